From an optimization exercise on the open Yosys and OpenROAD flow, aimed at small area, a short achievable clock period and few clock cycles per item; shortcuts taken in it are not production practice.
At most, simulation tests tie the RTL to the original design; equivalence was not proved.
Order is by start time. A run may have started before the one above it ended, and the first run may already hold edits.
Not every run is shown, and edits may drop behaviour that the tests do not exercise.
For runs 1, 3 and 4, only the layout was checked, not whether the RTL still works.
No activity file was given, so power comes from the tool's default toggle rates.

==> design.v <==
`timescale 1ns / 1ps
package ljf_pkg;
    localparam int IDENT_W     = 8;
    localparam int LEN_W       = 16;
    localparam int TICK_W      = 16;
    localparam int COUNT_OUT_W = 5;
    localparam int QUEUE_DEPTH = 16;
    localparam logic OP_ARRIVE = 1'b0;
    localparam logic OP_TICK   = 1'b1;
    typedef struct packed {
        logic               valid;
        logic [IDENT_W-1:0] ident;
        logic [LEN_W-1:0]   length;
        logic [TICK_W-1:0]  arrival;
    } t_entry;
    typedef struct packed {
        logic insert;
        logic pop;
    } t_cell_cmd;
endpackage
`timescale 1ns / 1ps
module ljf_cell (
    input  logic               i_clk,
    input  logic               i_rst_n,
    input  ljf_pkg::t_cell_cmd i_cmd,
    input  ljf_pkg::t_entry    i_new,
    input  ljf_pkg::t_entry    i_prev,
    input  logic               i_prev_keep,
    input  ljf_pkg::t_entry    i_next,
    output ljf_pkg::t_entry    o_entry,
    output logic               o_keep
);
    ljf_pkg::t_entry r_entry;
    ljf_pkg::t_entry n_entry;
    assign o_keep  = r_entry.valid && (r_entry.length > i_new.length);
    assign o_entry = r_entry;
    always_comb begin
        n_entry = r_entry;
        if (i_cmd.pop) begin
            n_entry = i_next;
        end else if (i_cmd.insert) begin
            if (!i_prev_keep) begin
                n_entry = i_prev;
            end else if (!o_keep) begin
                n_entry = i_new;
            end
        end
    end
    always_ff @(posedge i_clk) begin
        if (!i_rst_n) begin
            r_entry.valid <= 1'b0;
        end else begin
            r_entry.valid <= n_entry.valid;
        end
        r_entry.ident   <= n_entry.ident;
        r_entry.length  <= n_entry.length;
        r_entry.arrival <= n_entry.arrival;
    end
endmodule
`timescale 1ns / 1ps
module ljf_chain #(
    parameter int DEPTH = ljf_pkg::QUEUE_DEPTH
) (
    input  logic               i_clk,
    input  logic               i_rst_n,
    input  ljf_pkg::t_cell_cmd i_cmd,
    input  ljf_pkg::t_entry    i_new,
    output ljf_pkg::t_entry    o_head,
    output logic               o_full
);
    localparam int EW = 1 + ljf_pkg::IDENT_W + ljf_pkg::LEN_W + ljf_pkg::TICK_W;
    logic [DEPTH*EW-1:0] w_entry;
    logic [DEPTH-1:0]    w_keep;
    for (genvar g = 0; g < DEPTH; g++) begin : g_cell
        ljf_pkg::t_entry w_prev;
        ljf_pkg::t_entry w_next;
        logic            w_prev_keep;
        if (g == 0) begin : g_first
            assign w_prev      = '0;
            assign w_prev_keep = 1'b1;
        end else begin : g_mid
            assign w_prev      = w_entry[(g-1)*EW +: EW];
            assign w_prev_keep = w_keep[g-1];
        end
        if (g == DEPTH - 1) begin : g_last
            assign w_next = '0;
        end else begin : g_inner
            assign w_next = w_entry[(g+1)*EW +: EW];
        end
        ljf_cell u_cell (
            .i_clk       (i_clk),
            .i_rst_n     (i_rst_n),
            .i_cmd       (i_cmd),
            .i_new       (i_new),
            .i_prev      (w_prev),
            .i_prev_keep (w_prev_keep),
            .i_next      (w_next),
            .o_entry     (w_entry[g*EW +: EW]),
            .o_keep      (w_keep[g])
        );
    end
    ljf_pkg::t_entry w_last;
    assign o_head = w_entry[0 +: EW];
    assign w_last = w_entry[(DEPTH-1)*EW +: EW];
    assign o_full = w_last.valid;
endmodule
`timescale 1ns / 1ps
module longest_job_first_scheduler #(
    parameter int QUEUE_DEPTH = ljf_pkg::QUEUE_DEPTH
) (
    input  logic                              i_clk,
    input  logic                              i_rst_n,
    input  logic                              i_in_valid,
    output logic                              o_in_stall,
    input  logic                              i_operation,
    input  logic [ljf_pkg::IDENT_W-1:0]       i_job_ident,
    input  logic [ljf_pkg::LEN_W-1:0]         i_job_length,
    output logic                              o_out_valid,
    input  logic                              i_out_stall,
    output logic                              o_accepted,
    output logic                              o_dispatch_valid,
    output logic [ljf_pkg::IDENT_W-1:0]       o_dispatch_ident,
    output logic [ljf_pkg::TICK_W-1:0]        o_dispatch_wait,
    output logic                              o_finish_valid,
    output logic [ljf_pkg::IDENT_W-1:0]       o_finish_ident,
    output logic                              o_server_busy,
    output logic [ljf_pkg::COUNT_OUT_W-1:0]   o_waiting_count
);
    localparam int CNT_W = $clog2(QUEUE_DEPTH + 1);
    logic                         r_out_valid;
    logic [ljf_pkg::TICK_W-1:0]   r_tick;
    logic                         r_run_flag;
    logic [ljf_pkg::IDENT_W-1:0]  r_run_ident;
    logic [ljf_pkg::LEN_W-1:0]    r_run_left;
    logic [CNT_W-1:0]             r_count;
    logic                         n_run_flag;
    logic [ljf_pkg::IDENT_W-1:0]  n_run_ident;
    logic [ljf_pkg::LEN_W-1:0]    n_run_left;
    logic [CNT_W-1:0]             n_count;
    logic                         r_accepted;
    logic                         r_dispatch_valid;
    logic [ljf_pkg::IDENT_W-1:0]  r_dispatch_ident;
    logic [ljf_pkg::TICK_W-1:0]   r_dispatch_wait;
    logic                         r_finish_valid;
    logic [ljf_pkg::IDENT_W-1:0]  r_finish_ident;
    logic                         w_take;
    logic                         w_tick;
    logic                         w_insert;
    logic                         w_finish;
    logic                         w_dispatch;
    logic                         w_full;
    ljf_pkg::t_entry              w_head;
    ljf_pkg::t_entry              w_new;
    ljf_pkg::t_cell_cmd           w_cmd;
    assign o_in_stall = r_out_valid;
    assign w_take     = i_in_valid && !r_out_valid;
    assign w_tick     = (i_operation == ljf_pkg::OP_TICK);
    assign w_insert   = w_take && !w_tick && !w_full && (i_job_length != '0);
    assign w_finish   = w_take && w_tick && r_run_flag && (r_run_left == '0);
    assign w_dispatch = w_take && w_tick && (!r_run_flag || w_finish) && w_head.valid;
    assign w_new.valid   = 1'b1;
    assign w_new.ident   = i_job_ident;
    assign w_new.length  = i_job_length;
    assign w_new.arrival = r_tick;
    assign w_cmd.insert = w_insert;
    assign w_cmd.pop    = w_dispatch;
    ljf_chain #(
        .DEPTH (QUEUE_DEPTH)
    ) u_chain (
        .i_clk   (i_clk),
        .i_rst_n (i_rst_n),
        .i_cmd   (w_cmd),
        .i_new   (w_new),
        .o_head  (w_head),
        .o_full  (w_full)
    );
    always_comb begin
        n_run_flag  = r_run_flag;
        n_run_ident = r_run_ident;
        n_run_left  = r_run_left;
        n_count     = r_count;
        if (w_insert) begin
            n_count = r_count + CNT_W'(1);
        end
        if (w_take && w_tick) begin
            if (w_dispatch) begin
                n_run_flag  = 1'b1;
                n_run_ident = w_head.ident;
                n_run_left  = w_head.length - ljf_pkg::LEN_W'(1);
                n_count     = r_count - CNT_W'(1);
            end else if (w_finish) begin
                n_run_flag = 1'b0;
            end else if (r_run_flag) begin
                n_run_left = r_run_left - ljf_pkg::LEN_W'(1);
            end
        end
    end
    always_ff @(posedge i_clk) begin
        if (!i_rst_n) begin
            r_out_valid <= 1'b0;
            r_tick      <= '0;
            r_run_flag  <= 1'b0;
            r_run_ident <= '0;
            r_run_left  <= '0;
            r_count     <= '0;
        end else begin
            if (w_take) begin
                r_out_valid <= 1'b1;
            end else if (!i_out_stall) begin
                r_out_valid <= 1'b0;
            end
            if (w_take && w_tick) begin
                r_tick <= r_tick + ljf_pkg::TICK_W'(1);
            end
            r_run_flag  <= n_run_flag;
            r_run_ident <= n_run_ident;
            r_run_left  <= n_run_left;
            r_count     <= n_count;
        end
    end
    always_ff @(posedge i_clk) begin
        if (w_take) begin
            r_accepted       <= w_insert;
            r_dispatch_valid <= w_dispatch;
            r_dispatch_ident <= w_dispatch ? w_head.ident : '0;
            r_dispatch_wait  <= w_dispatch ? (r_tick - w_head.arrival) : '0;
            r_finish_valid   <= w_finish;
            r_finish_ident   <= w_finish ? r_run_ident : '0;
        end
    end
    assign o_out_valid      = r_out_valid;
    assign o_accepted       = r_accepted;
    assign o_dispatch_valid = r_dispatch_valid;
    assign o_dispatch_ident = r_dispatch_ident;
    assign o_dispatch_wait  = r_dispatch_wait;
    assign o_finish_valid   = r_finish_valid;
    assign o_finish_ident   = r_finish_ident;
    assign o_server_busy    = r_run_flag;
    assign o_waiting_count  = ljf_pkg::COUNT_OUT_W'(r_count);
endmodule
==> run.sh <==
#!/bin/bash
# synth_recipe.tcl (not shown) runs the flow's synth.tcl, then flattens the netlist and writes it again
# the make line also repeats each setting of config.mk as NAME=value (left out here)
make -C /OpenROAD-flow-scripts/flow DESIGN_CONFIG=/design/flow/config.mk WORK_HOME=/design/flow/orfs CLKGATE_MAP_FILE= SYNTH_SCRIPT=/design/flow/synth_recipe.tcl finish
==> config.mk <==
export PLATFORM = sky130hd
export DESIGN_NAME = longest_job_first_scheduler
export DESIGN_NICKNAME = longest_job_first_scheduler
export VERILOG_FILES = /design/flow/design.v
export SDC_FILE = /design/flow/constraint.sdc
export NUM_CORES = 4
export LEC_CHECK = 0
export CAP_MARGIN = 20
export CORE_MARGIN = 4
export CORE_UTILIZATION = 40
export SLEW_MARGIN = 20
==> constraint.sdc <==
create_clock -name core_clock -period 5.5 [get_ports {i_clk}]
set_input_delay 1.1000 -clock core_clock [delete_from_list [all_inputs] [get_ports {i_clk}]]
set_output_delay 1.1000 -clock core_clock [all_outputs]
set_load 0.01 [all_outputs]
==> implementation parameters, run 1 <==
Parameter                              Value

Run status
  Result of the run ... no timing/DRC/antenna violations

Detailed routing
  Total wirelength of the detailed-routed design ... 146 mm
  Vias after detailed routing ... 34700
  DRC violations left ... 0
  Iteration-0 DRC count of the detailed router ... 4010
  Via density per instance ... 6.19
  Routed length per instance ... 26.1 um
  Detailed-router iteration count before antenna repair ... 6
  Remaining antenna violation count after routing ... 0

Placement
  Detail Placement HPWL ... 93.8 mm
  Weighted congestion reported at the end of routability-driven placement ... 0.932
  Input/output buffers ... 71

Clock network
  Setup bufs post-CTS ... 0
  Source-to-sink clock delay at the later pin of the worst-skew pair ... 0.68 ns
  CTS tree ... done
  Total of cells resized after clock tree synthesis ... 0
  Number of clock sinks seen by CTS ... 738
  Worst-case clock buffer depth ... 3
  Number of hold buffers added after cts ... 0
  Clock root buffer master ... clkbuf_16
  Clock transition at the register clock pins on the worst setup and hold paths after CTS ... 0.06 ns
  CTS buffer count ... 84
  Level count of the clock H-tree ... 3

Power and ir drop
  Switching part of the total power ... 28.9%
  Leakage power summed over all cells ... 19.0 nW
  Clk pwr share ... 37.3%
  Power per cell area ... 314 nW/um^2
  Internal power contribution ... 10.7 mW
  Switching power summed over all nets ... 4.37 mW
  Maximum vdd drop ... 0.290 mV
  Portion of total power attributed to sequential cells ... 47.0%
  Comb pwr share ... 15.7%
  Post-layout power ... 15.1 mW

Timing
  Top achievable clock speed ... 227 MHz
  Min Tclk post-route ... 4.41 ns
  Period utilisation layout ... 80.3%
  Setup-failing EPs final ... 0
  Actual slew at the worst max-slew pin ... 1.05 ns
  Worst slew margin ... 30.0%
  Final hold viol count ... 0
  Clock skew after layout ... 0.0468 ns
  Setup repair after global routing missed its margin ... no
  Pins Over Slew Limit ... 0
  Summed negative setup slack over all endpoints ... 0 ns

Logic synthesis
  Post-Synthesis Cell Area ... 42800 um^2
  Post-Synthesis Net Count ... 4459
  EDFF count, synth ... 635
  Top flip-flop cell by instance count after synthesis ... edfxtp_1
  Most frequently used cell type in the post-synthesis netlist ... nand2_1
  Post-synthesis cell count ... 4170
  Count of distinct cell types in the synthesized netlist ... 81
  Async set-reset flop share out of synthesis ... 0%
  Flop and latch count out of synthesis ... 738
  Area leader, netlist ... edfxtp_1
  Area share of the leading cell type in the synthesized netlist ... 44.5%
  Average instance area after synthesis ... 10.3 um^2
  Cell types occupying the most area after synthesis ... edfxtp_1 45%, mux2i_1 7.7%, ha_1 7.6%
  Commonest cells in the synthesized netlist ... 713 x nand2_1, 635 x edfxtp_1, 396 x o21ai_0
  Proportion of synthesized chip area in sequential cells ... 49.4%
  Yosys warnings ... 2

Global routing
  Vias in the first global route ... 33200
  Total global routing track utilization ... 25.2%
  Largest net degree at the start of global routing ... 228
  Overall overflow remaining after global route ... 0
  First-pass GRT wire length ... 216 mm
  Antenna violations before repair ... 1

Floorplan
  Overall die area ... 112000 um^2
  Chip Width ... 335 um
  Initial standard-cell utilization of the core ... 40.5%
  Std-Cell Core Area ... 106000 um^2
  Boundary Pins ... 72
  Row count ... 119
  Die Span Y ... 335 um

Worst setup path
  Biggest cell delay along the critical path ... 0.68 ns
  Reg2Reg Depth ... 13
  Endpoint kind of the worst setup timing path ... flop
  Critical Path, Cell by Cell ... clkdlybuf4s50_1 > inv_1 > ha_1 > o21a_1 > o211ai_1 > a211oi_1 > a2111oi_0 > a31o_2 > o21ai_0 > nand2_2 > buf_4
  Data arrival time at the worst-slack endpoint ... 4.69 ns
  Count of buffering cells on the critical path with inverters included ... 3
  Critical Path Source Type ... input pin
  Data required time at the worst endpoint ... 5.78 ns
  Number of cells on the critical path ... 11
  Crit-path slowest cell ... a31o_2
  Cell family with the largest share of critical-path delay ... compound AO/OA/AOI/OAI gates
  Critical path start-end classification ... in -> reg
  Worst-path maximum fanout ... 28

Worst hold path
  Hold path depth ... 2
  Path type of the worst min-delay path ... reg -> reg

Layout
  Share of layout cells above drive strength 1 ... 7.91%
  Layout area overhead ... 12.5%
  Number of filler instances in the final layout ... 9858
  Number of nets in the finished design ... 4427

Flow run
  Maximum capacitance violations ... 0
[placed cells by master, fill, tap and decap left out, types with 77 or more instances in the layout]
cell type and instances:
nand2_1 706, edfxtp_1 635, o21ai_0 390, mux2i_1 330, ha_1 259, nor2_1 189
a221o_1 160, a21oi_1 147, buf_4 130, dfxtp_1 103, nand3_1 91, a31oi_1 88
clkbuf_16 84, o211ai_1 77
[worst paths after layout]
| kind | start | endpoint | slack [ns] |
|---|---|---|---|
| hold reg to reg | u_chain.g_cell[15].u_cell.r_entry[9]$_SDFFE_PP0P_ | u_chain.g_cell[15].u_cell.r_entry[9]$_SDFFE_PP0P_ | 0.49 |
| setup reg to reg | r_run_left[5]$_SDFFE_PN0P_ | r_run_left[10]$_SDFFE_PN0P_ | 1.46 |
| setup / recovery | i_job_length[4] | u_chain.g_cell[12].u_cell.r_entry[17]$_DFFE_PP_ | 1.09 |
| hold / removal | u_chain.g_cell[15].u_cell.r_entry[9]$_SDFFE_PP0P_ | u_chain.g_cell[15].u_cell.r_entry[9]$_SDFFE_PP0P_ | 0.49 |
[registers in the layout (all words and copies together), names as in the netlist]
| signal | count |
|---|---|
| u_chain.g_cell.u_cell.r_entry | 656 |
| r_dispatch_wait | 16 |
| r_run_left | 16 |
| r_tick | 16 |
| r_dispatch_ident | 8 |
| r_finish_ident | 8 |
| r_run_ident | 8 |
| r_count | 5 |
| r_accepted | 1 |
| r_dispatch_valid | 1 |
| r_finish_valid | 1 |
| r_out_valid | 1 |
| r_run_flag | 1 |
[layer usage]
| layer | vias to the layer above | routed length [um] | track usage [%] |
|---|---|---|---|
| met2 | 1614 | 65000 | 39.1 |
| met4 | 2 | 5870 | 10.3 |
| met5 | - | 13 | 0 |
| met3 | 255 | 11700 | 3.87 |
| li1 | 15600 | - | - |
| met1 | 17200 | 63300 | 35.4 |
[cell type report]
cell class,count,area (um^2),share of cell area (%)
multi-input combinational,3025,20300,42.1
tap,1391,1740,3.61
clock buffer,119,2330,4.84
antenna,1,2.50,0.00519
sequential,738,21100,43.9
clock inverter,38,373,0.774
timing repair buffer,218,2030,4.21
inverter,71,275,0.571
[tightest hold or removal path: cells and delay by family, from the launching register on]
kind	cells	cell delay [ns]
flops	1	0.31
compound gates	1	0.07
simple gates	1	0.06
[metrics by stage]
step	cells	setup slack, ns	cell area (um^2)	hold slack [ns]	utilization, %
after floorplan	4170	0.328	42800	0.460	-
after global placement	5442	0.512	45400	0.472	43.0
after detailed placement	5442	0.479	45400	0.481	43.0
after CTS	5599	1.17	48100	0.489	45.5
after global routing	5600	0.946	48200	0.508	45.6
final	5601	1.09	48200	0.488	45.6
[power groups by stage]
stage	clock (mW)	sequential [mW]	combinational, mW
4_1_cts	5.71	7.08	2.33
6_report	5.63	7.10	2.38
2_1_floorplan	0	7.05	1.51
3_5_place_dp	0	7.19	2.32
5_1_grt	5.92	7.14	2.59
3_3_place_gp	0	7.19	2.27
[kinds of logic (layout without fill, tap and decap cells)]
kind of cell               after synthesis  after routing  share of synthesized area (%)
muxes                                  332            332                           7.78
buffers and inverters                  407            446                           3.94
DFF                                    738            738                           49.4
AOI/OAI and AO/OA                     1119           1119                           17.4
other                                    0              1                              0
and+or+nand+nor                       1280           1280                           13.2
adders and majority gates              260            260                           7.62
xor gates and xnor gates                34             34                          0.696
==> run 2: changes to the inputs <==
--- a/design.v
+++ b/design.v
@@ -129,2 +129,7 @@
     localparam int CNT_W = $clog2(QUEUE_DEPTH + 1);
+    logic                         r_a_valid;
+    logic                         r_a_tick;
+    logic                         r_a_lenok;
+    logic [ljf_pkg::IDENT_W-1:0]  r_a_ident;
+    logic [ljf_pkg::LEN_W-1:0]    r_a_length;
     logic                         r_out_valid;
@@ -132,2 +137,3 @@
     logic                         r_run_flag;
+    logic                         r_run_free;    
     logic [ljf_pkg::IDENT_W-1:0]  r_run_ident;
@@ -141,3 +147,2 @@
     logic                         r_dispatch_valid;
-    logic [ljf_pkg::IDENT_W-1:0]  r_dispatch_ident;
     logic [ljf_pkg::TICK_W-1:0]   r_dispatch_wait;
@@ -145,4 +150,4 @@
     logic [ljf_pkg::IDENT_W-1:0]  r_finish_ident;
+    logic                         w_go;
     logic                         w_take;
-    logic                         w_tick;
     logic                         w_insert;
@@ -154,11 +159,11 @@
     ljf_pkg::t_cell_cmd           w_cmd;
-    assign o_in_stall = r_out_valid;
-    assign w_take     = i_in_valid && !r_out_valid;
-    assign w_tick     = (i_operation == ljf_pkg::OP_TICK);
-    assign w_insert   = w_take && !w_tick && !w_full && (i_job_length != '0);
-    assign w_finish   = w_take && w_tick && r_run_flag && (r_run_left == '0);
-    assign w_dispatch = w_take && w_tick && (!r_run_flag || w_finish) && w_head.valid;
+    assign w_go       = r_a_valid && (!r_out_valid || !i_out_stall);
+    assign o_in_stall = r_a_valid && !w_go;
+    assign w_take     = i_in_valid && !o_in_stall;
+    assign w_insert   = w_go && !r_a_tick && !w_full && r_a_lenok;
+    assign w_finish   = w_go && r_a_tick && r_run_flag && r_run_free;
+    assign w_dispatch = w_go && r_a_tick && r_run_free && w_head.valid;
     assign w_new.valid   = 1'b1;
-    assign w_new.ident   = i_job_ident;
-    assign w_new.length  = i_job_length;
+    assign w_new.ident   = r_a_ident;
+    assign w_new.length  = r_a_length;
     assign w_new.arrival = r_tick;
@@ -184,3 +189,3 @@
         end
-        if (w_take && w_tick) begin
+        if (w_go && r_a_tick) begin
             if (w_dispatch) begin
@@ -199,2 +204,3 @@
         if (!i_rst_n) begin
+            r_a_valid   <= 1'b0;
             r_out_valid <= 1'b0;
@@ -202,4 +208,3 @@
             r_run_flag  <= 1'b0;
-            r_run_ident <= '0;
-            r_run_left  <= '0;
+            r_run_free  <= 1'b1;
             r_count     <= '0;
@@ -207,2 +212,7 @@
             if (w_take) begin
+                r_a_valid <= 1'b1;
+            end else if (w_go) begin
+                r_a_valid <= 1'b0;
+            end
+            if (w_go) begin
                 r_out_valid <= 1'b1;
@@ -211,3 +221,3 @@
             end
-            if (w_take && w_tick) begin
+            if (w_go && r_a_tick) begin
                 r_tick <= r_tick + ljf_pkg::TICK_W'(1);
@@ -215,4 +225,3 @@
             r_run_flag  <= n_run_flag;
-            r_run_ident <= n_run_ident;
-            r_run_left  <= n_run_left;
+            r_run_free  <= !n_run_flag || (n_run_left == '0);
             r_count     <= n_count;
@@ -221,6 +230,13 @@
     always_ff @(posedge i_clk) begin
+        r_run_ident <= n_run_ident;
+        r_run_left  <= n_run_left;
         if (w_take) begin
+            r_a_tick   <= (i_operation == ljf_pkg::OP_TICK);
+            r_a_lenok  <= (i_job_length != '0);
+            r_a_ident  <= i_job_ident;
+            r_a_length <= i_job_length;
+        end
+        if (w_go) begin
             r_accepted       <= w_insert;
             r_dispatch_valid <= w_dispatch;
-            r_dispatch_ident <= w_dispatch ? w_head.ident : '0;
             r_dispatch_wait  <= w_dispatch ? (r_tick - w_head.arrival) : '0;
@@ -233,3 +249,3 @@
     assign o_dispatch_valid = r_dispatch_valid;
-    assign o_dispatch_ident = r_dispatch_ident;
+    assign o_dispatch_ident = r_dispatch_valid ? r_run_ident : '0;
     assign o_dispatch_wait  = r_dispatch_wait;
==> run 2 against run 1 <==
Still clean; synthesized cell count increased by 1.1%; fmax increased by 0.10%; clock-buffer cell count unchanged; clock skew decreased by 0.018 ns; critical path type is now reg -> reg; largest cell class unchanged.
==> implementation parameters, run 2 <==
Parameter                              Value

Floorplan
  Row count ... 119
  Die Span Y ... 335 um
  Std-Cell Core Area ... 106000 um^2
  Initial standard-cell utilization of the core ... 40.4%
  Overall die area ... 112000 um^2
  Boundary Pins ... 72
  Chip Width ... 335 um

Worst hold path
  Hold path depth ... 2
  Path type of the worst min-delay path ... reg -> reg

Power and ir drop
  Post-layout power ... 13.9 mW
  Maximum vdd drop ... 0.215 mV
  Leakage power summed over all cells ... 18.2 nW
  Power per cell area ... 289 nW/um^2

Clock network
  Setup bufs post-CTS ... 0
  CTS buffer count ... 89
  Worst-case clock buffer depth ... 3
  Number of hold buffers added after cts ... 0
  CTS tree ... done
  Clock transition at the register clock pins on the worst setup and hold paths after CTS ... 0.06 ns
  Clock root buffer master ... clkbuf_16
  Number of clock sinks seen by CTS ... 758
  Total of cells resized after clock tree synthesis ... 0
  Source-to-sink clock delay at the later pin of the worst-skew pair ... 0.66 ns
  Level count of the clock H-tree ... 3

Worst setup path
  Endpoint kind of the worst setup timing path ... flop
  Worst Setup EP ... u_chain.g_cell[11].u_cell.r_entry[31]$_DFFE_PP_
  Worst R2R End ... u_chain.g_cell[11].u_cell.r_entry[31]$_DFFE_PP_
  Critical path start-end classification ... reg -> reg
  Worst-path maximum fanout ... 23
  Data arrival time at the worst-slack endpoint ... 4.73 ns
  Reg2Reg Depth ... 12
  Reg-to-reg critical path startpoint ... r_a_length[10]$_DFFE_PP_
  Worst-case register-to-register setup slack ... 1.09 ns
  Critical Path Source Type ... flop
  Critical Path Start ... r_a_length[10]$_DFFE_PP_
  Data required time at the worst endpoint ... 5.82 ns

Logic synthesis
  Post-Synthesis Net Count ... 4504
  Post-synthesis cell count ... 4214
  Most frequently used cell type in the post-synthesis netlist ... nand2_1
  Cell types occupying the most area after synthesis ... edfxtp_1 46%, mux2i_1 11%, o21ai_0 8.1%
  Area leader, netlist ... edfxtp_1
  Area share of the leading cell type in the synthesized netlist ... 46.5%
  Flop and latch count out of synthesis ... 758
  EDFF count, synth ... 661
  Top flip-flop cell by instance count after synthesis ... edfxtp_1
  Count of distinct cell types in the synthesized netlist ... 75
  Yosys warnings ... 2
  Commonest cells in the synthesized netlist ... 787 x nand2_1, 689 x o21ai_0, 661 x edfxtp_1
  Average instance area after synthesis ... 10.1 um^2
  Async set-reset flop share out of synthesis ... 0%
  Post-Synthesis Cell Area ... 42700 um^2
  Proportion of synthesized chip area in sequential cells ... 51.0%

Placement
  Detail Placement HPWL ... 85.5 mm
  Input/output buffers ... 71
  Weighted congestion reported at the end of routability-driven placement ... 0.858

Timing
  Min Tclk post-route ... 4.41 ns
  Final hold viol count ... 0
  Worst slew margin ... 31.6%
  Clock skew after layout ... 0.0287 ns
  Setup-failing EPs final ... 0
  Actual slew at the worst max-slew pin ... 1.02 ns
  Summed negative setup slack over all endpoints ... 0 ns
  Setup repair after global routing missed its margin ... no
  Pins Over Slew Limit ... 0
  Top achievable clock speed ... 227 MHz
  Period utilisation layout ... 80.2%

Detailed routing
  Via density per instance ... 5.68
  Detailed-router iteration count before antenna repair ... 5
  Total wirelength of the detailed-routed design ... 125 mm
  Routed length per instance ... 22.1 um
  Vias after detailed routing ... 32000
  DRC violations left ... 0
  Iteration-0 DRC count of the detailed router ... 3073
  Remaining antenna violation count after routing ... 0

Global routing
  Vias in the first global route ... 31400
  Total global routing track utilization ... 21.8%
  Largest net degree at the start of global routing ... 250
  Overall overflow remaining after global route ... 0
  Antenna violations before repair ... 3
  First-pass GRT wire length ... 191 mm

Layout
  Layout area overhead ... 12.5%
  Most common cell after layout, fill and taps aside ... nand2_1
  Number of filler instances in the final layout ... 9836
  Flip-flop count of the largest register after layout ... 656
  Top library cells by usage in the layout, fill and taps aside ... 775 x nand2_1, 688 x o21ai_0, 661 x edfxtp_1, 485 x mux2i_1, 260 x ha_1
  Number of nets in the finished design ... 4464
  Share of layout cells above drive strength 1 ... 6.33%
  Top register by number of flip-flops ... u_chain.g_cell.u_cell.r_entry

Flow run
  Maximum capacitance violations ... 0

Run status
  Result of the run ... no timing/DRC/antenna violations
==> run 2: cell count changes after synthesis, sizes merged, moves of 56 or more <==
cell    before  now
o21ai      407  694
a31oi       94    6
o211ai      77   12
a221o      160    5
and2        72   16
a21oi      150  239
nand2      713  787
buf        101   32
nand3       92   32
mux2i      330  485
==> run 2: area by class of cell <==
type	count	area (um^2)	area share, %
Inverter	72	278	0.578
Antenna cell	1	2.50	0.00521
Multi-Input combinational cell	3087	19700	41.0
Clock buffer	119	2440	5.08
Tap cell	1391	1740	3.62
Sequential cell	758	21800	45.4
Timing Repair Buffer	166	1570	3.28
Clock inverter	45	488	1.02
==> run 2: worst min-delay path by stage <==
stage	startpoint	end	slack, ns
2_1_floorplan	u_chain.g_cell[15].u_cell.r_entry[0]$_SDFFE_PP0P_	u_chain.g_cell[15].u_cell.r_entry[0]$_SDFFE_PP0P_	0.42
3_3_place_gp	u_chain.g_cell[15].u_cell.r_entry[34]$_SDFFE_PP0P_	u_chain.g_cell[15].u_cell.r_entry[34]$_SDFFE_PP0P_	0.43
3_5_place_dp	u_chain.g_cell[15].u_cell.r_entry[36]$_SDFFE_PP0P_	u_chain.g_cell[15].u_cell.r_entry[36]$_SDFFE_PP0P_	0.44
4_1_cts	u_chain.g_cell[15].u_cell.r_entry[38]$_SDFFE_PP0P_	u_chain.g_cell[15].u_cell.r_entry[38]$_SDFFE_PP0P_	0.45
5_1_grt	u_chain.g_cell[15].u_cell.r_entry[38]$_SDFFE_PP0P_	u_chain.g_cell[15].u_cell.r_entry[38]$_SDFFE_PP0P_	0.47
6_report	u_chain.g_cell[15].u_cell.r_entry[32]$_SDFFE_PP0P_	u_chain.g_cell[15].u_cell.r_entry[32]$_SDFFE_PP0P_	0.45
==> run 2: cell families after synthesis <==
| logic type | Yosys count | synth area share (%) |
|---|---|---|
| muxes | 486 | 11.4 |
| DFF | 758 | 51.0 |
| buffers and inverters | 369 | 3.31 |
| xor gates and xnor gates | 39 | 0.800 |
| AOI/OAI and AO/OA | 1073 | 13.6 |
| and+or+nand+nor | 1228 | 12.1 |
| adders and majority gates | 261 | 7.67 |
==> run 2: layer usage <==
metal  vias to the layer above  wire length (um)  GRT usage [%]
met4                         0              4000           7.31
met1                     15600             57100           30.6
met2                       983             56100           34.7
met5                         -                 0              0
met3                       192              7560           3.12
li1                      15300                 -              -
==> run 2: where the power goes <==
group	switching [mW]	total, mW	internal [mW]
Clock	2.48	6.03	3.54
Combinational	0.684	1.10	0.417
Sequential	0.231	6.76	6.53
Total	3.40	13.9	10.5
==> run 2: critical path, cell delays in order (launching register included) <==
cell and delay [ns]:
edfxtp_1 0.72, clkinv_1 0.21, buf_4 0.30, ha_1 0.33
nand2_1 0.07, nor2_1 0.04, a211oi_1 0.49, o21ai_0 0.26
o311ai_4 0.42, buf_4 0.50, o21ai_0 0.22, nand2_2 0.12
buf_4 0.34
==> run 2: metrics by stage <==
step	std cells	utilization [%]	hold WS, ns	setup slack, ns	cell area, um^2
floorplan	4214	-	0.425	0.686	42700
global placement	5474	42.7	0.433	1.17	45100
detailed placement	5474	42.7	0.441	1.14	45100
CTS	5638	45.5	0.455	1.22	48000
global route	5639	45.5	0.475	0.854	48000
finish	5639	45.5	0.450	1.09	48000
Testbench counts for the RTL of run 2, summed over its fixed seeds: cycles 12,016, items 12,000.
==> run 3: changes to the inputs <==
==> design.v (replaced) <==
`timescale 1ns / 1ps
package ljf_pkg;
    localparam int IDENT_W     = 8;
    localparam int LEN_W       = 16;
    localparam int TICK_W      = 16;
    localparam int COUNT_OUT_W = 5;
    localparam int QUEUE_DEPTH = 16;
    localparam logic OP_ARRIVE = 1'b0;
    localparam logic OP_TICK   = 1'b1;
    typedef struct packed {
        logic               valid;
        logic [IDENT_W-1:0] ident;
        logic [LEN_W-1:0]   length;
        logic [TICK_W-1:0]  arrival;
    } t_entry;
    typedef struct packed {
        logic insert;
        logic pop;
    } t_cell_cmd;
endpackage
`timescale 1ns / 1ps
module ljf_cell (
    input  logic               i_clk,
    input  logic               i_rst_n,
    input  ljf_pkg::t_cell_cmd i_cmd,
    input  ljf_pkg::t_entry    i_new,
    input  logic [ljf_pkg::LEN_W-1:0] i_new_len_n,   
    input  ljf_pkg::t_entry    i_prev,
    input  logic               i_prev_keep,
    input  ljf_pkg::t_entry    i_next,
    output ljf_pkg::t_entry    o_entry,
    output logic               o_keep
);
    localparam int LW = ljf_pkg::LEN_W;
    localparam int EW = 1 + ljf_pkg::IDENT_W + ljf_pkg::LEN_W + ljf_pkg::TICK_W;
    ljf_pkg::t_entry r_entry;
    ljf_pkg::t_entry n_entry;
    function automatic logic gt_tree(input logic [LW-1:0] a, input logic [LW-1:0] bn);
        logic [LW-1:0] g;
        logic [LW-1:0] p;
        g = a & bn;
        p = a | bn;
        for (int w = 1; w < LW; w = w * 2) begin
            for (int i = 0; i < LW; i += 2 * w) begin
                g[i + 2*w - 1] = g[i + 2*w - 1] | (p[i + 2*w - 1] & g[i + w - 1]);
                p[i + 2*w - 1] = p[i + 2*w - 1] & p[i + w - 1];
            end
        end
        gt_tree = g[LW-1];
    endfunction
    assign o_keep  = r_entry.valid && gt_tree(r_entry.length, i_new_len_n);
    assign o_entry = r_entry;
    logic s_next, s_prev, s_new, s_hold;
    assign s_next = i_cmd.pop;
    assign s_prev = i_cmd.insert && !i_prev_keep;
    assign s_new  = i_cmd.insert && i_prev_keep && !o_keep;
    assign s_hold = !(s_next || s_prev || s_new);
    assign n_entry = ({EW{s_next}} & i_next)
                   | ({EW{s_prev}} & i_prev)
                   | ({EW{s_new}}  & i_new)
                   | ({EW{s_hold}} & r_entry);
    always_ff @(posedge i_clk) begin
        if (!i_rst_n) begin
            r_entry.valid <= 1'b0;
        end else begin
            r_entry.valid <= n_entry.valid;
        end
        r_entry.ident   <= n_entry.ident;
        r_entry.length  <= n_entry.length;
        r_entry.arrival <= n_entry.arrival;
    end
endmodule
`timescale 1ns / 1ps
module ljf_chain #(
    parameter int DEPTH = ljf_pkg::QUEUE_DEPTH
) (
    input  logic               i_clk,
    input  logic               i_rst_n,
    input  ljf_pkg::t_cell_cmd i_cmd,
    input  ljf_pkg::t_entry    i_new,
    input  logic [ljf_pkg::LEN_W-1:0] i_new_len_n,
    output ljf_pkg::t_entry    o_head,
    output logic               o_full
);
    localparam int EW = 1 + ljf_pkg::IDENT_W + ljf_pkg::LEN_W + ljf_pkg::TICK_W;
    logic [DEPTH*EW-1:0] w_entry;
    logic [DEPTH-1:0]    w_keep;
    for (genvar g = 0; g < DEPTH; g++) begin : g_cell
        ljf_pkg::t_entry w_prev;
        ljf_pkg::t_entry w_next;
        logic            w_prev_keep;
        if (g == 0) begin : g_first
            assign w_prev      = '0;
            assign w_prev_keep = 1'b1;
        end else begin : g_mid
            assign w_prev      = w_entry[(g-1)*EW +: EW];
            assign w_prev_keep = w_keep[g-1];
        end
        if (g == DEPTH - 1) begin : g_last
            assign w_next = '0;
        end else begin : g_inner
            assign w_next = w_entry[(g+1)*EW +: EW];
        end
        ljf_cell u_cell (
            .i_clk       (i_clk),
            .i_rst_n     (i_rst_n),
            .i_cmd       (i_cmd),
            .i_new       (i_new),
            .i_new_len_n (i_new_len_n),
            .i_prev      (w_prev),
            .i_prev_keep (w_prev_keep),
            .i_next      (w_next),
            .o_entry     (w_entry[g*EW +: EW]),
            .o_keep      (w_keep[g])
        );
    end
    ljf_pkg::t_entry w_last;
    assign o_head = w_entry[0 +: EW];
    assign w_last = w_entry[(DEPTH-1)*EW +: EW];
    assign o_full = w_last.valid;
endmodule
`timescale 1ns / 1ps
module longest_job_first_scheduler #(
    parameter int QUEUE_DEPTH = ljf_pkg::QUEUE_DEPTH
) (
    input  logic                              i_clk,
    input  logic                              i_rst_n,
    input  logic                              i_in_valid,
    output logic                              o_in_stall,
    input  logic                              i_operation,
    input  logic [ljf_pkg::IDENT_W-1:0]       i_job_ident,
    input  logic [ljf_pkg::LEN_W-1:0]         i_job_length,
    output logic                              o_out_valid,
    input  logic                              i_out_stall,
    output logic                              o_accepted,
    output logic                              o_dispatch_valid,
    output logic [ljf_pkg::IDENT_W-1:0]       o_dispatch_ident,
    output logic [ljf_pkg::TICK_W-1:0]        o_dispatch_wait,
    output logic                              o_finish_valid,
    output logic [ljf_pkg::IDENT_W-1:0]       o_finish_ident,
    output logic                              o_server_busy,
    output logic [ljf_pkg::COUNT_OUT_W-1:0]   o_waiting_count
);
    localparam int CNT_W = $clog2(QUEUE_DEPTH + 1);
    localparam int IW    = ljf_pkg::IDENT_W;
    localparam int LW    = ljf_pkg::LEN_W;
    localparam int TW    = ljf_pkg::TICK_W;
    localparam int CW    = ljf_pkg::COUNT_OUT_W;
    localparam int RW = 1 + 1 + IW + TW + 1 + IW + 1 + CW;
    logic                 r_a_valid;
    logic                 r_a_tick;
    logic                 r_a_lenok;
    logic [IW-1:0]        r_a_ident;
    logic [LW-1:0]        r_a_len_n;     
    logic [TW-1:0]        r_tick;
    logic                 r_run_flag;
    logic                 r_run_zero;    
    logic                 r_run_free;    
    logic [IW-1:0]        r_run_ident;
    logic [LW-1:0]        r_run_left;
    logic [CNT_W-1:0]     r_count;
    logic                 n_run_flag;
    logic                 n_run_zero;
    logic [IW-1:0]        n_run_ident;
    logic [LW-1:0]        n_run_left;
    logic [CNT_W-1:0]     n_count;
    logic                 r_out_valid;
    logic [RW-1:0]        r_out0;
    logic                 r_out1_valid;
    logic [RW-1:0]        r_out1;
    logic                 w_go;
    logic                 w_take;
    logic                 w_out_take;
    logic                 w_out0_load;
    logic                 w_insert;
    logic                 w_finish;
    logic                 w_dispatch;
    logic                 w_full;
    logic [LW-1:0]        w_a_len;
    logic [RW-1:0]        w_result;
    ljf_pkg::t_entry      w_head;
    ljf_pkg::t_entry      w_new;
    ljf_pkg::t_cell_cmd   w_cmd;
    assign w_go        = r_a_valid && !r_out1_valid;
    assign o_in_stall  = r_a_valid && r_out1_valid;
    assign w_take      = i_in_valid && !o_in_stall;
    assign w_out_take  = r_out_valid && !i_out_stall;
    assign w_out0_load = !r_out_valid || w_out_take;
    assign w_a_len    = ~r_a_len_n;
    assign w_insert   = w_go && !r_a_tick && !w_full && r_a_lenok;
    assign w_finish   = w_go && r_a_tick && r_run_flag && r_run_zero;
    assign w_dispatch = w_go && r_a_tick && r_run_free && w_head.valid;
    assign w_new.valid   = 1'b1;
    assign w_new.ident   = r_a_ident;
    assign w_new.length  = w_a_len;
    assign w_new.arrival = r_tick;
    assign w_cmd.insert = w_insert;
    assign w_cmd.pop    = w_dispatch;
    ljf_chain #(
        .DEPTH (QUEUE_DEPTH)
    ) u_chain (
        .i_clk       (i_clk),
        .i_rst_n     (i_rst_n),
        .i_cmd       (w_cmd),
        .i_new       (w_new),
        .i_new_len_n (r_a_len_n),
        .o_head      (w_head),
        .o_full      (w_full)
    );
    always_comb begin
        n_run_flag  = r_run_flag;
        n_run_zero  = r_run_zero;
        n_run_ident = r_run_ident;
        n_run_left  = r_run_left;
        n_count     = r_count;
        if (w_insert) begin
            n_count = r_count + CNT_W'(1);
        end
        if (w_go && r_a_tick) begin
            if (w_dispatch) begin
                n_run_flag  = 1'b1;
                n_run_ident = w_head.ident;
                n_run_left  = w_head.length - LW'(1);
                n_run_zero  = (w_head.length == LW'(1));
                n_count     = r_count - CNT_W'(1);
            end else if (w_finish) begin
                n_run_flag = 1'b0;
            end else if (r_run_flag) begin
                n_run_left = r_run_left - LW'(1);
                n_run_zero = (r_run_left == LW'(1));
            end
        end
    end
    assign w_result = {w_insert,
                       w_dispatch,
                       w_dispatch ? w_head.ident : IW'(0),
                       w_dispatch ? (r_tick - w_head.arrival) : TW'(0),
                       w_finish,
                       w_finish ? r_run_ident : IW'(0),
                       n_run_flag,
                       CW'(n_count)};
    always_ff @(posedge i_clk) begin
        if (!i_rst_n) begin
            r_a_valid    <= 1'b0;
            r_out_valid  <= 1'b0;
            r_out1_valid <= 1'b0;
            r_tick       <= '0;
            r_run_flag   <= 1'b0;
            r_run_zero   <= 1'b0;
            r_run_free   <= 1'b1;
            r_count      <= '0;
        end else begin
            r_a_valid    <= w_take || (r_a_valid && !w_go);
            r_out_valid  <= r_out1_valid || w_go || !w_out0_load;
            r_out1_valid <= (r_out1_valid || w_go) && !w_out0_load;
            if (w_go && r_a_tick) begin
                r_tick <= r_tick + TW'(1);
            end
            r_run_flag  <= n_run_flag;
            r_run_zero  <= n_run_zero;
            r_run_free  <= !n_run_flag || n_run_zero;
            r_count     <= n_count;
        end
    end
    always_ff @(posedge i_clk) begin
        r_run_ident <= n_run_ident;
        r_run_left  <= n_run_left;
        if (w_take) begin
            r_a_tick  <= (i_operation == ljf_pkg::OP_TICK);
            r_a_lenok <= (i_job_length != '0);
            r_a_ident <= i_job_ident;
            r_a_len_n <= ~i_job_length;
        end
        if (w_out0_load) begin
            r_out0 <= r_out1_valid ? r_out1 : w_result;
        end
        if (w_go && !w_out0_load) begin
            r_out1 <= w_result;
        end
    end
    assign o_out_valid = r_out_valid;
    assign {o_accepted,
            o_dispatch_valid,
            o_dispatch_ident,
            o_dispatch_wait,
            o_finish_valid,
            o_finish_ident,
            o_server_busy,
            o_waiting_count} = r_out0;
endmodule
==> run 3 against run 2 <==
Cell area shrank 11%; total power grew 9.1%; critical endpoint is now u_chain.g_cell[10].u_cell.r_entry[6]$_DFF_P_; global-route usage grew 0.45 points; synthesized cell count shrank 2.0%; core utilization shrank 0.50 points; first-iteration DRC count grew 71%; still clean; sequential power grew 9.6%; combinational power grew 41%.
==> implementation parameters, run 3 <==
Parameter                              Value

Timing
  Period utilisation layout ... 74.0%
  Top achievable clock speed ... 246 MHz
  Clock skew after layout ... 0.0244 ns
  Setup-failing EPs final ... 0
  Actual slew at the worst max-slew pin ... 1.06 ns
  Final hold viol count ... 0
  Summed negative setup slack over all endpoints ... 0 ns
  Min Tclk post-route ... 4.07 ns
  Pins Over Slew Limit ... 0
  Setup repair after global routing missed its margin ... no
  Worst slew margin ... 29.5%

Placement
  Total placed cells including tap cells ... 5132
  Weighted congestion reported at the end of routability-driven placement ... 0.861
  Input/output buffers ... 71
  Detail Placement HPWL ... 79.2 mm

Layout
  Flip-flop count of the largest register after layout ... 656
  Number of filler instances in the final layout ... 8953
  Most common cell after layout, fill and taps aside ... dfxtp_1
  Total inserted antenna cells ... 0
  Number of cells in the finished layout apart from fillers ... 5292
  Layout area overhead ... 11.5%
  Biggest regs ... u_chain.g_cell.u_cell.r_entry x656, r_out0 x41, r_out1 x41
  Share of layout cells above drive strength 1 ... 7.70%
  Top register by number of flip-flops ... u_chain.g_cell.u_cell.r_entry
  Top library cells by usage in the layout, fill and taps aside ... 682 x dfxtp_1, 560 x nand2_1, 280 x a221o_1, 266 x o21ai_0, 217 x a222oi_1
  Number of nets in the finished design ... 4007

Clock network
  Level count of the clock H-tree ... 3
  CTS buffer count ... 86
  Worst-case clock buffer depth ... 3
  Source-to-sink clock delay at the later pin of the worst-skew pair ... 0.66 ns
  Number of clock sinks seen by CTS ... 815
  CTS tree ... done
  Clock transition at the register clock pins on the worst setup and hold paths after CTS ... 0.06 ns
  Total of cells resized after clock tree synthesis ... 0
  Clock root buffer master ... clkbuf_16
  Number of hold buffers added after cts ... 0
  Setup bufs post-CTS ... 0

Detailed routing
  Detailed-router iteration count before antenna repair ... 7
  Via density per instance ... 6.34
  Remaining antenna violation count after routing ... 0
  Routed length per instance ... 22.3 um
  Vias after detailed routing ... 33500
  Total wirelength of the detailed-routed design ... 118 mm
  DRC violations left ... 0
  Iteration-0 DRC count of the detailed router ... 5244

Logic synthesis
  Xor-xnor portion of the synthesized cell area ... 1.21%
  Top flip-flop cell by instance count after synthesis ... dfxtp_1
  Async set-reset flop share out of synthesis ... 0%
  Proportion of synthesized chip area in sequential cells ... 46.0%
  Most frequently used cell type in the post-synthesis netlist ... dfxtp_1
  Commonest cells in the synthesized netlist ... 683 x dfxtp_1, 562 x nand2_1, 280 x a221o_1
  Area share of the leading cell type in the synthesized netlist ... 35.7%
  Post-Synthesis Cell Area ... 38300 um^2
  Share of synthesized cell area in and, or, nand and nor gates ... 10.6%
  Average instance area after synthesis ... 9.28 um^2
  Synthesized-area fraction occupied by adder cells ... 0.878%
  Yosys warnings ... 2
  Count of distinct cell types in the synthesized netlist ... 85
  Main combinational cell family by area after synthesis ... compound AO/OA/AOI/OAI gates
  Area leader, netlist ... dfxtp_1
  Flop and latch count out of synthesis ... 815
  Post-synthesis cell count ... 4130
  Cell types occupying the most area after synthesis ... dfxtp_1 36%, edfxtp_1 10%, a221o_1 7.3%
  Synthesized-area fraction occupied by ao, oa, aoi and oai cells ... 33.7%
  Post-Synthesis Net Count ... 4182
  Share of synthesized area spent on multiplexers ... 0.829%
  EDFF count, synth ... 132

Global routing
  Vias in the first global route ... 31100
  Total global routing track utilization ... 22.2%
  Largest net degree at the start of global routing ... 167
  Antenna violations before repair ... 3
  Overall overflow remaining after global route ... 0
  First-pass GRT wire length ... 187 mm

Worst setup path
  Data required time at the worst endpoint ... 6.08 ns
  Worst-path maximum fanout ... 31
  Worst-case register-to-register setup slack ... 1.43 ns
  Worst R2R End ... u_chain.g_cell[10].u_cell.r_entry[6]$_DFF_P_
  Data arrival time at the worst-slack endpoint ... 4.65 ns
  Critical Path Source Type ... flop
  Endpoint kind of the worst setup timing path ... flop
  Reg-to-reg critical path startpoint ... r_a_len_n[12]$_DFFE_PP_
  Critical path start-end classification ... reg -> reg
  Reg2Reg Depth ... 9

Floorplan
  Row count ... 113
  Boundary Pins ... 72
  Overall die area ... 101000 um^2
  Die Span Y ... 318 um
  Chip Width ... 318 um
  Std-Cell Core Area ... 95000 um^2
  Initial standard-cell utilization of the core ... 40.4%

Worst hold path
  Hold path depth ... 2
  Path type of the worst min-delay path ... reg -> reg
  Min-Delay Endpoint ... u_chain.g_cell[5].u_cell.r_entry[6]$_DFF_P_
  Startpoint of the most critical hold path ... u_chain.g_cell[5].u_cell.r_entry[6]$_DFF_P_

Run status
  Result of the run ... no timing/DRC/antenna violations

Power and ir drop
  Maximum vdd drop ... 0.224 mV
  Power per cell area ... 354 nW/um^2
  Leakage power summed over all cells ... 15.7 nW

Flow run
  Maximum capacitance violations ... 0
## run 3: final cells by class
type / instances / area [um^2] / share of cell area (%)
Multi-Input combinational cell: 2713 / 18400 / 42.9
Tap cell: 1265 / 1580 / 3.70
Timing Repair Buffer: 167 / 1520 / 3.55
Inverter: 172 / 653 / 1.53
Clock buffer: 111 / 2400 / 5.61
Clock inverter: 49 / 608 / 1.42
Sequential cell: 815 / 17600 / 41.3
## run 3: cell families (layout without fill, tap and decap cells)
group	after synthesis	in the layout
AO/OA/AOI/OAI	1660	1660
AND/OR/NAND/NOR	942	942
flip-flops	815	815
buffers and inverters	602	499
XOR/XNOR	53	53
multiplexers	31	31
adder cells (fa/ha/maj)	27	27
## run 3: worst max path at each step
stage,startpoint,end
3_3_place_gp,r_a_valid$_SDFF_PN0_,u_chain.g_cell[1].u_cell.r_entry[14]$_DFF_P_
6_report,r_a_len_n[12]$_DFFE_PP_,u_chain.g_cell[10].u_cell.r_entry[6]$_DFF_P_
3_5_place_dp,r_a_valid$_SDFF_PN0_,u_chain.g_cell[1].u_cell.r_entry[9]$_DFF_P_
2_1_floorplan,r_tick[0]$_SDFFE_PN0P_,r_out0[25]$_DFFE_PN_
4_1_cts,r_a_valid$_SDFF_PN0_,u_chain.g_cell[1].u_cell.r_entry[28]$_DFF_P_
5_1_grt,r_a_len_n[12]$_DFFE_PP_,u_chain.g_cell[10].u_cell.r_entry[12]$_DFF_P_
## run 3: metal layers
metal	wire, um	track usage, %	vias to the layer above
li1	-	-	15700
met1	54700	33.0	16200
met2	51000	33.7	1522
met3	9580	3.13	171
met4	2610	6.03	2
met5	13	0	-
## run 3: worst max-delay path, cell delays in order, from the launching register on
cell	delay [ns]
edfxtp_1	0.75
buf_12	0.33
nor2_1	0.18
nor2_1	0.10
a211o_1	0.30
a22o_1	0.23
nor2_1	0.33
and2_2	0.53
and2_1	0.90
a221o_1	0.30
## run 3: report_power, final
part / leakage (nW) / switching, mW / internal, mW
Clock: 1.46 / 2.53 / 3.67
Sequential: 6.89 / 0.771 / 6.64
Combinational: 7.34 / 0.855 / 0.694
Total: 15.7 / 4.15 / 11.0
## run 3: through the flow
stage | utilization, % | worst slack [ns] | cell area, um^2 | power [mW] | hold slack (ns)
3_3_place_gp | 41.8 | 1.52 | 39700 | 9.01 | 0.440
4_1_cts | 45.0 | 1.48 | 42800 | 15.2 | 0.462
2_1_floorplan | - | 2.72 | 38300 | 8.40 | 0.424
3_5_place_dp | 41.8 | 1.49 | 39700 | 9.03 | 0.447
5_1_grt | 45.0 | 1.26 | 42800 | 15.8 | 0.475
6_report | 45.0 | 1.43 | 42800 | 15.1 | 0.460
==> run 4: changes to the inputs <==
--- a/design.v
+++ b/design.v
@@ -149,2 +149,3 @@
     localparam int RW = 1 + 1 + IW + TW + 1 + IW + 1 + CW;
+    localparam int R1W = 1 + 1 + TW + 1 + IW;
     logic                 r_a_valid;
@@ -169,3 +170,4 @@
     logic                 r_out1_valid;
-    logic [RW-1:0]        r_out1;
+    logic [R1W-1:0]       r_out1;
+    logic [RW-1:0]        w_out1;
     logic                 w_go;
@@ -264,2 +266,10 @@
     end
+    assign w_out1 = {r_out1[R1W-1],
+                     r_out1[R1W-2],
+                     r_out1[R1W-2] ? r_run_ident : IW'(0),
+                     r_out1[R1W-3 -: TW],
+                     r_out1[IW],
+                     r_out1[IW-1:0],
+                     r_run_flag,
+                     CW'(r_count)};
     always_ff @(posedge i_clk) begin
@@ -274,6 +284,6 @@
         if (w_out0_load) begin
-            r_out0 <= r_out1_valid ? r_out1 : w_result;
+            r_out0 <= r_out1_valid ? w_out1 : w_result;
         end
         if (w_go && !w_out0_load) begin
-            r_out1 <= w_result;
+            r_out1 <= {w_result[RW-1 -: 2], w_result[RW-3-IW -: TW + 1 + IW]};
         end
--- a/config.mk
+++ b/config.mk
@@ -10,2 +10,3 @@
 export CORE_UTILIZATION = 40
+export SETUP_SLACK_MARGIN = 2.5
 export SLEW_MARGIN = 20
==> run 4 against run 3 <==
Register-to-register slack better by 1.1 ns; clock-buffer cell count is 9 higher; clock skew is 0.014 ns higher; fmax is 35% higher; sequential share of layout area is 2.2 points lower; sequential cell count is 14 lower; core utilization is 2.2 points higher; die area is 1.6% lower; critical path depth is 1 higher; combinational power is 35% higher; critical path type unchanged; largest cell class unchanged; largest power group unchanged.
==> implementation parameters, run 4 <==
Parameter                              Value

Run status
  Result of the run ... no timing/DRC/antenna violations

Logic synthesis
  Top flip-flop cell by instance count after synthesis ... dfxtp_1
  Area leader, netlist ... dfxtp_1
  Post-Synthesis Cell Area ... 37700 um^2
  Commonest cells in the synthesized netlist ... 683 x dfxtp_1, 453 x nand2_1, 278 x clkbuf_1
  Yosys warnings ... 2
  Proportion of synthesized chip area in sequential cells ... 45.7%
  Flop and latch count out of synthesis ... 801
  Post-synthesis cell count ... 4094
  Count of distinct cell types in the synthesized netlist ... 88
  Cell types occupying the most area after synthesis ... dfxtp_1 36%, edfxtp_1 9.4%, a221o_1 6.2%
  EDFF count, synth ... 118
  Async set-reset flop share out of synthesis ... 0%
  Average instance area after synthesis ... 9.21 um^2
  Most frequently used cell type in the post-synthesis netlist ... dfxtp_1
  Post-Synthesis Net Count ... 4146
  Area share of the leading cell type in the synthesized netlist ... 36.3%

Detailed routing
  Total wirelength of the detailed-routed design ... 136 mm
  Detailed-router iteration count before antenna repair ... 11
  Vias after detailed routing ... 35200
  Via density per instance ... 6.55
  Routed length per instance ... 25.3 um
  Remaining antenna violation count after routing ... 0
  Iteration-0 DRC count of the detailed router ... 5507
  DRC violations left ... 0

Worst setup path
  Critical Path Source Type ... flop
  Critical Path Start ... r_a_len_n[10]$_DFFE_PP_
  Endpoint kind of the worst setup timing path ... flop
  Reg-to-reg critical path startpoint ... r_a_len_n[10]$_DFFE_PP_
  Critical path start-end classification ... reg -> reg
  Worst-path maximum fanout ... 40
  Data required time at the worst endpoint ... 6.02 ns
  Data arrival time at the worst-slack endpoint ... 3.54 ns

Layout
  Number of nets in the finished design ... 4099
  Layout area overhead ... 17.1%
  Flip-flop count of the largest register after layout ... 656
  Total inserted antenna cells ... 0
  Biggest regs ... u_chain.g_cell.u_cell.r_entry x656, r_out0 x41, r_out1 x27
  Number of filler instances in the final layout ... 8750
  Top library cells by usage in the layout, fill and taps aside ... 679 x dfxtp_1, 449 x nand2_1, 234 x o21ai_0, 232 x a221o_1, 211 x a222oi_1
  Share of layout cells above drive strength 1 ... 12.2%
  Most common cell after layout, fill and taps aside ... dfxtp_1
  Top register by number of flip-flops ... u_chain.g_cell.u_cell.r_entry
  Post-route cell area ... 44100 um^2

Global routing
  Overall overflow remaining after global route ... 0
  Largest net degree at the start of global routing ... 190
  Total global routing track utilization ... 25.7%
  First-pass GRT wire length ... 202 mm
  Vias in the first global route ... 32500
  Antenna violations before repair ... 2

Clock network
  Clock transition at the register clock pins on the worst setup and hold paths after CTS ... 0.06 ns
  Worst-case clock buffer depth ... 3
  Level count of the clock H-tree ... 3
  CTS buffer count ... 87
  CTS tree ... done
  Number of clock sinks seen by CTS ... 801
  Number of hold buffers added after cts ... 0
  Clock root buffer master ... clkbuf_16
  Source-to-sink clock delay at the later pin of the worst-skew pair ... 0.67 ns

Placement
  Weighted congestion reported at the end of routability-driven placement ... 0.855
  Detail Placement HPWL ... 81.4 mm
  Input/output buffers ... 71
  Cell area after placement ... 39200 um^2

Floorplan
  Boundary Pins ... 72
  Overall die area ... 99200 um^2
  Std-Cell Core Area ... 93500 um^2
  Die Span Y ... 315 um
  Initial standard-cell utilization of the core ... 40.3%
  Chip Width ... 315 um
  Row count ... 112

Timing
  Period utilisation layout ... 54.8%
  Worst slew margin ... 27.8%
  Final hold viol count ... 0
  Clock skew after layout ... 0.0381 ns
  Summed negative setup slack over all endpoints ... 0 ns
  Min Tclk post-route ... 3.01 ns
  Setup repair after global routing missed its margin ... yes
  Pins Over Slew Limit ... 0
  Actual slew at the worst max-slew pin ... 1.08 ns
  Setup-failing EPs final ... 0
  Top achievable clock speed ... 332 MHz

Power and ir drop
  Post-layout power ... 16.2 mW
  Power per cell area ... 366 nW/um^2
  Leakage power summed over all cells ... 15.7 nW
  Maximum vdd drop ... 0.238 mV

Flow run
  Maximum capacitance violations ... 0

Worst hold path
  Startpoint of the most critical hold path ... u_chain.g_cell[15].u_cell.r_entry[25]$_DFF_P_
  Path type of the worst min-delay path ... reg -> reg
-- run 4: power breakdown --
group | switching, mW | total (mW) | internal, mW
sequential | 1.02 | 7.83 | 6.81
combinational | 1.11 | 2.09 | 0.976
clock | 2.56 | 6.23 | 3.67
-- run 4: cell type report --
cell class	count	area [um^2]	area share (%)
clock buffers	120	2460	5.58
clock inverters	41	561	1.27
inverters	229	920	2.08
multi-input cells	2663	18600	42.2
flip-flops and latches	801	17200	39.0
well taps	1254	1570	3.55
repair buffers	265	2800	6.34
-- run 4: kinds of logic (layout without fill, tap and decap cells) --
logic type,count (synthesis),after routing,synth area share [%]
fa+ha+maj,28,28,0.923
mux,2,2,0.0531
compound gates,1660,1663,34.4
buf+inv,647,655,7.30
xor+xnor,56,56,1.30
simple gates,900,914,10.3
flops,801,801,45.7
-- run 4: repair_timing --
item,4_1_cts,5_1_grt
gates cloned,14,6
pin swaps,39,20
setup buffers,74,28
endpoints found under the setup margin,676,608
resized for setup,117,82
-- run 4: critical path, stage by stage, from the launching register on --
cell and delay, ns:
edfxtp_1 0.47, buf_4 0.20, and2_4 0.21, a22o_1 0.23
o21ai_0 0.14, a21boi_2 0.17, buf_4 0.18, o31ai_4 0.36
o21ai_1 0.16, and2_4 0.40, a221o_1 0.37
-- run 4: layer usage --
metal	part of all wire, %	global-route usage (%)	up-vias	routed length, um
met4	3.4	9.25	2	4690
met3	8.7	4.23	240	11900
li1	-	-	15800	-
met2	46	41.1	1796	62100
met1	42	35.2	17300	57300
met5	0.0096	0	-	13
-- run 4: metrics by stage --
stage / hold slack (ns) / instances / setup WS, ns / utilization (%)
after floorplan: 0.425 / 4094 / 2.78 / -
after global placement: 0.434 / 5089 / 1.33 / 41.9
after detailed placement: 0.444 / 5090 / 1.30 / 41.9
after CTS: 0.458 / 5339 / 2.42 / 46.6
after global routing: 0.478 / 5373 / 2.40 / 47.2
final: 0.453 / 5373 / 2.49 / 47.2
-- run 4: final timing paths --
kind	to	slack, ns	depth (start not counted)
setup / recovery	u_chain.g_cell[4].u_cell.r_entry[28]$_DFF_P_	2.49	10
hold / removal	u_chain.g_cell[15].u_cell.r_entry[25]$_DFF_P_	0.45	2
setup reg to reg	u_chain.g_cell[4].u_cell.r_entry[28]$_DFF_P_	2.49	10
hold reg to reg	u_chain.g_cell[15].u_cell.r_entry[25]$_DFF_P_	0.45	2
==> run 5: changes to the inputs <==
--- a/design.v
+++ b/design.v
@@ -10,6 +10,5 @@
     typedef struct packed {
-        logic               valid;
         logic [IDENT_W-1:0] ident;
         logic [LEN_W-1:0]   length;
-        logic [TICK_W-1:0]  arrival;
+        logic [TICK_W-1:0]  arrival;    
     } t_entry;
@@ -23,16 +22,23 @@
     input  logic               i_clk,
-    input  logic               i_rst_n,
     input  ljf_pkg::t_cell_cmd i_cmd,
+    input  logic               i_valid,        
+    input  logic               i_take,         
+    input  logic [ljf_pkg::LEN_W-1:0] i_x_len_n,   
+    input  logic               i_new_gt_x,     
     input  ljf_pkg::t_entry    i_new,
-    input  logic [ljf_pkg::LEN_W-1:0] i_new_len_n,   
     input  ljf_pkg::t_entry    i_prev,
-    input  logic               i_prev_keep,
+    input  logic               i_prev_keep,    
+    input  logic               i_prev_now,     
     input  ljf_pkg::t_entry    i_next,
+    input  logic               i_next_now,     
     output ljf_pkg::t_entry    o_entry,
-    output logic               o_keep
+    output logic               o_keep,
+    output logic               o_now
 );
     localparam int LW = ljf_pkg::LEN_W;
-    localparam int EW = 1 + ljf_pkg::IDENT_W + ljf_pkg::LEN_W + ljf_pkg::TICK_W;
+    localparam int EW = ljf_pkg::IDENT_W + ljf_pkg::LEN_W + ljf_pkg::TICK_W;
     ljf_pkg::t_entry r_entry;
     ljf_pkg::t_entry n_entry;
+    logic            r_keep;
+    logic            n_keep;
     function automatic logic gt_tree(input logic [LW-1:0] a, input logic [LW-1:0] bn);
@@ -50,3 +56,4 @@
     endfunction
-    assign o_keep  = r_entry.valid && gt_tree(r_entry.length, i_new_len_n);
+    assign o_now   = i_valid && gt_tree(r_entry.length, i_x_len_n);
+    assign o_keep  = r_keep;
     assign o_entry = r_entry;
@@ -55,3 +62,3 @@
     assign s_prev = i_cmd.insert && !i_prev_keep;
-    assign s_new  = i_cmd.insert && i_prev_keep && !o_keep;
+    assign s_new  = i_cmd.insert && i_prev_keep && !r_keep;
     assign s_hold = !(s_next || s_prev || s_new);
@@ -61,11 +68,11 @@
                    | ({EW{s_hold}} & r_entry);
+    assign n_keep = (s_next && i_next_now)
+                  | (s_prev && i_prev_now)
+                  | (s_new  && i_new_gt_x)
+                  | (s_hold && o_now);
     always_ff @(posedge i_clk) begin
-        if (!i_rst_n) begin
-            r_entry.valid <= 1'b0;
-        end else begin
-            r_entry.valid <= n_entry.valid;
+        r_entry <= n_entry;
+        if (i_take) begin
+            r_keep <= n_keep;
         end
-        r_entry.ident   <= n_entry.ident;
-        r_entry.length  <= n_entry.length;
-        r_entry.arrival <= n_entry.arrival;
     end
@@ -77,12 +84,16 @@
     input  logic               i_clk,
-    input  logic               i_rst_n,
     input  ljf_pkg::t_cell_cmd i_cmd,
+    input  logic [DEPTH-1:0]   i_valid,      
+    input  logic               i_take,
+    input  logic [ljf_pkg::LEN_W-1:0] i_x_len_n,
+    input  logic               i_new_gt_x,
     input  ljf_pkg::t_entry    i_new,
-    input  logic [ljf_pkg::LEN_W-1:0] i_new_len_n,
     output ljf_pkg::t_entry    o_head,
-    output logic               o_full
+    output logic               o_head_keep,   
+    output ljf_pkg::t_entry    o_second
 );
-    localparam int EW = 1 + ljf_pkg::IDENT_W + ljf_pkg::LEN_W + ljf_pkg::TICK_W;
+    localparam int EW = ljf_pkg::IDENT_W + ljf_pkg::LEN_W + ljf_pkg::TICK_W;
     logic [DEPTH*EW-1:0] w_entry;
     logic [DEPTH-1:0]    w_keep;
+    logic [DEPTH-1:0]    w_now;
     for (genvar g = 0; g < DEPTH; g++) begin : g_cell
@@ -91,2 +102,4 @@
         logic            w_prev_keep;
+        logic            w_prev_now;
+        logic            w_next_now;
         if (g == 0) begin : g_first
@@ -94,2 +107,3 @@
             assign w_prev_keep = 1'b1;
+            assign w_prev_now  = 1'b1;
         end else begin : g_mid
@@ -97,7 +111,10 @@
             assign w_prev_keep = w_keep[g-1];
+            assign w_prev_now  = w_now[g-1];
         end
         if (g == DEPTH - 1) begin : g_last
-            assign w_next = '0;
+            assign w_next     = '0;
+            assign w_next_now = 1'b0;
         end else begin : g_inner
-            assign w_next = w_entry[(g+1)*EW +: EW];
+            assign w_next     = w_entry[(g+1)*EW +: EW];
+            assign w_next_now = w_now[g+1];
         end
@@ -105,17 +122,21 @@
             .i_clk       (i_clk),
-            .i_rst_n     (i_rst_n),
             .i_cmd       (i_cmd),
+            .i_valid     (i_valid[g]),
+            .i_take      (i_take),
+            .i_x_len_n   (i_x_len_n),
+            .i_new_gt_x  (i_new_gt_x),
             .i_new       (i_new),
-            .i_new_len_n (i_new_len_n),
             .i_prev      (w_prev),
             .i_prev_keep (w_prev_keep),
+            .i_prev_now  (w_prev_now),
             .i_next      (w_next),
+            .i_next_now  (w_next_now),
             .o_entry     (w_entry[g*EW +: EW]),
-            .o_keep      (w_keep[g])
+            .o_keep      (w_keep[g]),
+            .o_now       (w_now[g])
         );
     end
-    ljf_pkg::t_entry w_last;
-    assign o_head = w_entry[0 +: EW];
-    assign w_last = w_entry[(DEPTH-1)*EW +: EW];
-    assign o_full = w_last.valid;
+    assign o_head      = w_entry[0 +: EW];
+    assign o_head_keep = w_keep[0];
+    assign o_second    = w_entry[EW +: EW];
 endmodule
@@ -151,2 +172,3 @@
     logic                 r_a_valid;
+    logic                 r_in_stall;    
     logic                 r_a_tick;
@@ -154,4 +176,5 @@
     logic [IW-1:0]        r_a_ident;
-    logic [LW-1:0]        r_a_len_n;     
+    logic [LW-1:0]        r_a_len;
     logic [TW-1:0]        r_tick;
+    logic [TW-1:0]        r_head_wait;   
     logic                 r_run_flag;
@@ -159,2 +182,4 @@
     logic                 r_run_free;    
+    logic                 r_insert;      
+    logic                 r_dispatch;    
     logic [IW-1:0]        r_run_ident;
@@ -174,2 +199,3 @@
     logic                 w_take;
+    logic                 w_load;        
     logic                 w_out_take;
@@ -180,5 +206,9 @@
     logic                 w_full;
-    logic [LW-1:0]        w_a_len;
+    logic                 w_head_valid;
+    logic [QUEUE_DEPTH-1:0] w_valid;
+    logic                 w_new_gt_x;
     logic [RW-1:0]        w_result;
     ljf_pkg::t_entry      w_head;
+    ljf_pkg::t_entry      w_second;
+    logic                 w_head_keep;
     ljf_pkg::t_entry      w_new;
@@ -186,14 +216,28 @@
     assign w_go        = r_a_valid && !r_out1_valid;
-    assign o_in_stall  = r_a_valid && r_out1_valid;
+    assign o_in_stall  = r_in_stall;
     assign w_take      = i_in_valid && !o_in_stall;
+    assign w_load      = !o_in_stall;
     assign w_out_take  = r_out_valid && !i_out_stall;
     assign w_out0_load = !r_out_valid || w_out_take;
-    assign w_a_len    = ~r_a_len_n;
-    assign w_insert   = w_go && !r_a_tick && !w_full && r_a_lenok;
+    assign w_insert   = r_insert;
     assign w_finish   = w_go && r_a_tick && r_run_flag && r_run_zero;
-    assign w_dispatch = w_go && r_a_tick && r_run_free && w_head.valid;
-    assign w_new.valid   = 1'b1;
+    assign w_dispatch = r_dispatch;
+    for (genvar k = 0; k < QUEUE_DEPTH; k++) begin : g_valid
+        assign w_valid[k] = (r_count > CNT_W'(k));
+    end
+    logic n_a_valid;
+    logic n_out1_valid;
+    logic n_go;
+    logic n_a_tick;
+    logic n_a_lenok;
+    assign n_a_valid    = i_in_valid || o_in_stall;
+    assign n_out1_valid = (r_out1_valid || w_go) && !w_out0_load;
+    assign n_go         = n_a_valid && !n_out1_valid;
+    assign n_a_tick     = w_load ? (i_operation == ljf_pkg::OP_TICK) : r_a_tick;
+    assign n_a_lenok    = w_load ? (i_job_length != '0) : r_a_lenok;
+    assign w_head_valid = (n_count != '0);
+    assign w_full       = (n_count == CNT_W'(QUEUE_DEPTH));
     assign w_new.ident   = r_a_ident;
-    assign w_new.length  = w_a_len;
-    assign w_new.arrival = r_tick;
+    assign w_new.length  = r_a_len;
+    assign w_new.arrival = r_tick - TW'(1);
     assign w_cmd.insert = w_insert;
@@ -204,9 +248,26 @@
         .i_clk       (i_clk),
-        .i_rst_n     (i_rst_n),
         .i_cmd       (w_cmd),
+        .i_valid     (w_valid),
         .i_new       (w_new),
-        .i_new_len_n (r_a_len_n),
+        .i_take      (w_load),
+        .i_x_len_n   (~i_job_length),
+        .i_new_gt_x  (w_new_gt_x),
         .o_head      (w_head),
-        .o_full      (w_full)
+        .o_head_keep (w_head_keep),
+        .o_second    (w_second)
     );
+    function automatic logic gt_tree(input logic [LW-1:0] a, input logic [LW-1:0] bn);
+        logic [LW-1:0] g;
+        logic [LW-1:0] p;
+        g = a & bn;
+        p = a | bn;
+        for (int w = 1; w < LW; w = w * 2) begin
+            for (int i = 0; i < LW; i += 2 * w) begin
+                g[i + 2*w - 1] = g[i + 2*w - 1] | (p[i + 2*w - 1] & g[i + w - 1]);
+                p[i + 2*w - 1] = p[i + 2*w - 1] & p[i + w - 1];
+            end
+        end
+        gt_tree = g[LW-1];
+    endfunction
+    assign w_new_gt_x = gt_tree(r_a_len, ~i_job_length);
     always_comb begin
@@ -238,3 +299,3 @@
                        w_dispatch ? w_head.ident : IW'(0),
-                       w_dispatch ? (r_tick - w_head.arrival) : TW'(0),
+                       w_dispatch ? r_head_wait : TW'(0),
                        w_finish,
@@ -246,2 +307,3 @@
             r_a_valid    <= 1'b0;
+            r_in_stall   <= 1'b0;
             r_out_valid  <= 1'b0;
@@ -253,6 +315,11 @@
             r_count      <= '0;
+            r_insert     <= 1'b0;
+            r_dispatch   <= 1'b0;
         end else begin
-            r_a_valid    <= w_take || (r_a_valid && !w_go);
+            r_a_valid    <= n_a_valid;
+            r_in_stall   <= n_a_valid && n_out1_valid;
             r_out_valid  <= r_out1_valid || w_go || !w_out0_load;
-            r_out1_valid <= (r_out1_valid || w_go) && !w_out0_load;
+            r_out1_valid <= n_out1_valid;
+            r_insert     <= n_go && !n_a_tick && n_a_lenok && !w_full;
+            r_dispatch   <= n_go && n_a_tick && (!n_run_flag || n_run_zero) && w_head_valid;
             if (w_go && r_a_tick) begin
@@ -260,2 +327,9 @@
             end
+            if (w_dispatch) begin
+                r_head_wait <= r_tick - w_second.arrival;
+            end else if (w_go && r_a_tick) begin
+                r_head_wait <= r_head_wait + TW'(1);
+            end else if (w_insert && !w_head_keep) begin
+                r_head_wait <= '0;
+            end
             r_run_flag  <= n_run_flag;
@@ -277,7 +351,7 @@
         r_run_left  <= n_run_left;
-        if (w_take) begin
-            r_a_tick  <= (i_operation == ljf_pkg::OP_TICK);
-            r_a_lenok <= (i_job_length != '0);
+        r_a_tick  <= n_a_tick;
+        r_a_lenok <= n_a_lenok;
+        if (w_load) begin
             r_a_ident <= i_job_ident;
-            r_a_len_n <= ~i_job_length;
+            r_a_len   <= i_job_length;
         end
--- a/config.mk
+++ b/config.mk
@@ -10,3 +10,3 @@
 export CORE_UTILIZATION = 40
-export SETUP_SLACK_MARGIN = 2.5
+export SETUP_SLACK_MARGIN = 3.0
 export SLEW_MARGIN = 20
==> run 5 against run 4 <==
Clock-buffer cell count rose by 5; critical endpoint is now u_chain.g_cell[4].u_cell.r_keep$_DFFE_PN_; first-iteration DRC count up 47%; clock power is 3% higher; routed wire length decreased by 1.7%; non-clock buffer count rose by 12; final cell count up 3.7%; cell area is 3.8% higher; fmax increased by 9.5%; sequential power is 6.5% lower; worst hold slack better by 0.010 ns; die area up 2.3%; sequential cell count is 18 higher; critical path type is now in -> reg.
==> implementation parameters, run 5 <==
Parameter                              Value

Layout
  Top register by number of flip-flops ... u_chain.g_cell.u_cell.r_entry
  Flip-flop count of the largest register after layout ... 640
  Area of all sequential standard cells ... 17900 um^2
  Number of nets in the finished design ... 4290
  Area of the multi-input gates ... 19700 um^2
  Layout area overhead ... 18.8%
  Number of filler instances in the final layout ... 8876
  Biggest regs ... u_chain.g_cell.u_cell.r_entry x640, r_out0 x41, r_out1 x27
  Share of layout cells above drive strength 1 ... 14.3%
  Most common cell after layout, fill and taps aside ... nand2_1
  Top library cells by usage in the layout, fill and taps aside ... 889 x nand2_1, 660 x dfxtp_1, 572 x a222oi_1, 277 x o21ai_0, 157 x buf_4
  Number of cells in the finished layout apart from fillers ... 5574

Detailed routing
  Wire length on met3 ... 15.6 mm
  DRC violations left ... 0
  Iteration-0 DRC count of the detailed router ... 8086
  Detailed-router iteration count before antenna repair ... 17
  DRT met1 WL ... 57.3 mm
  Top routing layer used ... met5
  Remaining antenna violation count after routing ... 0
  Total wirelength of the detailed-routed design ... 134 mm
  Routed length per instance ... 24.0 um
  Via density per instance ... 6.55
  Routed length on met2 ... 56.9 mm
  Vias after detailed routing ... 36500

Global routing
  First-pass GRT wire length ... 203 mm
  Vias in the first global route ... 32800
  Antenna violations before repair ... 2
  Overall overflow remaining after global route ... 0
  Total global routing track utilization ... 24.5%
  Largest net degree at the start of global routing ... 176

Worst setup path
  Data required time at the worst endpoint ... 5.91 ns
  Biggest cell delay along the critical path ... 0.42 ns
  Critical path start-end classification ... in -> reg
  Crit-path slowest cell ... a2111oi_4
  Endpoint kind of the worst setup timing path ... flop
  Worst-path maximum fanout ... 4
  Data arrival time at the worst-slack endpoint ... 3.17 ns
  Critical Path, Cell by Cell ... buf_12 > buf_4 > buf_6 > buf_8 > nor2_4 > a21o_1 > a32oi_2 > a221oi_4 > a2111oi_4 > nor2_4 > a221o_1 > a21o_1
  Count of buffering cells on the critical path with inverters included ... 4
  Cell family with the largest share of critical-path delay ... compound AO/OA/AOI/OAI gates
  Critical Path Source Type ... input pin

Floorplan
  Chip Width ... 319 um
  Die Span Y ... 319 um
  Overall die area ... 101000 um^2
  Row count ... 113
  Std-Cell Core Area ... 95300 um^2
  Initial standard-cell utilization of the core ... 40.5%
  Boundary Pins ... 72

Power and ir drop
  Leakage power summed over all cells ... 18.1 nW
  Power per cell area ... 348 nW/um^2
  Maximum vdd drop ... 0.254 mV
  Post-layout power ... 15.9 mW

Timing
  Setup repair after global routing missed its margin ... yes
  Min Tclk post-route ... 2.75 ns
  Final hold viol count ... 0
  Summed negative setup slack over all endpoints ... 0 ns
  Period utilisation layout ... 50.0%
  Pins Over Slew Limit ... 0
  Clock skew after layout ... 0.0268 ns
  Top achievable clock speed ... 363 MHz
  Actual slew at the worst max-slew pin ... 1.23 ns
  Worst slew margin ... 16.7%
  Setup-failing EPs final ... 0

Run status
  Result of the run ... no timing/DRC/antenna violations

Logic synthesis
  Post-synthesis cell count ... 4285
  Average instance area after synthesis ... 9.00 um^2
  Count of distinct cell types in the synthesized netlist ... 88
  Cell types occupying the most area after synthesis ... dfxtp_1 35%, a222oi_1 15%, edfxtp_1 12%
  Commonest cells in the synthesized netlist ... 894 x nand2_1, 671 x dfxtp_1, 572 x a222oi_1
  Area leader, netlist ... dfxtp_1
  Top flip-flop cell by instance count after synthesis ... dfxtp_1
  Yosys warnings ... 2
  Most frequently used cell type in the post-synthesis netlist ... nand2_1
  Async set-reset flop share out of synthesis ... 0%
  Area share of the leading cell type in the synthesized netlist ... 34.8%
  Flop and latch count out of synthesis ... 819
  Post-Synthesis Net Count ... 4343
  Proportion of synthesized chip area in sequential cells ... 46.3%
  Post-Synthesis Cell Area ... 38600 um^2
  EDFF count, synth ... 148

Clock network
  Number of hold buffers added after cts ... 0
  Source-to-sink clock delay at the later pin of the worst-skew pair ... 0.66 ns
  Number of clock sinks seen by CTS ... 819
  Worst-case clock buffer depth ... 3
  CTS tree ... done
  Clock transition at the register clock pins on the worst setup and hold paths after CTS ... 0.06 ns
  Clock root buffer master ... clkbuf_16
  CTS buffer count ... 88
  Level count of the clock H-tree ... 3

Flow run
  Maximum capacitance violations ... 0

Placement
  Detail Placement HPWL ... 86.0 mm
  Total placed cells including tap cells ... 5280
  Input/output buffers ... 71
  Weighted congestion reported at the end of routability-driven placement ... 0.952

Worst hold path
  Path type of the worst min-delay path ... reg -> reg
[run 5: through the flow]
step                      utilization, %  cell area [um^2]  setup slack [ns]  hold slack, ns
after floorplan                        -             39000              2.47           0.431
after global placement              42.3             40400              1.30           0.446
after detailed placement            42.3             40400              1.29           0.449
after CTS                           47.3             45000              2.85           0.459
after global routing                48.1             45800              2.71           0.471
final                               48.1             45800              2.75           0.464
[run 5: final timing paths]
check	from	end	slack [ns]	cells after the start
worst max-delay path	i_job_length[0]	u_chain.g_cell[4].u_cell.r_keep$_DFFE_PN_	2.75	12
worst min-delay path	u_chain.g_cell[1].u_cell.r_entry[24]$_DFF_P_	u_chain.g_cell[1].u_cell.r_entry[24]$_DFF_P_	0.46	2
worst max register to register	r_count[1]$_SDFF_PN0_	u_chain.g_cell[10].u_cell.r_keep$_DFFE_PN_	2.84	9
worst min register to register	u_chain.g_cell[1].u_cell.r_entry[24]$_DFF_P_	u_chain.g_cell[1].u_cell.r_entry[24]$_DFF_P_	0.46	2
[run 5: cell families (layout without fill, tap and decap cells)]
family	after synthesis	after routing	share of synthesized area, %
AOI/OAI and AO/OA	1394	1394	28.8
and+or+nand+nor	1337	1346	14.9
DFF	819	819	46.3
buffers and inverters	575	589	5.79
xor gates and xnor gates	76	76	1.73
adders and majority gates	64	64	1.89
muxes	20	20	0.577
other	0	1	0
[run 5: per-layer routing]
| metal | up-vias | global-route usage, % |
|---|---|---|
| met1 | 17500 | 36.2 |
| met3 | 232 | 4.70 |
| li1 | 16500 | - |
| met5 | - | 0 |
| met4 | 2 | 7.81 |
| met2 | 2293 | 36.1 |
[run 5: report_power, final]
part           switching (mW)  total (mW)  internal, mW
registers               0.702        7.32          6.62
clock network            2.61        6.43          3.82
logic                    1.29        2.18         0.891
total                    4.60        15.9          11.3
[run 5: worst register-to-register path, stage by stage (launching register included)]
cell and delay, ns:
dfxtp_1 0.41, ha_1 0.31, o21ba_2 0.23, o21ai_1 0.59
nor4b_1 0.28, o21ai_0 0.16, o211ai_1 0.17, buf_4 0.18
nand2_1 0.05, o211ai_1 0.13
[run 5: repair_timing]
action,CTS,global route
pin swaps,66,78
endpoints found under the setup margin,681,124
setup buffers,78,33
gates cloned,13,3
resized for setup,302,85
[run 5: layout make-up]
cell class / count / share of cell area (%)
Multi-Input combinational cell: 2900 / 43.0
Clock inverter: 41 / 1.17
Inverter: 145 / 1.46
Timing Repair inverter: 1 / 0.0191
Timing Repair Buffer: 277 / 6.05
Sequential cell: 819 / 39.1
Antenna cell: 1 / 0.00546
Clock buffer: 125 / 5.80
Tap cell: 1265 / 3.45
Testbench counts for the RTL of run 5, summed over its fixed seeds: cycles 12,016, items 12,000.
==> run 6: changes to the inputs <==
--- a/design.v
+++ b/design.v
@@ -68,11 +68,10 @@
                    | ({EW{s_hold}} & r_entry);
-    assign n_keep = (s_next && i_next_now)
-                  | (s_prev && i_prev_now)
-                  | (s_new  && i_new_gt_x)
-                  | (s_hold && o_now);
+    assign n_keep = (i_take && s_next && i_next_now)
+                  | (i_take && s_prev && i_prev_now)
+                  | (i_take && s_new  && i_new_gt_x)
+                  | (i_take && s_hold && o_now)
+                  | (!i_take && r_keep);
     always_ff @(posedge i_clk) begin
         r_entry <= n_entry;
-        if (i_take) begin
-            r_keep <= n_keep;
-        end
+        r_keep  <= n_keep;
     end
--- a/config.mk
+++ b/config.mk
@@ -10,2 +10,3 @@
 export CORE_UTILIZATION = 40
+export CTS_BUF_LIST = sky130_fd_sc_hd__clkbuf_8
 export SETUP_SLACK_MARGIN = 3.0
==> run 6 against run 5 <==
Critical endpoint is now u_chain.g_cell[1].u_cell.r_keep$_DFF_P_; routed wire length decreased by 2.5%; highest routed layer is now met4; clock skew is 0.0030 ns lower; die area fell by 0.83%; fmax is 1.0% higher; sequential cell count unchanged.
==> implementation parameters, run 6 <==
Parameter                              Value

Logic synthesis
  Top flip-flop cell by instance count after synthesis ... dfxtp_1
  EDFF count, synth ... 132
  Area share of the leading cell type in the synthesized netlist ... 36.0%
  Most frequently used cell type in the post-synthesis netlist ... nand2_1
  Yosys warnings ... 2
  Area leader, netlist ... dfxtp_1
  Cell types occupying the most area after synthesis ... dfxtp_1 36%, a222oi_1 15%, edfxtp_1 10%
  Post-synthesis cell count ... 4267
  Async set-reset flop share out of synthesis ... 0%
  Post-Synthesis Net Count ... 4325
  Post-Synthesis Cell Area ... 38300 um^2
  Commonest cells in the synthesized netlist ... 898 x nand2_1, 687 x dfxtp_1, 572 x a222oi_1
  Average instance area after synthesis ... 8.96 um^2
  Flop and latch count out of synthesis ... 819
  Count of distinct cell types in the synthesized netlist ... 85
  Proportion of synthesized chip area in sequential cells ... 46.3%

Power and ir drop
  Post-layout power ... 16.0 mW
  Leakage power summed over all cells ... 17.7 nW
  Maximum vdd drop ... 0.186 mV
  Power per cell area ... 359 nW/um^2

Global routing
  Routing usage on met3 ... 3.77%
  Global-route track usage on met1 ... 32.6%
  Vias in the first global route ... 34200
  Overall overflow remaining after global route ... 0
  Total global routing track utilization ... 24.7%
  Antenna violations before repair ... 2
  Busiest grt layer ... met2
  Largest net degree at the start of global routing ... 104
  Met2 capacity usage during global routing ... 40.7%
  First-pass GRT wire length ... 200 mm

Detailed routing
  Iteration-0 DRC count of the detailed router ... 6316
  Detailed-router iteration count before antenna repair ... 15
  DRC violations left ... 0
  Remaining antenna violation count after routing ... 0
  Via density per instance ... 6.39
  Vias after detailed routing ... 36100
  Total wirelength of the detailed-routed design ... 130 mm
  Routed length per instance ... 23.1 um

Clock network
  CTS buffer count ... 145
  Worst-case clock buffer depth ... 3
  Clock root buffer master ... clkbuf_8
  Source-to-sink clock delay at the later pin of the worst-skew pair ... 0.82 ns
  CTS tree ... done
  Number of clock sinks seen by CTS ... 819
  Clock transition at the register clock pins on the worst setup and hold paths after CTS ... 0.06 ns
  Level count of the clock H-tree ... 4

Placement
  Input/output buffers ... 71
  Detail Placement HPWL ... 86.1 mm
  Weighted congestion reported at the end of routability-driven placement ... 0.936
  Cell area after placement ... 40100 um^2
  Worst slack after detailed placement ... 0.923 ns

Layout
  Area of all sequential standard cells ... 17800 um^2
  Share of layout cells above drive strength 1 ... 16.0%
  Area of the multi-input gates ... 19200 um^2
  Number of nets in the finished design ... 4341
  Layout area overhead ... 16.3%
  Top library cells by usage in the layout, fill and taps aside ... 893 x nand2_1, 676 x dfxtp_1, 572 x a222oi_1, 286 x o21ai_0, 182 x buf_4
  Top register by number of flip-flops ... u_chain.g_cell.u_cell.r_entry
  Flip-flop count of the largest register after layout ... 640
  Most common cell after layout, fill and taps aside ... nand2_1
  Biggest regs ... u_chain.g_cell.u_cell.r_entry x640, r_out0 x41, r_out1 x27
  Post-route cell area ... 44500 um^2
  Number of filler instances in the final layout ... 9038

Floorplan
  Boundary Pins ... 72
  Chip Width ... 317 um
  Die Span Y ... 317 um
  Initial standard-cell utilization of the core ... 40.3%
  Row count ... 113
  Std-Cell Core Area ... 94900 um^2
  Overall die area ... 101000 um^2

Timing
  Pins Over Slew Limit ... 0
  Period utilisation layout ... 49.5%
  Top achievable clock speed ... 367 MHz
  Setup repair after global routing missed its margin ... yes
  Worst slew margin ... 32.8%
  Min Tclk post-route ... 2.72 ns
  Setup-failing EPs final ... 0
  Final worst setup slack ... 2.78 ns
  Final hold viol count ... 0
  Summed negative setup slack over all endpoints ... 0 ns
  Final hold slack ... 0.460 ns
  Clock skew after layout ... 0.0238 ns
  Actual slew at the worst max-slew pin ... 1.01 ns

Worst setup path
  Worst-path maximum fanout ... 6
  Critical path start-end classification ... in -> reg
  Critical Path Source Type ... input pin
  Endpoint kind of the worst setup timing path ... flop
  Data arrival time at the worst-slack endpoint ... 3.44 ns
  Reg2Reg Depth ... 10
  Data required time at the worst endpoint ... 6.22 ns

Worst hold path
  Path type of the worst min-delay path ... reg -> reg
  Hold path depth ... 2

Run status
  Result of the run ... no timing/DRC/antenna violations

Flow run
  Maximum capacitance violations ... 0
-- run 6: power breakdown --
| part | total, mW | internal (mW) | switching (mW) |
|---|---|---|---|
| logic | 2.71 | 1.12 | 1.59 |
| registers | 7.75 | 6.81 | 0.941 |
| clock network | 5.52 | 2.91 | 2.61 |
-- run 6: critical path, stage by stage --
cell,delay (ns)
buf_2,0.14
clkinvlp_4,0.23
buf_12,0.21
maj3_1,0.35
a31oi_1,0.17
o21ai_0,0.18
o31ai_1,0.29
o21ai_1,0.18
a32oi_1,0.22
o21ai_0,0.09
a221o_1,0.26
-- run 6: cell families (layout without fill, tap and decap cells) --
family,Yosys count,count (layout),synth area share (%)
compound gates,1407,1407,29.0
simple gates,1298,1302,14.5
flops,819,819,46.3
buf+inv,571,687,5.70
xor+xnor,79,79,1.81
fa+ha+maj,71,71,2.09
mux,22,22,0.641
other cells,0,4,0
-- run 6: per-stage QoR --
step	std cells	util [%]
after floorplan	4267	-
after global placement	5285	42.2
after detailed placement	5285	42.2
after CTS	5626	46.4
after global routing	5654	46.9
final	5656	46.9
-- run 6: worst paths after layout --
| path | endpoint | slack [ns] | from |
|---|---|---|---|
| max reg2reg | u_chain.g_cell[4].u_cell.r_keep$_DFF_P_ | 2.79 | r_a_len[1]$_DFFE_PN_ |
| max | u_chain.g_cell[1].u_cell.r_keep$_DFF_P_ | 2.78 | i_job_length[5] |
| min reg2reg | u_chain.g_cell[1].u_cell.r_entry[32]$_DFF_P_ | 0.46 | u_chain.g_cell[1].u_cell.r_entry[32]$_DFF_P_ |
| min | u_chain.g_cell[1].u_cell.r_entry[32]$_DFF_P_ | 0.46 | u_chain.g_cell[1].u_cell.r_entry[32]$_DFF_P_ |
-- run 6: cell type report --
cell class                      instances  area share [%]
Multi-Input combinational cell       2881            43.3
Timing Repair inverter                  2          0.0281
Timing Repair Buffer                  298            5.67
Tap cell                             1265            3.56
Clock inverter                         73           0.768
Clock buffer                          178            5.51
Sequential cell                       819            39.9
Antenna cell                            4          0.0225
Inverter                              136            1.29
-- run 6: timing repair --
action                                  in CTS  in global routing
endpoints found under the setup margin     664                374
hold buffers                                 0                  0
gates resized for setup                    387                 61
setup buffers                               85                 24
pin swaps                                   70                 33
gates cloned                                 5                  2
hold endpoints to repair                     0                  0
-- run 6: per-layer routing --
layer / vias to the layer above / part of all wire, %
met4: 0 / 3.5
met2: 1592 / 47
met5: - / 0
met3: 284 / 7.2
met1: 17700 / 42
li1: 16500 / -
Testbench counts for the RTL of run 6, summed over its fixed seeds: cycles 12,016, items 12,000.
==> run 7: changes to the inputs <==
--- a/design.v
+++ b/design.v
@@ -26,3 +26,5 @@
     input  logic [ljf_pkg::LEN_W-1:0] i_x_len_n,   
-    input  logic               i_new_gt_x,     
+    input  logic               i_ins_p,        
+    input  logic               i_pop_p,        
+    input  logic               i_gt_p,         
     input  ljf_pkg::t_entry    i_new,
@@ -30,8 +32,10 @@
     input  logic               i_prev_keep,    
-    input  logic               i_prev_now,     
+    input  logic               i_prev_raw,     
+    input  logic               i_prev_kp,      
     input  ljf_pkg::t_entry    i_next,
-    input  logic               i_next_now,     
+    input  logic               i_next_raw,     
     output ljf_pkg::t_entry    o_entry,
     output logic               o_keep,
-    output logic               o_now
+    output logic               o_raw,
+    output logic               o_kp
 );
@@ -41,4 +45,6 @@
     ljf_pkg::t_entry n_entry;
-    logic            r_keep;
-    logic            n_keep;
+    logic            r_raw;
+    logic            r_kp;
+    logic            w_now;
+    logic            w_keep;
     function automatic logic gt_tree(input logic [LW-1:0] a, input logic [LW-1:0] bn);
@@ -56,4 +62,14 @@
     endfunction
-    assign o_now   = i_valid && gt_tree(r_entry.length, i_x_len_n);
-    assign o_keep  = r_keep;
+    assign w_now = i_valid && gt_tree(r_entry.length, i_x_len_n);
+    logic p_next, p_prev, p_new;
+    assign p_next = i_pop_p;
+    assign p_prev = i_ins_p && !i_prev_kp;
+    assign p_new  = i_ins_p && i_prev_kp && !r_kp;
+    assign w_keep = (p_next && i_next_raw)
+                  | (p_prev && i_prev_raw)
+                  | (p_new  && i_gt_p)
+                  | (!(p_next || p_prev || p_new) && r_raw);
+    assign o_keep  = w_keep;
+    assign o_raw   = r_raw;
+    assign o_kp    = r_kp;
     assign o_entry = r_entry;
@@ -62,3 +78,3 @@
     assign s_prev = i_cmd.insert && !i_prev_keep;
-    assign s_new  = i_cmd.insert && i_prev_keep && !r_keep;
+    assign s_new  = i_cmd.insert && i_prev_keep && !w_keep;
     assign s_hold = !(s_next || s_prev || s_new);
@@ -68,10 +84,6 @@
                    | ({EW{s_hold}} & r_entry);
-    assign n_keep = (i_take && s_next && i_next_now)
-                  | (i_take && s_prev && i_prev_now)
-                  | (i_take && s_new  && i_new_gt_x)
-                  | (i_take && s_hold && o_now)
-                  | (!i_take && r_keep);
     always_ff @(posedge i_clk) begin
         r_entry <= n_entry;
-        r_keep  <= n_keep;
+        r_raw   <= i_take ? w_now : w_keep;
+        r_kp    <= w_keep;
     end
@@ -87,3 +99,5 @@
     input  logic [ljf_pkg::LEN_W-1:0] i_x_len_n,
-    input  logic               i_new_gt_x,
+    input  logic               i_ins_p,
+    input  logic               i_pop_p,
+    input  logic               i_gt_p,
     input  ljf_pkg::t_entry    i_new,
@@ -96,3 +110,4 @@
     logic [DEPTH-1:0]    w_keep;
-    logic [DEPTH-1:0]    w_now;
+    logic [DEPTH-1:0]    w_raw;
+    logic [DEPTH-1:0]    w_kp;
     for (genvar g = 0; g < DEPTH; g++) begin : g_cell
@@ -101,4 +116,5 @@
         logic            w_prev_keep;
-        logic            w_prev_now;
-        logic            w_next_now;
+        logic            w_prev_raw;
+        logic            w_prev_kp;
+        logic            w_next_raw;
         if (g == 0) begin : g_first
@@ -106,3 +122,4 @@
             assign w_prev_keep = 1'b1;
-            assign w_prev_now  = 1'b1;
+            assign w_prev_raw  = 1'b1;
+            assign w_prev_kp   = 1'b1;
         end else begin : g_mid
@@ -110,3 +127,4 @@
             assign w_prev_keep = w_keep[g-1];
-            assign w_prev_now  = w_now[g-1];
+            assign w_prev_raw  = w_raw[g-1];
+            assign w_prev_kp   = w_kp[g-1];
         end
@@ -114,6 +132,6 @@
             assign w_next     = '0;
-            assign w_next_now = 1'b0;
+            assign w_next_raw = 1'b0;
         end else begin : g_inner
             assign w_next     = w_entry[(g+1)*EW +: EW];
-            assign w_next_now = w_now[g+1];
+            assign w_next_raw = w_raw[g+1];
         end
@@ -125,3 +143,5 @@
             .i_x_len_n   (i_x_len_n),
-            .i_new_gt_x  (i_new_gt_x),
+            .i_ins_p     (i_ins_p),
+            .i_pop_p     (i_pop_p),
+            .i_gt_p      (i_gt_p),
             .i_new       (i_new),
@@ -129,8 +149,10 @@
             .i_prev_keep (w_prev_keep),
-            .i_prev_now  (w_prev_now),
+            .i_prev_raw  (w_prev_raw),
+            .i_prev_kp   (w_prev_kp),
             .i_next      (w_next),
-            .i_next_now  (w_next_now),
+            .i_next_raw  (w_next_raw),
             .o_entry     (w_entry[g*EW +: EW]),
             .o_keep      (w_keep[g]),
-            .o_now       (w_now[g])
+            .o_raw       (w_raw[g]),
+            .o_kp        (w_kp[g])
         );
@@ -178,2 +200,5 @@
     logic [TW-1:0]        r_head_wait;   
+    logic [TW-1:0]        r_succ_wait;   
+    logic                 r_popped;      
+    logic [TW-1:0]        w_head_wait;
     logic                 r_run_flag;
@@ -207,3 +232,5 @@
     logic [QUEUE_DEPTH-1:0] w_valid;
-    logic                 w_new_gt_x;
+    logic                 r_ins_p;       
+    logic                 r_pop_p;       
+    logic                 r_gt_p;        
     logic [RW-1:0]        w_result;
@@ -252,3 +279,5 @@
         .i_x_len_n   (~i_job_length),
-        .i_new_gt_x  (w_new_gt_x),
+        .i_ins_p     (r_ins_p),
+        .i_pop_p     (r_pop_p),
+        .i_gt_p      (r_gt_p),
         .o_head      (w_head),
@@ -270,3 +299,2 @@
     endfunction
-    assign w_new_gt_x = gt_tree(r_a_len, ~i_job_length);
     always_comb begin
@@ -298,3 +326,3 @@
                        w_dispatch ? w_head.ident : IW'(0),
-                       w_dispatch ? r_head_wait : TW'(0),
+                       w_dispatch ? w_head_wait : TW'(0),
                        w_finish,
@@ -316,2 +344,4 @@
             r_dispatch   <= 1'b0;
+            r_ins_p      <= 1'b0;
+            r_pop_p      <= 1'b0;
         end else begin
@@ -319,2 +349,4 @@
             r_in_stall   <= n_a_valid && n_out1_valid;
+            r_ins_p      <= w_insert;
+            r_pop_p      <= w_dispatch;
             r_out_valid  <= r_out1_valid || w_go || !w_out0_load;
@@ -326,8 +358,8 @@
             end
-            if (w_dispatch) begin
-                r_head_wait <= r_tick - w_second.arrival;
-            end else if (w_go && r_a_tick) begin
-                r_head_wait <= r_head_wait + TW'(1);
+            if (w_go && r_a_tick) begin
+                r_head_wait <= w_head_wait + TW'(1);
             end else if (w_insert && !w_head_keep) begin
                 r_head_wait <= '0;
+            end else begin
+                r_head_wait <= w_head_wait;
             end
@@ -347,3 +379,7 @@
                      CW'(r_count)};
+    assign w_head_wait = r_popped ? r_succ_wait : r_head_wait;
     always_ff @(posedge i_clk) begin
+        r_succ_wait <= r_tick - w_second.arrival;
+        r_gt_p      <= gt_tree(r_a_len, ~i_job_length);
+        r_popped    <= w_dispatch;
         r_run_ident <= n_run_ident;
--- a/config.mk
+++ b/config.mk
@@ -10,4 +10,3 @@
 export CORE_UTILIZATION = 40
-export CTS_BUF_LIST = sky130_fd_sc_hd__clkbuf_8
-export SETUP_SLACK_MARGIN = 3.0
+export SETUP_SLACK_MARGIN = 3.3
 export SLEW_MARGIN = 20
==> run 7 against run 6 <==
Still clean on timing, DRC and antenna; final cell count up 5.9%; sequential share of layout area down 1.9 points; clock skew up 0.027 ns; setup slack better by 0.39 ns; total power up 30%; first-iteration DRC count up 53%.
==> implementation parameters, run 7 <==
Parameter                              Value

Layout
  Most common cell after layout, fill and taps aside ... dfxtp_1
  Total inserted antenna cells ... 0
  Layout area overhead ... 19.1%
  Top library cells by usage in the layout, fill and taps aside ... 701 x dfxtp_1, 545 x a222oi_1, 479 x inv_1, 454 x o21ai_0, 413 x nand2_1
  Number of nets in the finished design ... 4601
  Flip-flop count of the largest register after layout ... 640
  Number of cells in the finished layout apart from fillers ... 5989
  Share of layout cells above drive strength 1 ... 16.0%
  Biggest regs ... u_chain.g_cell.u_cell.r_entry x640, r_out0 x41, r_out1 x27
  Number of filler instances in the final layout ... 9510
  Top register by number of flip-flops ... u_chain.g_cell.u_cell.r_entry
  Post-route cell area ... 48700 um^2

Detailed routing
  DRC violations left ... 0
  Detailed-router iteration count before antenna repair ... 17
  Iteration-0 DRC count of the detailed router ... 9653
  Routed length per instance ... 27.7 um
  Vias after detailed routing ... 39700
  Remaining antenna violation count after routing ... 0
  Total wirelength of the detailed-routed design ... 166 mm
  Via density per instance ... 6.63

Logic synthesis
  EDFF count, synth ... 132
  Area leader, netlist ... dfxtp_1
  Async set-reset flop share out of synthesis ... 0%
  Count of distinct cell types in the synthesized netlist ... 94
  Flop and latch count out of synthesis ... 855
  Post-Synthesis Cell Area ... 40900 um^2
  Most frequently used cell type in the post-synthesis netlist ... dfxtp_1
  Post-Synthesis Net Count ... 4596
  Yosys warnings ... 2
  Top flip-flop cell by instance count after synthesis ... dfxtp_1
  Post-synthesis cell count ... 4539
  Proportion of synthesized chip area in sequential cells ... 45.1%
  Commonest cells in the synthesized netlist ... 723 x dfxtp_1, 545 x a222oi_1, 497 x o21ai_0
  Area share of the leading cell type in the synthesized netlist ... 35.4%
  Average instance area after synthesis ... 9.01 um^2
  Cell types occupying the most area after synthesis ... dfxtp_1 35%, a222oi_1 13%, edfxtp_1 9.7%

Placement
  Total placed cells including tap cells ... 5632
  Detail Placement HPWL ... 94.0 mm
  Cell area after placement ... 42500 um^2
  Input/output buffers ... 71
  Weighted congestion reported at the end of routability-driven placement ... 0.983

Power and ir drop
  Leakage power summed over all cells ... 19.5 nW
  Post-layout power ... 20.8 mW
  Power per cell area ... 427 nW/um^2
  Maximum vdd drop ... 0.249 mV

Worst hold path
  Hold path depth ... 2
  Path type of the worst min-delay path ... reg -> reg

Clock network
  CTS buffer count ... 93
  Clock root buffer master ... clkbuf_16
  Source-to-sink clock delay at the later pin of the worst-skew pair ... 0.70 ns
  Number of hold buffers added after cts ... 0
  Clock transition at the register clock pins on the worst setup and hold paths after CTS ... 0.06 ns
  Worst-case clock buffer depth ... 3
  Level count of the clock H-tree ... 3
  Number of clock sinks seen by CTS ... 855
  CTS tree ... done

Global routing
  Total global routing track utilization ... 27.6%
  First-pass GRT wire length ... 234 mm
  Vias in the first global route ... 35800
  Antenna violations before repair ... 4
  Overall overflow remaining after global route ... 0
  Largest net degree at the start of global routing ... 115

Floorplan
  Boundary Pins ... 72
  Row count ... 117
  Die Span Y ... 328 um
  Chip Width ... 328 um
  Overall die area ... 107000 um^2
  Std-Cell Core Area ... 102000 um^2
  Initial standard-cell utilization of the core ... 40.3%

Timing
  Actual slew at the worst max-slew pin ... 1.13 ns
  Setup-failing EPs final ... 0
  Final hold viol count ... 0
  Final hold slack ... 0.439 ns
  Pins Over Slew Limit ... 0
  Summed negative setup slack over all endpoints ... 0 ns
  Worst slew margin ... 24.3%
  Period utilisation layout ... 42.5%
  Setup repair after global routing missed its margin ... yes
  Top achievable clock speed ... 428 MHz
  Clock skew after layout ... 0.0506 ns
  Min Tclk post-route ... 2.34 ns

Worst setup path
  Endpoint kind of the worst setup timing path ... output port
  Data required time at the worst endpoint ... 4.40 ns
  Critical Path Source Type ... flop
  Reg2Reg Depth ... 9
  Critical path start-end classification ... reg -> out
  Data arrival time at the worst-slack endpoint ... 1.24 ns
  Worst-path maximum fanout ... 2

Flow run
  Maximum capacitance violations ... 0

Run status
  Result of the run ... no timing/DRC/antenna violations
## run 7: cell count changes in the layout (fill, tap and decap cells not counted), moves of 25 or more
cell	delta
a21o_1	+55
a221o_1	+25
a222oi_1	-27
a22o_1	+25
and2_4	+44
buf_12	+27
buf_4	-38
clkbuf_16	+100
clkbuf_8	-159
dfxtp_1	+25
inv_1	+312
nand2_1	-480
o21ai_0	+168
o21ai_1	+48
## run 7: layer usage
metal	global-route usage [%]	vias to the layer above	routed length, um
li1	-	17400	-
met1	39.2	18900	65000
met2	40.4	2906	69200
met3	4.82	551	19800
met4	13.7	0	11900
met5	0	-	0
## run 7: worst paths after layout
kind	startpoint	end	slack, ns
setup / recovery	r_in_stall$_SDFF_PN0_	o_in_stall	3.16
hold / removal	u_chain.g_cell[1].u_cell.r_entry[23]$_DFF_P_	u_chain.g_cell[1].u_cell.r_entry[23]$_DFF_P_	0.44
setup reg to reg	r_ins_p$_SDFF_PN0_	u_chain.g_cell[10].u_cell.r_entry[25]$_DFF_P_	3.26
hold reg to reg	u_chain.g_cell[1].u_cell.r_entry[23]$_DFF_P_	u_chain.g_cell[1].u_cell.r_entry[23]$_DFF_P_	0.44
## run 7: per-stage QoR
stage / util, % / setup slack (ns)
floorplan: - / 3.03
global placement: 41.8 / 1.79
detailed placement: 41.8 / 1.77
CTS: 46.5 / 3.11
global route: 47.9 / 3.14
finish: 47.9 / 3.16
## run 7: timing repair
| action | CTS | global route |
|---|---|---|
| setup buffers | 67 | 51 |
| pin swaps | 41 | 60 |
| cloned | 42 | 25 |
| setup endpoints to repair | 763 | 665 |
| resized for setup | 455 | 199 |
## run 7: cell families after synthesis
kind of cell,count (synthesis),share of synthesized area [%]
mux,42,1.10
flops,855,45.1
simple gates,851,9.85
buf+inv,952,9.31
compound gates,1719,31.7
xor+xnor,72,1.61
fa+ha+maj,48,1.36
## run 7: power breakdown
part	switching (mW)	total, mW	internal (mW)
Sequential	2.13	10.3	8.13
Combinational	2.29	4.13	1.84
Clock	2.72	6.40	3.69
Total	7.14	20.8	13.7
## run 7: area by class of cell
class / count / area (um^2) / area share [%]
Sequential cell: 855 / 18500 / 38.0
Clock inverter: 35 / 407 / 0.835
Timing Repair Buffer: 310 / 3360 / 6.90
Inverter: 501 / 1980 / 4.07
Multi-Input combinational cell: 2780 / 20000 / 41.1
Timing Repair inverter: 3 / 22.5 / 0.0462
Tap cell: 1368 / 1710 / 3.51
Clock buffer: 137 / 2690 / 5.53
## run 7: worst max-delay path, stage by stage (launching register included)
cell and delay [ns]:
dfxtp_4 0.35, buf_12 0.12, buf_6 0.11
Testbench counts for the RTL of run 7, summed over its fixed seeds: cycles 12,016, items 12,000.
==> run 8: changes to the inputs <==
--- a/config.mk
+++ b/config.mk
@@ -10,3 +10,6 @@
 export CORE_UTILIZATION = 40
-export SETUP_SLACK_MARGIN = 3.3
+export CTS_BUF_LIST = sky130_fd_sc_hd__clkbuf_16
+export CTS_CLUSTER_DIAMETER = 60
+export CTS_CLUSTER_SIZE = 20
+export SETUP_SLACK_MARGIN = 3.2
 export SLEW_MARGIN = 20
==> run 8 against run 7 <==
Still clean on timing, DRC and antenna; fmax rose by 0.26%; non-clock buffer count fell by 28; routed wire length shrank 5.3%; register-to-register slack about the same; sequential share of layout area increased by 1.2 points; worst hold slack improved by 0.0034 ns; setup slack improved by 0.0062 ns; critical path type is now in -> reg; largest cell class unchanged.
==> implementation parameters, run 8 <==
Parameter                              Value

Run status
  Result of the run ... no timing/DRC/antenna violations

Flow run
  Maximum capacitance violations ... 0

Logic synthesis
  Area share of the leading cell type in the synthesized netlist ... 35.4%
  Async set-reset flop share out of synthesis ... 0%
  Main combinational cell family by area after synthesis ... compound AO/OA/AOI/OAI gates
  Average instance area after synthesis ... 9.01 um^2
  EDFF count, synth ... 132
  Share of synthesized area spent on multiplexers ... 1.10%
  Area leader, netlist ... dfxtp_1
  Cell types occupying the most area after synthesis ... dfxtp_1 35%, a222oi_1 13%, edfxtp_1 9.7%
  Xor-xnor portion of the synthesized cell area ... 1.61%
  Proportion of synthesized chip area in sequential cells ... 45.1%
  Synthesized-area fraction occupied by adder cells ... 1.36%
  Post-synthesis cell count ... 4539
  Share of synthesized cell area in and, or, nand and nor gates ... 9.85%
  Most frequently used cell type in the post-synthesis netlist ... dfxtp_1
  Commonest cells in the synthesized netlist ... 723 x dfxtp_1, 545 x a222oi_1, 497 x o21ai_0
  Top flip-flop cell by instance count after synthesis ... dfxtp_1
  Post-Synthesis Net Count ... 4596
  Post-Synthesis Cell Area ... 40900 um^2
  Flop and latch count out of synthesis ... 855
  Synthesized-area fraction occupied by ao, oa, aoi and oai cells ... 31.7%
  Count of distinct cell types in the synthesized netlist ... 94
  Yosys warnings ... 2

Placement
  Detail Placement HPWL ... 93.9 mm
  Worst slack after detailed placement ... 1.67 ns
  Total placed cells including tap cells ... 5630
  Weighted congestion reported at the end of routability-driven placement ... 0.992
  Input/output buffers ... 71

Worst hold path
  Path type of the worst min-delay path ... reg -> reg

Detailed routing
  Total wirelength of the detailed-routed design ... 157 mm
  Iteration-0 DRC count of the detailed router ... 9206
  Remaining antenna violation count after routing ... 0
  Via density per instance ... 6.56
  Detailed-router iteration count before antenna repair ... 20
  Routed length per instance ... 26.6 um
  DRC violations left ... 0
  Vias after detailed routing ... 38800

Timing
  Setup repair after global routing missed its margin ... yes
  Actual slew at the worst max-slew pin ... 1.03 ns
  Min Tclk post-route ... 2.33 ns
  Clock skew after layout ... 0.0283 ns
  Period utilisation layout ... 42.4%
  Pins Over Slew Limit ... 0
  Final worst setup slack ... 3.17 ns
  Worst slew margin ... 30.3%
  Final hold viol count ... 0
  Top achievable clock speed ... 429 MHz
  Summed negative setup slack over all endpoints ... 0 ns
  Setup-failing EPs final ... 0

Worst setup path
  Data arrival time at the worst-slack endpoint ... 2.87 ns
  Data required time at the worst endpoint ... 6.04 ns
  Critical Path Source Type ... input pin
  Endpoint kind of the worst setup timing path ... flop
  Worst-path maximum fanout ... 13
  Critical path start-end classification ... in -> reg

Power and ir drop
  Maximum vdd drop ... 0.247 mV
  Leakage power summed over all cells ... 18.9 nW
  Power per cell area ... 423 nW/um^2
  Post-layout power ... 20.0 mW

Clock network
  Clock root buffer master ... clkbuf_16
  Level count of the clock H-tree ... 3
  CTS buffer count ... 78
  Number of hold buffers added after cts ... 0
  Clock transition at the register clock pins on the worst setup and hold paths after CTS ... 0.07 ns
  Worst-case clock buffer depth ... 3
  Number of clock sinks seen by CTS ... 855
  Source-to-sink clock delay at the later pin of the worst-skew pair ... 0.66 ns
  CTS tree ... done

Floorplan
  Std-Cell Core Area ... 102000 um^2
  Overall die area ... 107000 um^2
  Die Span Y ... 328 um
  Chip Width ... 328 um
  Initial standard-cell utilization of the core ... 40.3%
  Row count ... 117
  Boundary Pins ... 72

Layout
  Most common cell after layout, fill and taps aside ... dfxtp_1
  Biggest regs ... u_chain.g_cell.u_cell.r_entry x640, r_out0 x41, r_out1 x27
  Top register by number of flip-flops ... u_chain.g_cell.u_cell.r_entry
  Number of nets in the finished design ... 4542
  Layout area overhead ... 15.5%
  Flip-flop count of the largest register after layout ... 640
  Share of layout cells above drive strength 1 ... 14.1%
  Number of cells in the finished layout apart from fillers ... 5917
  Top library cells by usage in the layout, fill and taps aside ... 699 x dfxtp_1, 545 x a222oi_1, 483 x inv_1, 481 x o21ai_0, 417 x nand2_1
  Finished Core Util ... 46.5%

Global routing
  Antenna violations before repair ... 5
  Largest net degree at the start of global routing ... 107
  Total global routing track utilization ... 26.7%
  Vias in the first global route ... 35000
  Overall overflow remaining after global route ... 0
  First-pass GRT wire length ... 227 mm
==> run 8: cell counts after synthesis <==
No cell type changed its count.
==> run 8: cells by family after synthesis <==
kind of cell / after synthesis
muxes: 42
buffers and inverters: 952
xor gates and xnor gates: 72
and+or+nand+nor: 851
DFF: 855
adders and majority gates: 48
AOI/OAI and AO/OA: 1719
==> run 8: per-stage QoR <==
step,hold WS (ns),area [um^2]
final,0.443,47200
after floorplan,0.345,41100
after CTS,0.443,46400
after global placement,0.429,42400
after detailed placement,0.433,42400
after global routing,0.461,47200
==> run 8: area by class of cell <==
| class | instances | area [um^2] |
|---|---|---|
| fillers | 9567 | 54400 |
| diodes | 1 | 2.50 |
| repair inverters | 1 | 7.51 |
| well taps | 1368 | 1710 |
| multi-input cells | 2766 | 19700 |
| inverters | 501 | 1950 |
| repair buffers | 282 | 2730 |
| flip-flops and latches | 855 | 18500 |
| clock inverters | 64 | 688 |
| clock buffers | 79 | 1980 |
==> run 8: per-layer routing <==
metal / part of all wire [%] / vias up / routed length [um] / global-route usage (%)
met2: 41 / 2639 / 65100 / 39.0
met3: 12 / 422 / 18300 / 4.62
li1: - / 17300 / - / -
met4: 5.8 / 2 / 9170 / 12.9
met5: 0.0083 / - / 13 / 0
met1: 41 / 18500 / 64600 / 38.1
==> run 8: final timing paths <==
kind                                                     start                                           end  slack (ns)  cells after the start
hold reg to reg   u_chain.g_cell[1].u_cell.r_entry[11]$_DFF_P_  u_chain.g_cell[1].u_cell.r_entry[11]$_DFF_P_        0.44                      2
hold / removal    u_chain.g_cell[1].u_cell.r_entry[11]$_DFF_P_  u_chain.g_cell[1].u_cell.r_entry[11]$_DFF_P_        0.44                      2
setup / recovery                               i_job_length[4]       u_chain.g_cell[14].u_cell.r_raw$_DFF_P_        3.17                      9
setup reg to reg                           r_insert$_SDFF_PN0_  u_chain.g_cell[2].u_cell.r_entry[24]$_DFF_P_        3.25                      7
==> run 8: power by group <==
group	total (mW)	leakage [nW]	switching, mW	internal, mW
logic	3.98	10.2	2.22	1.76
registers	10.2	7.39	2.08	8.12
clock network	5.78	1.32	2.84	2.94
==> run 8: repair_timing <==
item	in CTS	in global routing
setup buffers	60	36
endpoints found under the setup margin	813	659
cloned	32	15
endpoints found under the hold margin	0	0
pin swaps	36	39
resized for setup	395	137
==> run 8: worst max-delay path: stages <==
cell             delay, ns
clkdlybuf4s15_2       0.29
buf_12                0.19
clkinv_2              0.11
buf_4                 0.21
a222oi_1              0.34
o21ai_1               0.15
a22oi_2               0.23
o21a_1                0.15
o21ai_0               0.08

[what the ideal ports hide]
How much do the figures lean on ideal ports? The routed layouts below were timed once more, with nothing changed but the port constraints.
Step 1 assumes that a clkbuf_16 drives the clock port and a buf_2 every other input.
Step 2 also shifts input and output timing later by t, the mid clock arrival at the registers, as if the neighbouring blocks saw the same clock.
Slacks: ideal / step 1 / step 2; pairs: ideal / step 1.
| run | shift t [ns] | slack for setup (ns) | hold WS [ns] | worst data-port slew with drivers (ns) |
|---|---|---|---|---|
| run 1 | 0.736 | 1.086 / 1.141 / 0.405 | 0.488 / 0.488 / 0.488 | 0.13 |
| run 2 | 0.711 | 1.090 / 1.090 / 1.090 | 0.450 / 0.450 / 0.450 | 0.08 |
| run 3 | 0.704 | 1.429 / 1.429 / 1.429 | 0.460 / 0.460 / 0.460 | 0.07 |
| run 4 | 0.716 | 2.485 / 2.485 / 2.374 | 0.453 / 0.453 / 0.453 | 0.05 |
| run 5 | 0.728 | 2.748 / 2.702 / 1.974 | 0.464 / 0.464 / 0.464 | 0.12 |
| run 6 | 0.887 | 2.776 / 2.790 / 1.933 | 0.460 / 0.460 / 0.460 | 0.06 |
| run 7 | 0.744 | 3.162 / 3.092 / 2.551 | 0.439 / 0.439 / 0.439 | 0.11 |
| run 8 | 0.716 | 3.168 / 3.142 / 2.496 | 0.443 / 0.443 / 0.443 | 0.10 |
After both steps every run listed still meets setup and hold. For run 6, which loses most, drivers alone change the setup slack by +0.014 ns; drivers and shift together by -0.843 ns.
